Source: an optimization exercise on an open RTL-to-GDS flow (aim: small area). Production flows keep margins and buffers that such runs may drop. In this exercise RTL edits were held to simulation tests only and were not proved equivalent to the original. Order is by start time. A run may have started before the one above it ended, and the first run may already hold edits. Not every run is shown, and edits may drop behaviour that the tests do not exercise. No activity file was given, so power comes from the tool's default toggle rates. The flow treats the clock pin as an ideal source, which a real chip does not have.

[design/flow/design.v]
module sprite_loader (
   input  logic       clk,
   input  logic       reset,
   input  logic [7:0] rx_data,
   input  logic       rx_valid,
   output logic       rx_ready,
   input  logic       vblank,
   input  logic [7:0] rd_addr,
   output logic [7:0] rd_bits,
   output logic       busy,
   output logic       done,
   output logic       err,
   output logic [4:0] loaded_mask
);
   localparam logic [7:0] SYNC_BYTE = 8'hA5;
   localparam logic [7:0] MAX_INDEX = 8'd4;
   localparam logic [4:0] LAST      = 5'd31;
   typedef enum logic [2:0] {
      S_IDLE,
      S_INDEX,
      S_DATA,
      S_CHECK,
      S_COMMIT_WAIT,
      S_COMMIT
   } state_t;
   state_t     state;
   state_t     next_state;
   logic [7:0] sprite_ram [0:255];
   logic [7:0] staging    [0:31];
   logic [4:0] counter;
   logic [2:0] index;
   logic       accept;
   logic       ld_index;
   logic       cnt_inc;
   logic       stage_we;
   logic       ram_we;
   logic       err_set;
   logic       done_set;
   logic [7:0] xor_sum;
   assign rx_ready = (state == S_IDLE) || (state == S_INDEX) ||
                     (state == S_DATA) || (state == S_CHECK);
   assign busy     = (state != S_IDLE);
   assign accept   = rx_valid && rx_ready;
   assign rd_bits  = sprite_ram[rd_addr];
   always_ff @(posedge clk or posedge reset) begin
      if (reset) begin
         state <= S_IDLE;
      end else begin
         state <= next_state;
      end
   end
   always_comb begin
      next_state = state;
      ld_index   = 1'b0;
      cnt_inc    = 1'b0;
      stage_we   = 1'b0;
      ram_we     = 1'b0;
      err_set    = 1'b0;
      done_set   = 1'b0;
      case (state)
         S_IDLE: begin
            if (accept && (rx_data == SYNC_BYTE)) begin
               next_state = S_INDEX;
            end
         end
         S_INDEX: begin
            if (accept) begin
               if (rx_data <= MAX_INDEX) begin
                  ld_index   = 1'b1;
                  next_state = S_DATA;
               end else begin
                  err_set    = 1'b1;
                  next_state = S_IDLE;
               end
            end
         end
         S_DATA: begin
            if (accept) begin
               stage_we = 1'b1;
               cnt_inc  = 1'b1;
               if (counter == LAST) begin
                  next_state = S_CHECK;
               end
            end
         end
         S_CHECK: begin
            if (accept) begin
               if (rx_data == xor_sum) begin
                  next_state = vblank ? S_COMMIT : S_COMMIT_WAIT;
               end else begin
                  err_set    = 1'b1;
                  next_state = S_IDLE;
               end
            end
         end
         S_COMMIT_WAIT: begin
            if (vblank) begin
               next_state = S_COMMIT;
            end
         end
         S_COMMIT: begin
            ram_we  = 1'b1;
            cnt_inc = 1'b1;
            if (counter == LAST) begin
               done_set   = 1'b1;
               next_state = S_IDLE;
            end
         end
         default: begin
            next_state = S_IDLE;
         end
      endcase
   end
   always_ff @(posedge clk or posedge reset) begin
      if (reset) begin
         counter     <= '0;
         index       <= '0;
         done        <= 1'b0;
         err         <= 1'b0;
         loaded_mask <= '0;
      end else begin
         done <= done_set;
         err  <= err_set;
         if (ld_index) begin
            index   <= rx_data[2:0];
            counter <= '0;
         end else if (cnt_inc) begin
            counter <= counter + 5'd1;
         end
         if (done_set) begin
            loaded_mask <= loaded_mask | (5'd1 << index);
         end
      end
   end
   always_ff @(posedge clk or posedge reset) begin
      if (reset) begin
         xor_sum <= '0;
      end else if (ld_index) begin
         xor_sum <= '0;
      end else if (stage_we) begin
         xor_sum <= xor_sum ^ rx_data;
      end
   end
   always_ff @(posedge clk) begin
      if (stage_we) begin
         staging[counter] <= rx_data;
      end
      if (ram_we) begin
         sprite_ram[{index, counter}] <= staging[counter];
      end
   end
endmodule
[design/flow/run.sh]
#!/bin/bash
# synth_recipe.tcl (not shown) runs the flow's synth.tcl, then flattens the netlist and writes it again
# the make line also repeats each setting of config.mk as NAME=value (left out here)
make -C /OpenROAD-flow-scripts/flow DESIGN_CONFIG=/design/flow/config.mk WORK_HOME=/design/flow/orfs CLKGATE_MAP_FILE= SYNTH_SCRIPT=/design/flow/synth_recipe.tcl finish
[design/flow/config.mk]
export PLATFORM = sky130hd
export DESIGN_NAME = sprite_loader
export DESIGN_NICKNAME = sprite_loader
export VERILOG_FILES = /design/flow/design.v
export SDC_FILE = /design/flow/constraint.sdc
export NUM_CORES = 4
export LEC_CHECK = 0
export CAP_MARGIN = 20
export CORE_MARGIN = 2
export CORE_UTILIZATION = 40
export SLEW_MARGIN = 20
[design/flow/constraint.sdc]
create_clock -name core_clock -period 10.0 [get_ports {clk}]
set_input_delay 2.0000 -clock core_clock [delete_from_list [all_inputs] [get_ports {clk}]]
set_output_delay 2.0000 -clock core_clock [all_outputs]
set_load 0.01 [all_outputs]
==> summary.txt, run 1 <==
Syn Std Cell Area -> 90,380 um2
worst-case reg-to-reg path depth -> 6
clock power share -> 38.1%
Max Freq -> 0.1177 GHz
Setup TNS -> 0 ns
half-perimeter wire length after placement -> 136,300 um
Worst Path Arrival -> 6.49 ns
Compound-Gate Fraction of Synth Area -> 3.522%
Slew @ Worst Pin -> 1.280 ns
Post-Syn Nets -> 4,288
top post-synthesis cells by area -> edfxtp_1 77%, mux4_2 13%, mux2i_1 1.5%
top cell type's share of synthesized area -> 76.55%
Worst Path Required -> 8.00 ns
Ys Warns -> 1
CTS Buf Count -> 222
CORE AREA -> 224,700 um2
status -> timing/DRC/antenna clean
MaxCap Viol Count -> 0
Worst Path Buf+Inv -> 3
worst hold path type -> reg -> reg
Filler cells -> 18,760
most frequent cell after synthesis -> edfxtp_1
Initial Utilization -> 40.23%
Final min period -> 8.494 ns
largest net degree at the start of global routing -> 165
multiplexer share of the synthesized area -> 14.69%
Post-synth EDFFs -> 2,304
final setup violation count -> 0
GRT busiest layer -> met2
Post-CTS Setup Repair Bufs -> 0
skew final -> 0.04443 ns
DR iter-0 viols -> 5,132
CTS Buffer Depth -> 3
Pleak -> 31.19 nW
Via Count -> 43,740
area delta synth->final -> 12.40%
post-synthesis simple-gate area fraction -> 2.521%
Global Route met3 Usage -> 3.572%
nets -> 4,400
pre-CTS WS -> 1.654 ns
Worst slew margin -> 14.45%
FFs w/ async S/R, synth -> 1.116%
layout cell share with drive strength beyond 1 -> 22.09%
Crit. End Element -> output pin
crit-path leading delay family -> buffers and inverters
routed len/inst -> 29.59 um
GRT Resource Usage Total -> 19.29%
switch share -> 23.94%
DIE HEIGHT -> 479.4 um
total gr overflow -> 0
multi-input logic area -> 19,190 um2
register area share after synthesis -> 77.27%
synthesized flop and latch total -> 2,330
Max Fanout on Critical Path -> 42
final setup margin -> 1.506 ns
Max Slew Vio Count -> 0
Register Area -> 69,840 um2
Final Routed Wirelength -> 223,600 um
PortBufs -> 36
Worst R2R Start -> counter[0]$_DFFE_PP0P_
Crit path largest cell delay -> 0.94 ns
clk sinks -> 2,330
Pint -> 0.01713 W
WP depth -> 9
sequential power share -> 52.1%
Syn Inst Count -> 4,263
Hold Path End -> loaded_mask[1]$_DFFE_PP0P_
distinct cell type count after synthesis -> 65
Post-CTS Resized -> 0
crit path kind -> in -> out
Logic pwr share -> 9.8%
slowest CP cell -> nor4_1
GR Util met2 -> 30.79%
TritonCTS clock tree -> done
top cell type by total area after synthesis -> edfxtp_1
Worst VDD drop -> 0.1780 mV
Hold Path Origin -> loaded_mask[1]$_DFFE_PP0P_
first-pass GRT wire length -> 321,000 um
ANT nets after route -> 0
Syn Area/Cell -> 21.20 um2
vias in the first global route -> 43,840
GP Congestion -> 0.8620
largest family of logic cells by synthesized area -> multiplexers
# DRC -> 0
Hold Violations, Final -> 0
top cells by count, synth -> 2,304 x edfxtp_1, 519 x mux4_2, 335 x nor2_1
synthesized-area fraction occupied by adder cells -> 0.06922%
clock slew at reported path FFs -> 0.06 ns
DR vias/cell -> 5.788
M1 GR Usage -> 27.13%
R2R setup slack -> 5.27 ns
clock root buffer -> clkbuf_16
post-synthesis xor/xnor area fraction -> 0.1841%
Cell Chain, Critical Path -> buf_2, buf_4, nand2_2, o221ai_1, a21oi_1, o32ai_1, nor3_1, nor4_1, clkdlybuf4s50_1
TritonRoute pass-1 iters -> 7
Psw -> 0.005394 W
Post-synth top flop -> edfxtp_1
# IOs -> 37
Die X -> 479.4 um
hold depth -> 1
Rows -> 174
Tcrit/Tclk final -> 84.94%
RSZ-0062 raised after global routing -> no
worst-skew pair later-pin latency -> 0.87 ns
initial antenna violation count -> 14
CTS H-tree lvls -> 4
capture point of the worst reg-to-reg path -> sprite_ram[2][5]$_DFFE_PP_
# hold bufs at CTS -> 0
die area -> 229,800 um2
Power Dens Cells -> 221.8 nW/um2
CP startpoint kind -> primary input
## cells by family (layout without fill, tap and decap cells)
group / Yosys count / after routing
buffers and inverters: 265 / 565
DFF: 2330 / 2330
adders and majority gates: 5 / 5
and+or+nand+nor: 523 / 523
muxes: 671 / 671
AOI/OAI and AO/OA: 450 / 450
xor gates and xnor gates: 19 / 19
other: 0 / 1
## cell usage in the layout, fill, tap and decap left out, types with 6 or more instances in the layout
cell type        count
clkinv_2            37
nor4_1              13
inv_1                7
nor2b_1             10
o21a_1               6
clkdlybuf4s50_1     31
o22ai_1             28
bufinv_16           31
edfxtp_1          2304
clkinvlp_4          12
a21oi_1             94
mux4_2             519
o221ai_1            38
nand2_2             14
xor2_1              17
a31oi_1             13
nand2_1             51
clkbuf_1            38
a22oi_1            161
buf_12              15
a221oi_1            16
clkbuf_16          223
nor3_1              25
and3_1               9
nor2_1             332
clkinv_1            56
a22o_1              25
nand3b_1             6
nand3_1             12
a211oi_1             9
mux2_8               8
buf_4               92
dfrtp_1             24
o21ai_0             24
mux2i_1            137
## state kept, by name, summed over array words and instances, names as in the netlist
register	count
index	3
done	1
counter	5
state	3
staging	256
loaded_mask	5
xor_sum	8
sprite_ram	2048
err	1
## area by class of cell
cell class | count | share of cell area (%)
flip-flops and latches | 2330 | 68.75
multi-input cells | 1668 | 18.89
clock buffers | 261 | 5.633
well taps | 2992 | 3.685
clock inverters | 151 | 1.680
repair buffers | 143 | 1.325
inverters | 10 | 0.03695
diodes | 1 | 0.002463
## per-layer routing
| metal | share of wire, % | routed length (um) | up-vias |
|---|---|---|---|
| met3 | 7.6 | 16900 | 347 |
| met2 | 48 | 107400 | 1805 |
| li1 | - | - | 18070 |
| met5 | 0 | 0 | - |
| met4 | 2.8 | 6264 | 0 |
| met1 | 42 | 93080 | 23520 |
## how the worst max path moves through the flow
| stage | start | endpoint | slack, ns |
|---|---|---|---|
| 3_5_place_dp | rd_addr[2] | rd_bits[2] | 1.65 |
| 4_1_cts | rd_addr[2] | rd_bits[2] | 1.63 |
| 6_report | rd_addr[2] | rd_bits[2] | 1.51 |
| 5_1_grt | rd_addr[2] | rd_bits[2] | 1.48 |
| 2_1_floorplan | rd_addr[0] | rd_bits[3] | 4.23 |
| 3_3_place_gp | rd_addr[2] | rd_bits[0] | 1.58 |
## power groups by stage
stage	clock [W]	sequential [W]	combinational, W
5_1_grt	0.00906	0.0117	0.00238
6_report	0.00858	0.0117	0.00222
2_1_floorplan	0	0.0120	0.00125
3_5_place_dp	0	0.0119	0.00227
3_3_place_gp	0	0.0119	0.00220
4_1_cts	0.00870	0.0117	0.00227
## metrics by stage
step	area (um2)	utilization, %	hold WS (ns)	instances	total power, W
2_1_floorplan	90380	-	0.4932	4263	0.01322
4_1_cts	101600	45.21	0.4696	7555	0.02270
3_3_place_gp	94140	41.90	0.4537	7143	0.01414
5_1_grt	101600	45.22	0.4799	7556	0.02318
3_5_place_dp	94150	41.90	0.4482	7143	0.01421
6_report	101600	45.22	0.4677	7556	0.02253
==> inputs of run 2 (changes only) <==
==> design/flow/design.v (replaced) <==
module sprite_loader (
   input  logic       clk,
   input  logic       reset,
   input  logic [7:0] rx_data,
   input  logic       rx_valid,
   output logic       rx_ready,
   input  logic       vblank,
   input  logic [7:0] rd_addr,
   output logic [7:0] rd_bits,
   output logic       busy,
   output logic       done,
   output logic       err,
   output logic [4:0] loaded_mask
);
   localparam logic [7:0] SYNC_BYTE = 8'hA5;
   localparam logic [7:0] MAX_INDEX = 8'd4;
   localparam int         NGRP      = 40;      
   localparam logic [5:0] DONE_AT   = 6'd46;   
   localparam logic [1:0] S_HUNT  = 2'd0;
   localparam logic [1:0] S_INDEX = 2'd1;
   localparam logic [1:0] S_DATA  = 2'd2;
   localparam logic [1:0] S_CHECK = 2'd3;
   logic [1:0]  st;
   logic        pend;        
   logic        armed;       
   logic [5:0]  cnt;         
   logic [2:0]  index;
   logic        ins_run;     
   logic        ins_done;    
   logic [5:0]  phase;       
   logic [31:0] ring  [0:NGRP-1];
   logic [7:0]  lane0 [0:7];
   logic [7:0]  lane1 [0:7];
   logic [7:0]  lane2 [0:7];
   logic [7:0]  lane3 [0:7];
   logic [7:0] xor_sum;
   logic accept, acc_idx, acc_data, acc_chk;
   logic idx_ok, sum_ok, frame_good, go, ins, done_set;
   logic [3:0] lane_we;
   assign rx_ready = ~pend;
   assign busy     = (st != S_HUNT) | pend;
   assign accept   = rx_valid & ~pend;
   assign acc_idx  = accept & (st == S_INDEX);
   assign acc_data = accept & (st == S_DATA);
   assign acc_chk  = accept & (st == S_CHECK);
   assign idx_ok   = (rx_data <= MAX_INDEX);
   assign sum_ok     = (rx_data == xor_sum);
   assign frame_good = acc_chk & sum_ok;
   assign go       = (pend & (armed | vblank)) | (frame_good & vblank);
   assign ins      = ins_run | (go & ~ins_done & (phase == {index, 3'b000}));
   assign done_set = armed & (cnt == DONE_AT);
   always_ff @(posedge clk or posedge reset) begin
      if (reset) begin
         st          <= S_HUNT;
         pend        <= 1'b0;
         armed       <= 1'b0;
         cnt         <= '0;
         index       <= '0;
         ins_run     <= 1'b0;
         ins_done    <= 1'b0;
         done        <= 1'b0;
         err         <= 1'b0;
         loaded_mask <= '0;
      end else begin
         done    <= done_set;
         err     <= (acc_idx & ~idx_ok)
                    | (acc_chk & ~sum_ok)
                    ;
         ins_run <= ins & (phase[2:0] != 3'd7);
         if (ins & (phase[2:0] == 3'd7)) ins_done <= 1'b1;
         if (accept) begin
            case (st)
               S_HUNT:  if (rx_data == SYNC_BYTE) st <= S_INDEX;
               S_INDEX: st <= idx_ok ? S_DATA : S_HUNT;
               S_DATA:  if (cnt[4:0] == 5'd31) st <= S_CHECK;
               default: st <= S_HUNT;
            endcase
         end
         if (acc_idx & idx_ok) begin
            index <= rx_data[2:0];
            cnt   <= '0;
         end else if (acc_data) begin
            cnt   <= cnt + 6'd1;
         end else if (go & ~armed) begin
            cnt   <= 6'd1;
         end else if (armed) begin
            cnt   <= cnt + 6'd1;
         end
         if (frame_good) pend <= 1'b1;
         if (go) armed <= 1'b1;
         if (done_set) begin
            pend        <= 1'b0;
            armed       <= 1'b0;
            ins_done    <= 1'b0;
            loaded_mask <= loaded_mask | (5'd1 << index);
         end
      end
   end
   always_ff @(posedge clk or posedge reset) begin
      if (reset) begin
         xor_sum <= '0;
      end else if (acc_idx) begin
         xor_sum <= '0;
      end else if (acc_data) begin
         xor_sum <= xor_sum ^ rx_data;
      end
   end
   always_ff @(posedge clk) begin
      phase <= (phase >= 6'(NGRP - 1)) ? 6'd0 : phase + 6'd1;
   end
   always_comb begin
      for (int l = 0; l < 4; l++) lane_we[l] = ins | (acc_data & (cnt[1:0] == 2'(l)));
   end
   always_ff @(posedge clk) begin
      if (lane_we[0]) begin
         lane0[0] <= rx_data;
         for (int n = 1; n < 8; n++) lane0[n] <= lane0[n-1];
      end
      if (lane_we[1]) begin
         lane1[0] <= rx_data;
         for (int n = 1; n < 8; n++) lane1[n] <= lane1[n-1];
      end
      if (lane_we[2]) begin
         lane2[0] <= rx_data;
         for (int n = 1; n < 8; n++) lane2[n] <= lane2[n-1];
      end
      if (lane_we[3]) begin
         lane3[0] <= rx_data;
         for (int n = 1; n < 8; n++) lane3[n] <= lane3[n-1];
      end
   end
   always_ff @(posedge clk) begin
      for (int p = 0; p < NGRP - 1; p++) ring[p] <= ring[p+1];
      ring[NGRP-1] <= ins ? {lane3[7], lane2[7], lane1[7], lane0[7]} : ring[0];
   end
   logic [6:0]  diff;
   logic [5:0]  slot;
   logic [31:0] col;
   assign diff = {1'b0, rd_addr[7:2]} - {1'b0, phase};
   assign slot = diff[6] ? 6'(diff + 7'(NGRP)) : diff[5:0];
   always_comb begin
      col = '0;
      for (int p = 0; p < NGRP; p++) col = col | (ring[p] & {32{slot == 6'(p)}});
   end
   always_comb begin
      case (rd_addr[1:0])
         2'd0:    rd_bits = col[7:0];
         2'd1:    rd_bits = col[15:8];
         2'd2:    rd_bits = col[23:16];
         default: rd_bits = col[31:24];
      endcase
   end
endmodule
==> summary.txt, run 2 <==
status -> timing/DRC/antenna clean
Rows -> 123
GRT Resource Usage Total -> 25.78%
top cells by count, synth -> 1,286 x dfxtp_1, 256 x edfxtp_1, 221 x a22oi_1
multi-input logic area -> 11,090 um2
PortBufs -> 36
Cell Chain, Critical Path -> clkdlybuf4s50_1, inv_1, ha_2, fa_2, nand2b_1, a21oi_1, a2111o_1, buf_4, nand3_2, nor4_4, buf_4, a22oi_1, nand4_1, nor3_1, and4_1, nor4_2, buf_4, clkdlybuf4s50_1
CORE AREA -> 112,800 um2
Ys Warns -> 6
slowest CP cell -> nor4_4
total gr overflow -> 0
DR iter-0 viols -> 4,084
Psw -> 0.003006 W
CTS Buf Count -> 148
Tcrit/Tclk final -> 98.71%
switch share -> 23.16%
largest net degree at the start of global routing -> 65
fin cells -> 5,168
worst hold path type -> reg -> reg
Pint -> 0.009969 W
final setup violation count -> 0
Logic pwr share -> 6.0%
clock slew at reported path FFs -> 0.06 ns
most frequent cells in the layout -> 1,286 x dfxtp_1, 256 x edfxtp_1, 221 x a22oi_1
Power Dens Cells -> 237.9 nW/um2
Worst slew margin -> 24.28%
Filler cells -> 9,783
MaxCap Viol Count -> 0
synthesized flop and latch total -> 1,572
Slew @ Worst Pin -> 1.133 ns
TritonRoute pass-1 iters -> 6
Largest register FFs -> 1,280
vias in the first global route -> 29,790
commonest non-fill, non-tap cell in the layout -> dfxtp_1
R2R setup slack -> 6.27 ns
half-perimeter wire length after placement -> 100,200 um
Syn Inst Count -> 3,327
Most flops, register -> ring
Max Fanout on Critical Path -> 15
area delta synth->final -> 19.42%
clk sinks -> 1,572
layout cell share with drive strength beyond 1 -> 15.83%
Worst Path Required -> 8.00 ns
Pleak -> 19.77 nW
Register Area -> 34,180 um2
top post-synthesis cells by area -> dfxtp_1 56%, edfxtp_1 17%, a22oi_1 3.6%
Post-synth EDFFs -> 256
die area -> 116,900 um2
first-pass GRT wire length -> 215,900 um
Crit path largest cell delay -> 0.89 ns
crit path kind -> in -> out
DP Cell Count -> 4,882
Final min period -> 9.871 ns
most frequent cell after synthesis -> dfxtp_1
initial antenna violation count -> 19
clock power share -> 44.3%
Hold Violations, Final -> 0
top cell type's share of synthesized area -> 56.37%
clock root buffer -> clkbuf_16
CTS H-tree lvls -> 4
Final Routed Wirelength -> 153,400 um
CP startpoint kind -> primary input
TritonCTS clock tree -> done
worst-skew pair later-pin latency -> 0.76 ns
RSZ-0062 raised after global routing -> yes
Syn Std Cell Area -> 45,670 um2
DIE HEIGHT -> 341.9 um
Worst Path Arrival -> 7.87 ns
routed len/inst -> 29.69 um
# IOs -> 37
nets -> 3,581
Syn Area/Cell -> 13.73 um2
# DRC -> 0
GP Congestion -> 0.9641
distinct cell type count after synthesis -> 86
CTS Buffer Depth -> 3
Initial Utilization -> 40.48%
FFs w/ async S/R, synth -> 1.908%
Post-synth top flop -> dfxtp_1
Max Slew Vio Count -> 0
Setup TNS -> 0 ns
Max Freq -> 0.1013 GHz
# hold bufs at CTS -> 0
Worst VDD drop -> 0.1692 mV
Post-Syn Nets -> 3,363
crit-path most repeated cell -> buf_4
Die X -> 341.9 um
Crit. End Element -> output pin
skew final -> 0.02901 ns
register area share after synthesis -> 74.85%
Via Count -> 30,590
DR vias/cell -> 5.919
top cell type by total area after synthesis -> dfxtp_1
ANT nets after route -> 0
sequential power share -> 49.7%
## run 2: logic make-up (layout without fill, tap and decap cells)
logic type | Yosys count | in the layout | share of synthesized area, %
flip-flops | 1572 | 1572 | 74.85
buffers and inverters | 196 | 534 | 1.808
multiplexers | 92 | 92 | 2.159
other | 0 | 3 | 0
adder cells (fa/ha/maj) | 16 | 16 | 0.4548
XOR/XNOR | 18 | 18 | 0.3452
AND/OR/NAND/NOR | 599 | 599 | 6.787
AO/OA/AOI/OAI | 834 | 834 | 13.59
## run 2: per-layer routing
metal	up-vias	global-route usage [%]	routed length (um)
li1	12960	-	-
met1	15170	34.71	62530
met5	-	0.3268	145
met2	1979	37.49	64700
met3	467	7.629	17590
met4	16	13.43	8449
## run 2: critical path: cells and delay by family
family,cells,cell delay (ns)
AO/OA/AOI/OAI,3,1.11
adder cells (fa/ha/maj),2,0.63
buffers and inverters,6,1.94
AND/OR/NAND/NOR,7,2.17
## run 2: cell type report
type | instances | share of cell area, %
sequential | 1572 | 62.68
multi-input combinational | 1559 | 20.34
clock buffer | 212 | 7.812
timing repair buffer | 246 | 4.160
tap | 1500 | 3.441
clock inverter | 58 | 1.427
inverter | 18 | 0.1239
antenna | 3 | 0.01377
## run 2: final timing paths
| check | startpoint | endpoint | cells past startpoint |
|---|---|---|---|
| max | rd_addr[2] | rd_bits[4] | 18 |
| min in group asynchronous | reset | xor_sum[0]$_DFFE_PP0P_ | 3 |
| max in group asynchronous | reset | cnt[3]$_DFFE_PP0P_ | 3 |
| min reg2reg | ring[31][11]$_DFF_P_ | ring[30][11]$_DFF_P_ | 0 |
| max reg2reg | xor_sum[6]$_DFFE_PP0P_ | lane2[5][3]$_DFFE_PP_ | 9 |
| min | ring[31][11]$_DFF_P_ | ring[30][11]$_DFF_P_ | 0 |
## run 2: power by group through the flow
stage	clock network [W]	logic, W	registers (W)
6_report	0.00575	0.000774	0.00645
5_1_grt	0.00607	0.000784	0.00645
4_1_cts	0.00581	0.000732	0.00645
3_5_place_dp	0	0.000726	0.00659
3_3_place_gp	0	0.000723	0.00659
2_1_floorplan	0	0.000333	0.00659
## run 2: per-stage QoR
stage               total power, W  hold slack, ns  setup WS [ns]  util (%)  instance area, um2
detailed placement        0.007320          0.3312      -0.002992     43.71               49310
global route               0.01331          0.3354     -0.0009450     48.34               54530
finish                     0.01297          0.3249         0.1287     48.34               54540
floorplan                 0.006919          0.3230          1.902         -               45670
CTS                        0.01300          0.3273       0.002736     48.26               54440
global placement          0.007317          0.3249        0.02888     43.69               49290
## run 2: timing repair
action | 4_1_cts | 5_1_grt
endpoints found under the setup margin | 1 | 7
setup buffers | 7 | 6
pin swaps | 2 | 3
hold endpoints to repair | 0 | 0
gates resized for setup | 1 | 9
==> inputs of run 3 (changes only) <==
--- a/design/flow/design.v
+++ b/design/flow/design.v
@@ -111,37 +111,74 @@
    always_comb begin
       for (int l = 0; l < 4; l++) lane_we[l] = ins | (acc_data & (cnt[1:0] == 2'(l)));
    end
+   logic [63:0] lane_q [0:3];
+   logic [63:0] lane_d [0:3];
+   logic [3:0]  lane_wen;
+   assign lane_wen = ~lane_we;
+   assign lane_q[0] = {lane0[7], lane0[6], lane0[5], lane0[4], lane0[3], lane0[2], lane0[1], lane0[0]};
+   assign lane_q[1] = {lane1[7], lane1[6], lane1[5], lane1[4], lane1[3], lane1[2], lane1[1], lane1[0]};
+   assign lane_q[2] = {lane2[7], lane2[6], lane2[5], lane2[4], lane2[3], lane2[2], lane2[1], lane2[0]};
+   assign lane_q[3] = {lane3[7], lane3[6], lane3[5], lane3[4], lane3[3], lane3[2], lane3[1], lane3[0]};
+   for (genvar l = 0; l < 4; l++) begin : g_lane
+      sl_ao22 #(.W(64)) u_hold (
+         .a  ({lane_q[l][55:0], rx_data}),
+         .sa (lane_we[l]),
+         .b  (lane_q[l]),
+         .sb (lane_wen[l]),
+         .y  (lane_d[l])
+      );
+   end
    always_ff @(posedge clk) begin
-      if (lane_we[0]) begin
-         lane0[0] <= rx_data;
-         for (int n = 1; n < 8; n++) lane0[n] <= lane0[n-1];
+      for (int n = 0; n < 8; n++) begin
+         lane0[n] <= lane_d[0][8*n +: 8];
+         lane1[n] <= lane_d[1][8*n +: 8];
+         lane2[n] <= lane_d[2][8*n +: 8];
+         lane3[n] <= lane_d[3][8*n +: 8];
       end
-      if (lane_we[1]) begin
-         lane1[0] <= rx_data;
-         for (int n = 1; n < 8; n++) lane1[n] <= lane1[n-1];
-      end
-      if (lane_we[2]) begin
-         lane2[0] <= rx_data;
-         for (int n = 1; n < 8; n++) lane2[n] <= lane2[n-1];
-      end
-      if (lane_we[3]) begin
-         lane3[0] <= rx_data;
-         for (int n = 1; n < 8; n++) lane3[n] <= lane3[n-1];
-      end
-   end
+   end
+   logic [31:0] ring_in;
+   sl_ao22 #(.W(32)) u_entry (
+      .a  ({lane3[7], lane2[7], lane1[7], lane0[7]}),
+      .sa (ins),
+      .b  (ring[0]),
+      .sb (~ins),
+      .y  (ring_in)
+   );
    always_ff @(posedge clk) begin
       for (int p = 0; p < NGRP - 1; p++) ring[p] <= ring[p+1];
-      ring[NGRP-1] <= ins ? {lane3[7], lane2[7], lane1[7], lane0[7]} : ring[0];
+      ring[NGRP-1] <= ring_in;
    end
    logic [6:0]  diff;
    logic [5:0]  slot;
    logic [31:0] col;
    assign diff = {1'b0, rd_addr[7:2]} - {1'b0, phase};
    assign slot = diff[6] ? 6'(diff + 7'(NGRP)) : diff[5:0];
+   logic [NGRP-1:0] sel;
    always_comb begin
-      col = '0;
-      for (int p = 0; p < NGRP; p++) col = col | (ring[p] & {32{slot == 6'(p)}});
-   end
+      for (int p = 0; p < NGRP; p++) sel[p] = (slot == 6'(p));
+   end
+   logic [31:0] t [0:13];
+   for (genvar j = 0; j < 12; j++) begin : g_aoi3
+      sl_aoi222 #(.W(32)) u_aoi (
+         .a (ring[3*j]),   .sa (sel[3*j]),
+         .b (ring[3*j+1]), .sb (sel[3*j+1]),
+         .c (ring[3*j+2]), .sc (sel[3*j+2]),
+         .y (t[j])
+      );
+   end
+   for (genvar j = 0; j < 2; j++) begin : g_aoi2
+      sl_aoi22 #(.W(32)) u_aoi (
+         .a (ring[36+2*j]),   .sa (sel[36+2*j]),
+         .b (ring[36+2*j+1]), .sb (sel[36+2*j+1]),
+         .y (t[12+j])
+      );
+   end
+   logic [31:0] u [0:3];
+   for (genvar j = 0; j < 3; j++) begin : g_nand
+      sl_nand4 #(.W(32)) u_nand (.a (t[4*j]), .b (t[4*j+1]), .c (t[4*j+2]), .d (t[4*j+3]), .y (u[j]));
+   end
+   assign u[3] = ~(t[12] & t[13]);
+   assign col  = u[0] | u[1] | u[2] | u[3];
    always_comb begin
       case (rd_addr[1:0])
          2'd0:    rd_bits = col[7:0];
@@ -151,3 +188,41 @@
       endcase
    end
 endmodule
+module sl_ao22 #(parameter int W = 8) (
+   input  logic [W-1:0] a,
+   input  logic         sa,
+   input  logic [W-1:0] b,
+   input  logic         sb,
+   output logic [W-1:0] y
+);
+   assign y = (a & {W{sa}}) | (b & {W{sb}});
+endmodule
+module sl_aoi22 #(parameter int W = 8) (
+   input  logic [W-1:0] a,
+   input  logic         sa,
+   input  logic [W-1:0] b,
+   input  logic         sb,
+   output logic [W-1:0] y
+);
+   assign y = ~((a & {W{sa}}) | (b & {W{sb}}));
+endmodule
+module sl_aoi222 #(parameter int W = 8) (
+   input  logic [W-1:0] a,
+   input  logic         sa,
+   input  logic [W-1:0] b,
+   input  logic         sb,
+   input  logic [W-1:0] c,
+   input  logic         sc,
+   output logic [W-1:0] y
+);
+   assign y = ~((a & {W{sa}}) | (b & {W{sb}}) | (c & {W{sc}}));
+endmodule
+module sl_nand4 #(parameter int W = 8) (
+   input  logic [W-1:0] a,
+   input  logic [W-1:0] b,
+   input  logic [W-1:0] c,
+   input  logic [W-1:0] d,
+   output logic [W-1:0] y
+);
+   assign y = ~(a & b & c & d);
+endmodule
--- a/design/flow/config.mk
+++ b/design/flow/config.mk
@@ -9,3 +9,5 @@
 export CORE_MARGIN = 2
 export CORE_UTILIZATION = 40
 export SLEW_MARGIN = 20
+export SYNTH_HIERARCHICAL = 1
+export SYNTH_MINIMUM_KEEP_SIZE = 0
==> summary.txt, run 3 <==
register area share after synthesis -> 73.08%
Max Fanout on Critical Path -> 21
Pleak -> 18.67 nW
clock power share -> 45.4%
Power Dens Cells -> 243.4 nW/um2
Fin Hold WS -> 0.3388 ns
Final Routed Wirelength -> 102,200 um
area delta synth->final -> 15.14%
Ys Warns -> 23
Worst Path Required -> 8.00 ns
DIE HEIGHT -> 332.9 um
TritonRoute pass-1 iters -> 9
PortBufs -> 36
Largest register FFs -> 1,280
layout cell share with drive strength beyond 1 -> 13.76%
Post-synth EDFFs -> 0
Crit. End Element -> output pin
Final min period -> 9.642 ns
Syn Area/Cell -> 14.59 um2
commonest non-fill, non-tap cell in the layout -> dfxtp_1
CTS H-tree lvls -> 4
initial antenna violation count -> 5
Via Count -> 25,720
sequential power share -> 52.1%
CP startpoint kind -> primary input
Most flops, register -> ring
Worst slew margin -> 39.13%
top cells by count, synth -> 1,542 x dfxtp_1, 384 x a222oi_1, 270 x a22o_1
Rows -> 120
MaxCap Viol Count -> 0
top cell type's share of synthesized area -> 71.35%
Logic pwr share -> 2.5%
most frequent cells in the layout -> 1,542 x dfxtp_1, 384 x a222oi_1, 270 x a22o_1
switch share -> 21.07%
Max Freq -> 0.1037 GHz
Syn Std Cell Area -> 43,270 um2
GRT Resource Usage Total -> 18.03%
Slew @ Worst Pin -> 0.9111 ns
Initial Utilization -> 40.36%
CORE AREA -> 107,200 um2
Syn Inst Count -> 2,965
routed len/inst -> 22.25 um
Hold Violations, Final -> 0
Worst Path Arrival -> 7.64 ns
Worst VDD drop -> 0.1780 mV
CTS Buffer Depth -> 3
first-pass GRT wire length -> 154,600 um
FFs w/ async S/R, synth -> 1.908%
# DRC -> 0
status -> timing/DRC/antenna clean
CTS Buf Count -> 146
Pint -> 0.009570 W
Die X -> 332.9 um
most frequent cell after synthesis -> dfxtp_1
# IOs -> 37
Max Slew Vio Count -> 0
DR vias/cell -> 5.597
Setup TNS -> 0 ns
top cell type by total area after synthesis -> dfxtp_1
Psw -> 0.002555 W
skew final -> 0.02200 ns
Tcrit/Tclk final -> 96.42%
Post-synth top flop -> dfxtp_1
distinct cell type count after synthesis -> 66
worst-skew pair later-pin latency -> 0.73 ns
top post-synthesis cells by area -> dfxtp_1 71%, a222oi_1 8.9%, a22o_1 5.5%
crit path kind -> in -> out
die area -> 110,800 um2
Post-Syn Nets -> 3,001
synthesized flop and latch total -> 1,572
ANT nets after route -> 0
nets -> 3,113
GP Congestion -> 0.8305
final setup violation count -> 0
RSZ-0062 raised after global routing -> no
vias in the first global route -> 24,650
half-perimeter wire length after placement -> 65,060 um
DR iter-0 viols -> 3,786
clk sinks -> 1,572
largest net degree at the start of global routing -> 65
clock slew at reported path FFs -> 0.06 ns
TritonCTS clock tree -> done
total gr overflow -> 0
clock root buffer -> clkbuf_16
worst hold path type -> reg -> reg
run 3: through the flow:
stage	worst slack (ns)	power (W)	util (%)	cells	instance area, um2
finish	0.3577	0.01212	46.47	4595	49820
detailed placement	0.2528	0.006759	41.91	4327	44930
global route	0.09087	0.01250	46.47	4594	49810
CTS	0.2453	0.01221	46.42	4589	49760
floorplan	1.995	0.006626	-	2965	43270
global placement	0.2889	0.006755	41.91	4327	44930
run 3: cell families after synthesis:
group           after synthesis  synth area share (%)
flops                      1572                 73.08
simple gates                317                 4.289
buf+inv                     215                 4.477
fa+ha+maj                    16                0.4800
xor+xnor                     18                0.4078
compound gates              822                 17.14
mux                           5                0.1243
run 3: worst paths after layout:
| check | start | end | slack [ns] | cells past startpoint |
|---|---|---|---|---|
| hold / removal | ring[2][8]$_DFF_P_ | ring[1][8]$_DFF_P_ | 0.34 | 0 |
| max in group asynchronous | reset | xor_sum[7]$_DFFE_PP0P_ | 8.07 | 3 |
| setup reg to reg | pend$_DFFE_PP0P_ | ring[39][18]$_DFF_P_ | 6.44 | 9 |
| setup / recovery | rd_addr[2] | rd_bits[0] | 0.36 | 21 |
| min in group asynchronous | reset | loaded_mask[0]$_DFFE_PP0P_ | 1.64 | 3 |
| hold reg to reg | ring[2][8]$_DFF_P_ | ring[1][8]$_DFF_P_ | 0.34 | 0 |
run 3: worst max-delay path: stages:
cell and delay (ns):
clkdlybuf4s50_1 0.47, inv_1 0.06, ha_1 0.23, fa_1 0.44, nand2b_1 0.19, a21oi_1 0.24
xor2_1 0.18, ha_1 0.26, a211oi_1 0.30, o21ai_1 0.18, o221a_4 0.37, buf_4 0.25
nor4_2 0.39, buf_12 0.24, buf_4 0.24, a222oi_1 0.13, nand4_1 0.27, nor4_1 0.13
nor3_2 0.36, buf_4 0.18, clkdlybuf4s50_1 0.52
run 3: timing repair:
action	4_1_cts	5_1_grt
gates resized for setup	0	2
setup buffers	0	5
endpoints found under the setup margin	0	4
hold buffers	0	0
run 3: per-layer routing:
metal,global-route usage (%),vias to the layer above,share of wire [%]
met5,0,-,0.026
met4,5.045,4,1.7
met3,3.417,129,6.7
met2,25.81,864,41
met1,27.44,12790,50
li1,-,11940,-
run 3: area by class of cell:
cell class | instances | area (um2)
Timing Repair Buffer | 161 | 1511
Tap cell | 1403 | 1755
Inverter | 18 | 70.07
Fill cell | 9430 | 57390
Antenna cell | 1 | 2.502
Clock inverter | 49 | 520.5
Clock buffer | 213 | 4310
Multi-Input combinational cell | 1178 | 10020
Sequential cell | 1572 | 31620
run 3: power by group through the flow:
stage / Combinational, W / Sequential, W / Clock, W
after floorplan: 0.000173 / 0.00645 / 0
after global placement: 0.000298 / 0.00646 / 0
after detailed placement: 0.000300 / 0.00646 / 0
after CTS: 0.000301 / 0.00632 / 0.00559
after global routing: 0.000329 / 0.00632 / 0.00585
final: 0.000306 / 0.00632 / 0.00550
==> inputs of run 4 (changes only) <==
--- a/design/flow/config.mk
+++ b/design/flow/config.mk
@@ -7,7 +7,10 @@
 export LEC_CHECK = 0
 export CAP_MARGIN = 20
 export CORE_MARGIN = 2
-export CORE_UTILIZATION = 40
+export CORE_UTILIZATION = 70
+export CTS_CLUSTER_DIAMETER = 80
+export CTS_CLUSTER_SIZE = 32
+export PLACE_DENSITY = 0.8
 export SLEW_MARGIN = 20
 export SYNTH_HIERARCHICAL = 1
 export SYNTH_MINIMUM_KEEP_SIZE = 0
==> summary.txt, run 4 <==
status -> timing/DRC/antenna clean
Cell Area, Placed -> 43,960 um2
Post-CTS Resized -> 0
Most flops, register -> ring
R2R setup slack -> 6.71 ns
Worst Path Buf+Inv -> 5
clk sinks -> 1,572
Max Slew Vio Count -> 0
TritonRoute pass-1 iters -> 10
Post-CTS Setup Repair Bufs -> 0
WL met3 -> 8853 um
nets -> 2,978
FFs w/ async S/R, synth -> 1.908%
crit-path leading delay family -> buffers and inverters
DIE HEIGHT -> 252.6 um
fin cells -> 3,742
routed len/inst -> 25.66 um
CORE AREA -> 61,370 um2
Worst VDD drop -> 0.1540 mV
first-pass GRT wire length -> 146,100 um
top routing layer used -> met4
ANT nets after route -> 0
# DRC -> 0
Hold Violations, Final -> 0
Die X -> 252.6 um
register area share after synthesis -> 73.08%
Design Area, Final -> 45,530 um2
CTS Buf Count -> 56
clock power share -> 30.1%
Via Count -> 25,800
layout cell share with drive strength beyond 1 -> 7.690%
distinct cell type count after synthesis -> 66
clock root buffer -> clkbuf_16
met2 WL -> 42,420 um
final setup violation count -> 0
Syn Inst Count -> 2,965
Setup TNS -> 0 ns
Rows -> 91
CTS Buffer Depth -> 3
Final min period -> 9.805 ns
top cell type by total area after synthesis -> dfxtp_1
pre-CTS WS -> 0.2957 ns
Initial Utilization -> 70.50%
final setup margin -> 0.1954 ns
worst-skew pair later-pin latency -> 0.68 ns
Cell Chain, Critical Path -> clkdlybuf4s50_1, inv_1, ha_1, fa_1, nand2b_1, a21oi_1, xor2_1, ha_1, a211oi_1, o21ai_1, o221a_4, nor4_2, buf_12, a222oi_1, nand4_1, nor3_1, nand4_1, a21oi_1, buf_4, nor3_1, clkdlybuf4s50_1
Max Freq -> 0.1020 GHz
DR vias/cell -> 6.894
slowest CP cell -> clkdlybuf4s50_1
TritonCTS clock tree -> done
top cell type's share of synthesized area -> 71.35%
skew final -> 0.03702 ns
Syn Std Cell Area -> 43,270 um2
largest net degree at the start of global routing -> 65
half-perimeter wire length after placement -> 62,820 um
worst hold path type -> reg -> reg
CP startpoint kind -> primary input
Worst Path Arrival -> 7.80 ns
Slew @ Worst Pin -> 0.8239 ns
Pleak -> 16.82 nW
Pint -> 0.007446 W
most frequent cell after synthesis -> dfxtp_1
clock slew at reported path FFs -> 0.11 ns
GP Congestion -> 0.9235
MaxCap Viol Count -> 0
WL met1 -> 43,110 um
die area -> 63,810 um2
Power Dens Cells -> 207.7 nW/um2
Logic pwr share -> 3.1%
GRT Resource Usage Total -> 29.40%
Syn Area/Cell -> 14.59 um2
Psw -> 0.002011 W
Post-Syn Nets -> 3,001
Max Fanout on Critical Path -> 32
vias in the first global route -> 24,670
switch share -> 21.27%
synthesized flop and latch total -> 1,572
DR iter-0 viols -> 4,019
Largest register FFs -> 1,280
most frequent cells in the layout -> 1,542 x dfxtp_1, 384 x a222oi_1, 270 x a22o_1
Worst Path Required -> 8.00 ns
Worst slew margin -> 44.62%
area delta synth->final -> 5.243%
PortBufs -> 36
Final Routed Wirelength -> 96,000 um
top cells by count, synth -> 1,542 x dfxtp_1, 384 x a222oi_1, 270 x a22o_1
# hold bufs at CTS -> 0
top post-synthesis cells by area -> dfxtp_1 71%, a222oi_1 8.9%, a22o_1 5.5%
crit path kind -> in -> out
Crit. End Element -> output pin
Tcrit/Tclk final -> 98.05%
Post-synth EDFFs -> 0
Final Util -> 74.20%
Ant. Diodes -> 0
CTS H-tree lvls -> 2
RSZ-0062 raised after global routing -> no
Filler cells -> 3,778
Crit path largest cell delay -> 0.65 ns
# IOs -> 37
commonest non-fill, non-tap cell in the layout -> dfxtp_1
initial antenna violation count -> 0
Ys Warns -> 23
sequential power share -> 66.8%
DP Cell Count -> 3,674
Post-synth top flop -> dfxtp_1
total gr overflow -> 0
-- run 4: final cells by class --
class                      instances  area [um2]  area share (%)
sequential                      1572       31620           69.44
timing repair buffer             116        1274           2.797
clock inverter                     9       116.4          0.2555
clock buffer                      59        1434           3.149
tap                              790       988.4           2.171
multi-input combinational       1178       10030           22.03
inverter                          18       70.07          0.1539
-- run 4: layer usage --
metal	global-route usage [%]	up-vias
met5	0	-
met4	6.915	0
met3	4.964	118
met2	44.38	1186
met1	44.52	12980
li1	-	11520
-- run 4: cells by family (layout without fill, tap and decap cells) --
| logic type | after synthesis | count (layout) | share of synthesized area, % |
|---|---|---|---|
| buffers and inverters | 215 | 202 | 4.477 |
| and+or+nand+nor | 317 | 317 | 4.289 |
| adders and majority gates | 16 | 16 | 0.4800 |
| DFF | 1572 | 1572 | 73.08 |
| AOI/OAI and AO/OA | 822 | 822 | 17.14 |
| xor gates and xnor gates | 18 | 18 | 0.4078 |
| muxes | 5 | 5 | 0.1243 |
-- run 4: final timing paths --
kind,startpoint,endpoint,depth (start not counted)
worst max-delay path,rd_addr[2],rd_bits[0],21
worst min-delay path,ring[37][21]$_DFF_P_,ring[36][21]$_DFF_P_,0
worst max register to register,pend$_DFFE_PP0P_,ring[39][29]$_DFF_P_,9
worst min register to register,ring[37][21]$_DFF_P_,ring[36][21]$_DFF_P_,0
max in group asynchronous,reset,cnt[0]$_DFFE_PP0P_,2
min in group asynchronous,reset,pend$_DFFE_PP0P_,2
-- run 4: power by group through the flow --
stage               clock network [W]  registers, W  logic [W]
floorplan                           0       0.00645   0.000173
global placement                    0       0.00646   0.000275
detailed placement                  0       0.00646   0.000284
CTS                           0.00287       0.00632   0.000286
global route                  0.00307       0.00632   0.000311
finish                        0.00285       0.00632   0.000292
-- run 4: metrics by stage --
stage                     hold WS [ns]  total power, W
after floorplan                 0.3304        0.006626
after global placement          0.3320        0.006731
after detailed placement        0.3353        0.006741
after CTS                       0.3416        0.009469
after global routing            0.3521        0.009707
final                           0.3417        0.009458
==> inputs of run 5 (changes only) <==
--- a/design/flow/design.v
+++ b/design/flow/design.v
@@ -54,8 +54,6 @@
          st          <= S_HUNT;
          pend        <= 1'b0;
          armed       <= 1'b0;
-         cnt         <= '0;
-         index       <= '0;
          ins_run     <= 1'b0;
          ins_done    <= 1'b0;
          done        <= 1'b0;
@@ -76,16 +74,6 @@
                default: st <= S_HUNT;
             endcase
          end
-         if (acc_idx & idx_ok) begin
-            index <= rx_data[2:0];
-            cnt   <= '0;
-         end else if (acc_data) begin
-            cnt   <= cnt + 6'd1;
-         end else if (go & ~armed) begin
-            cnt   <= 6'd1;
-         end else if (armed) begin
-            cnt   <= cnt + 6'd1;
-         end
          if (frame_good) pend <= 1'b1;
          if (go) armed <= 1'b1;
          if (done_set) begin
@@ -96,10 +84,20 @@
          end
       end
    end
-   always_ff @(posedge clk or posedge reset) begin
-      if (reset) begin
-         xor_sum <= '0;
-      end else if (acc_idx) begin
+   always_ff @(posedge clk) begin
+      if (acc_idx & idx_ok) begin
+         index <= rx_data[2:0];
+         cnt   <= '0;
+      end else if (acc_data) begin
+         cnt   <= cnt + 6'd1;
+      end else if (go & ~armed) begin
+         cnt   <= 6'd1;
+      end else if (armed) begin
+         cnt   <= cnt + 6'd1;
+      end
+   end
+   always_ff @(posedge clk) begin
+      if (acc_idx) begin
          xor_sum <= '0;
       end else if (acc_data) begin
          xor_sum <= xor_sum ^ rx_data;
==> summary.txt, run 5 <==
Ys Warns -> 23
CTS Buffer Depth -> 3
Pint -> 0.007443 W
GP Congestion -> 0.8869
capture point of the worst reg-to-reg path -> ring[39][11]$_DFF_P_
Crit path largest cell delay -> 0.65 ns
switch share -> 20.65%
CP startpoint kind -> primary input
routed len/inst -> 25.16 um
GRT Resource Usage Total -> 28.65%
vias in the first global route -> 24,320
Worst Path Buf+Inv -> 4
Final Util -> 73.62%
Largest register FFs -> 1,280
sequential power share -> 67.3%
largest net degree at the start of global routing -> 65
Rows -> 91
Post-synth EDFFs -> 3
clk sinks -> 1,572
top cell type's share of synthesized area -> 72.15%
most frequent cells in the layout -> 1,556 x dfxtp_1, 384 x a222oi_1, 270 x a22o_1
die area -> 63,680 um2
Worst slew margin -> 23.75%
TritonCTS clock tree -> done
WP depth -> 21
CTS Buf Count -> 56
area delta synth->final -> 4.643%
top cell type by total area after synthesis -> dfxtp_1
skew final -> 0.02517 ns
Pleak -> 16.80 nW
final setup margin -> 0.2719 ns
Logic pwr share -> 2.7%
Syn Area/Cell -> 14.64 um2
total gr overflow -> 0
# hold bufs at CTS -> 0
ANT nets after route -> 0
Max Fanout on Critical Path -> 20
crit path kind -> in -> out
Filler cells -> 3,807
CTS H-tree lvls -> 2
initial antenna violation count -> 2
Initial Utilization -> 70.35%
DR vias/cell -> 6.826
clock slew at reported path FFs -> 0.11 ns
top post-synthesis cells by area -> dfxtp_1 72%, a222oi_1 8.9%, a22o_1 5.5%
register area share after synthesis -> 73.11%
Setup TNS -> 0 ns
synthesized flop and latch total -> 1,572
DR iter-0 viols -> 4,356
Slew @ Worst Pin -> 1.144 ns
Hold Path End -> ring[38][10]$_DFF_P_
status -> timing/DRC/antenna clean
Psw -> 0.001936 W
slowest CP cell -> nor3_4
worst-case reg-to-reg path depth -> 9
Power Dens Cells -> 207.6 nW/um2
Max Slew Vio Count -> 0
Via Count -> 25,370
Post-Syn Nets -> 2,986
PortBufs -> 36
Max Freq -> 0.1028 GHz
Tcrit/Tclk final -> 97.28%
Syn Std Cell Area -> 43,180 um2
commonest non-fill, non-tap cell in the layout -> dfxtp_1
half-perimeter wire length after placement -> 61,820 um
layout cell share with drive strength beyond 1 -> 7.724%
Die X -> 252.4 um
Worst Path Required -> 8.00 ns
Crit. End Element -> output pin
most frequent cell after synthesis -> dfxtp_1
distinct cell type count after synthesis -> 62
FFs w/ async S/R, synth -> 0.8270%
crit-path leading delay family -> simple AND/OR/NAND/NOR gates
Post-synth top flop -> dfxtp_1
DIE HEIGHT -> 252.4 um
Final Routed Wirelength -> 93,500 um
MaxCap Viol Count -> 0
Register Area -> 31,570 um2
Worst R2R Start -> pend$_DFFE_PP0P_
multi-input logic area -> 9936 um2
worst hold path type -> reg -> reg
Worst Path Arrival -> 7.73 ns
clock power share -> 30.1%
# IOs -> 37
nets -> 2,955
R2R setup slack -> 6.88 ns
Ant. Diodes -> 0
RSZ-0062 raised after global routing -> no
# DRC -> 0
TritonRoute pass-1 iters -> 11
Most flops, register -> ring
Hold Path Origin -> ring[39][10]$_DFF_P_
Cell Chain, Critical Path -> clkdlybuf4s50_1, inv_1, ha_1, fa_1, nand2b_1, a21oi_2, xor2_1, ha_1, nand2b_1, o31a_1, o21ai_2, or3_1, buf_12, nor3_4, a222oi_1, nand4_1, nor3_1, nand4_1, a21oi_1, nor3_1, clkdlybuf4s50_1
CORE AREA -> 61,370 um2
Worst VDD drop -> 0.1535 mV
top cells by count, synth -> 1,556 x dfxtp_1, 384 x a222oi_1, 270 x a22o_1
Final min period -> 9.728 ns
pre-CTS WS -> 0.2306 ns
worst-skew pair later-pin latency -> 0.66 ns
clock root buffer -> clkbuf_16
Syn Inst Count -> 2,950
first-pass GRT wire length -> 142,500 um
hold depth -> 0
Hold Violations, Final -> 0
final setup violation count -> 0
run 5: cell type report:
class / instances / area share (%)
Sequential cell: 1572 / 69.87
Multi-Input combinational cell: 1158 / 21.99
Clock buffer: 58 / 3.165
Timing Repair Buffer: 111 / 2.404
Tap cell: 790 / 2.188
Clock inverter: 7 / 0.2188
Inverter: 20 / 0.1662
run 5: worst max path at each step:
stage | from | slack (ns) | endpoint
final | rd_addr[2] | 0.27 | rd_bits[7]
after global routing | rd_addr[2] | 0.02 | rd_bits[7]
after CTS | rd_addr[2] | 0.21 | rd_bits[7]
after detailed placement | rd_addr[2] | 0.23 | rd_bits[7]
after global placement | rd_addr[2] | 0.49 | rd_bits[7]
after floorplan | rd_addr[2] | 2.43 | rd_bits[0]
run 5: logic make-up (layout without fill, tap and decap cells):
kind of cell | count (synthesis) | count (layout) | synth area share [%]
AOI/OAI and AO/OA | 788 | 788 | 16.74
adders and majority gates | 16 | 16 | 0.4811
muxes | 3 | 3 | 0.07245
DFF | 1572 | 1572 | 73.11
and+or+nand+nor | 325 | 325 | 4.451
buffers and inverters | 220 | 196 | 4.561
xor gates and xnor gates | 26 | 26 | 0.5883
run 5: power groups by stage:
stage	registers [W]	logic, W	clock network (W)
after floorplan	0.00645	0.000146	0
after global placement	0.00645	0.000235	0
after detailed placement	0.00645	0.000242	0
after CTS	0.00631	0.000244	0.00285
after global routing	0.00631	0.000267	0.00307
final	0.00631	0.000250	0.00282
run 5: through the flow:
stage | instances | area, um2 | power [W] | hold WS [ns]
after floorplan | 2950 | 43180 | 0.006592 | 0.3304
after global placement | 3646 | 43560 | 0.006685 | 0.3314
after detailed placement | 3646 | 43560 | 0.006691 | 0.3348
after CTS | 3711 | 45090 | 0.009400 | 0.3483
after global routing | 3716 | 45180 | 0.009648 | 0.3536
final | 3716 | 45180 | 0.009379 | 0.3435
run 5: per-layer routing:
metal	global-route usage (%)	vias up	share of wire (%)
li1	-	11400	-
met1	44.10	12630	45
met2	41.35	1184	43
met3	5.314	143	9.4
met4	8.402	4	2.4
met5	0	-	0.059
run 5: timing repair:
item | 4_1_cts | 5_1_grt
gates resized for setup | 0 | 6
endpoints found under the setup margin | 0 | 7
setup buffers | 0 | 5
hold endpoints to repair | 0 | 0
==> inputs of run 6 (changes only) <==
--- a/design/flow/design.v
+++ b/design/flow/design.v
@@ -146,14 +146,29 @@
       for (int p = 0; p < NGRP - 1; p++) ring[p] <= ring[p+1];
       ring[NGRP-1] <= ring_in;
    end
-   logic [6:0]  diff;
-   logic [5:0]  slot;
    logic [31:0] col;
-   assign diff = {1'b0, rd_addr[7:2]} - {1'b0, phase};
-   assign slot = diff[6] ? 6'(diff + 7'(NGRP)) : diff[5:0];
+   logic [2:0]  kk;
+   logic        bor;
+   logic [2:0]  hs;           
+   logic [7:0]  ksel;
+   logic [4:0]  hsel;
    logic [NGRP-1:0] sel;
+   assign kk  = rd_addr[4:2] - phase[2:0];
+   assign bor = rd_addr[4:2] < phase[2:0];
+   assign hs  = phase[5:3] + {2'b00, bor};
+   logic [4:0] idec;
    always_comb begin
-      for (int p = 0; p < NGRP; p++) sel[p] = (slot == 6'(p));
+      for (int k = 0; k < 8; k++) ksel[k] = (kk == 3'(k));
+      for (int i = 0; i < 5; i++) idec[i] = (rd_addr[7:5] == 3'(i));
+      case (hs)
+         3'd0:    hsel = idec;
+         3'd1:    hsel = {idec[0], idec[4:1]};
+         3'd2:    hsel = {idec[1:0], idec[4:2]};
+         3'd3:    hsel = {idec[2:0], idec[4:3]};
+         3'd4:    hsel = {idec[3:0], idec[4]};
+         default: hsel = idec;
+      endcase
+      for (int p = 0; p < NGRP; p++) sel[p] = hsel[p / 8] & ksel[p % 8];
    end
    logic [31:0] t [0:13];
    for (genvar j = 0; j < 12; j++) begin : g_aoi3
==> summary.txt, run 6 <==
TritonRoute pass-1 iters -> 10
Global Route met3 Usage -> 8.476%
Max Fanout on Critical Path -> 25
crit path kind -> in -> out
Tcrit/Tclk final -> 97.48%
vias in the first global route -> 24,750
top cell type by total area after synthesis -> dfxtp_1
first-pass GRT wire length -> 145,000 um
total gr overflow -> 0
clk sinks -> 1,572
pre-CTS WS -> 0.1894 ns
Crit. End Element -> output pin
Worst Path Arrival -> 7.75 ns
CTS H-tree lvls -> 2
Largest register FFs -> 1,280
FFs w/ async S/R, synth -> 0.8270%
Post-synth EDFFs -> 3
M1 GR Usage -> 41.96%
RSZ-0062 raised after global routing -> no
nets -> 2,972
Initial Utilization -> 70.32%
GP Congestion -> 0.9003
MaxCap Viol Count -> 0
Filler cells -> 3,845
Worst slew margin -> 31.28%
fin cells -> 3,738
half-perimeter wire length after placement -> 62,340 um
top post-synthesis cells by area -> dfxtp_1 72%, a222oi_1 8.9%, a22o_1 5.5%
Via Count -> 25,600
# IOs -> 37
Max Slew Vio Count -> 0
most frequent cell after synthesis -> dfxtp_1
TritonCTS clock tree -> done
Post-CTS Setup Repair Bufs -> 0
Worst Path Required -> 8.00 ns
top cell type's share of synthesized area -> 72.18%
Die X -> 252.3 um
Cell Chain, Critical Path -> clkdlybuf4s50_1, ha_1, a21oi_2, and3_4, ha_1, nand2b_1, or3_1, nand2_1, mux2i_1, o22ai_4, nor2_4, a222oi_1, nand4_1, nor3_1, a31oi_1, nor2_1, nor2_1, a21oi_1, nor2_1, clkdlybuf4s50_1
clock root buffer -> clkbuf_16
commonest non-fill, non-tap cell in the layout -> dfxtp_1
PortBufs -> 36
routed len/inst -> 25.56 um
Hold Violations, Final -> 0
initial antenna violation count -> 4
DR iter-0 viols -> 3,879
GRT Resource Usage Total -> 29.33%
Power Dens Cells -> 209.2 nW/um2
Syn Std Cell Area -> 43,150 um2
final setup violation count -> 0
synthesized flop and latch total -> 1,572
most frequent cells in the layout -> 1,556 x dfxtp_1, 384 x a222oi_1, 270 x a22o_1
Worst VDD drop -> 0.1323 mV
Final Routed Wirelength -> 95,550 um
ANT nets after route -> 0
slowest CP cell -> nor2_4
Syn Area/Cell -> 14.49 um2
Slew @ Worst Pin -> 1.029 ns
Final min period -> 9.748 ns
Ant. Diodes -> 0
skew final -> 0.03204 ns
Crit path largest cell delay -> 0.73 ns
Syn Inst Count -> 2,979
distinct cell type count after synthesis -> 66
clock slew at reported path FFs -> 0.11 ns
Fin Hold WS -> 0.3359 ns
worst-skew pair later-pin latency -> 0.68 ns
Ys Warns -> 23
multi-input logic area -> 9852 um2
worst hold path type -> reg -> reg
Max Freq -> 0.1026 GHz
crit-path most repeated cell -> nor2_1
die area -> 63,650 um2
DR vias/cell -> 6.849
GR Util met2 -> 44.13%
Post-synth top flop -> dfxtp_1
area delta synth->final -> 4.111%
status -> timing/DRC/antenna clean
largest net degree at the start of global routing -> 66
# DRC -> 0
layout cell share with drive strength beyond 1 -> 7.225%
final setup margin -> 0.2525 ns
Rows -> 91
CORE AREA -> 61,370 um2
Tot Pwr -> 0.009397 W
CTS Buffer Depth -> 3
Post-Syn Nets -> 3,012
top cells by count, synth -> 1,556 x dfxtp_1, 384 x a222oi_1, 270 x a22o_1
DIE HEIGHT -> 252.3 um
Most flops, register -> ring
Register Area -> 31,570 um2
Final Util -> 73.21%
CTS Buf Count -> 55
Pleak -> 16.63 nW
DP Cell Count -> 3,672
CP startpoint kind -> primary input
GRT busiest layer -> met2
register area share after synthesis -> 73.15%
## run 6: area by class of cell
type                    instances  share of cell area, %
clock inverters                 4                 0.1170
flip-flops and latches       1572                  70.26
well taps                     790                  2.200
repair buffers                101                  2.111
clock buffers                  62                  3.236
inverters                      18                 0.1504
multi-input cells            1191                  21.93
## run 6: path summary, 6_finish.rpt
check,start,endpoint,slack (ns),cells after the start
max,rd_addr[4],rd_bits[7],0.25,20
min,ring[32][2]$_DFF_P_,ring[31][2]$_DFF_P_,0.34,0
max reg2reg,phase[3]$_SDFF_PP0_,lane3[0][2]$_DFF_P_,5.77,10
min reg2reg,ring[32][2]$_DFF_P_,ring[31][2]$_DFF_P_,0.34,0
max in group asynchronous,reset,armed$_DFFE_PP0P_,8.02,2
min in group asynchronous,reset,st[0]$_DFFE_PP0P_,1.63,2
## run 6: metrics by stage
step	area [um2]	setup TNS, ns
after floorplan	43150	0
after global placement	43380	-0.02305
after detailed placement	43390	0
after CTS	44900	0
after global routing	44930	0
final	44930	0
## run 6: timing repair
item                                    CTS  global route
endpoints found under the setup margin    0             8
hold buffers                              0             0
gates resized for setup                   0             4
endpoints found under the hold margin     0             0
## run 6: routing by layer
layer  vias up  wire, um
met1     12740     41240
met2      1224     41770
met3       148     10350
met5         -        22
met4         4      2174
li1      11490         -
## run 6: where the power goes
group,leakage (nW),internal (W),switching (W)
Combinational,3.16,0.000108,0.000149
Sequential,12.7,0.00630,0.0000363
Clock,0.740,0.00105,0.00175
## run 6: cell families after synthesis
| logic type | count (synthesis) | synth area share [%] |
|---|---|---|
| and+or+nand+nor | 348 | 4.340 |
| AOI/OAI and AO/OA | 799 | 17.02 |
| buffers and inverters | 216 | 4.465 |
| adders and majority gates | 13 | 0.3943 |
| xor gates and xnor gates | 29 | 0.5886 |
| DFF | 1572 | 73.15 |
| muxes | 2 | 0.04639 |
## run 6: worst max-delay path, delay by kind of cell
kind	cells	cell delay, ns
and+or+nand+nor	10	2.60
buffers and inverters	2	1.06
AOI/OAI and AO/OA	5	0.95
adders and majority gates	2	0.83
muxes	1	0.31
==> inputs of run 7 (changes only) <==
--- a/design/flow/design.v
+++ b/design/flow/design.v
@@ -146,29 +146,14 @@
       for (int p = 0; p < NGRP - 1; p++) ring[p] <= ring[p+1];
       ring[NGRP-1] <= ring_in;
    end
+   logic [6:0]  diff;
+   logic [5:0]  slot;
    logic [31:0] col;
-   logic [2:0]  kk;
-   logic        bor;
-   logic [2:0]  hs;           
-   logic [7:0]  ksel;
-   logic [4:0]  hsel;
+   assign diff = {1'b0, rd_addr[7:2]} - {1'b0, phase};
+   assign slot = diff[6] ? 6'(diff + 7'(NGRP)) : diff[5:0];
    logic [NGRP-1:0] sel;
-   assign kk  = rd_addr[4:2] - phase[2:0];
-   assign bor = rd_addr[4:2] < phase[2:0];
-   assign hs  = phase[5:3] + {2'b00, bor};
-   logic [4:0] idec;
    always_comb begin
-      for (int k = 0; k < 8; k++) ksel[k] = (kk == 3'(k));
-      for (int i = 0; i < 5; i++) idec[i] = (rd_addr[7:5] == 3'(i));
-      case (hs)
-         3'd0:    hsel = idec;
-         3'd1:    hsel = {idec[0], idec[4:1]};
-         3'd2:    hsel = {idec[1:0], idec[4:2]};
-         3'd3:    hsel = {idec[2:0], idec[4:3]};
-         3'd4:    hsel = {idec[3:0], idec[4]};
-         default: hsel = idec;
-      endcase
-      for (int p = 0; p < NGRP; p++) sel[p] = hsel[p / 8] & ksel[p % 8];
+      for (int p = 0; p < NGRP; p++) sel[p] = (slot == 6'(p));
    end
    logic [31:0] t [0:13];
    for (genvar j = 0; j < 12; j++) begin : g_aoi3
==> design/flow/flow/run.sh (new file) <==
#!/bin/bash
# The standard layout, with plain buffers (instead of the default choice) on the ports.
set -e
echo 'export BUFFER_PORTS_ARGS = -buffer_cell sky130_fd_sc_hd__buf_1' >> config.mk
bash standard.sh > standard.log 2>&1
==> design/flow/standard.sh (new file) <==
#!/bin/bash
# synth_recipe.tcl (not shown) runs the flow's synth.tcl, then flattens the netlist and writes it again
# the make line also repeats each setting of config.mk as NAME=value (left out here)
make -C /OpenROAD-flow-scripts/flow DESIGN_CONFIG=/design/flow/config.mk WORK_HOME=/design/flow/orfs CLKGATE_MAP_FILE= SYNTH_SCRIPT=/design/flow/synth_recipe.tcl "${@:-finish}"
--- a/design/flow/config.mk
+++ b/design/flow/config.mk
@@ -14,3 +14,4 @@
 export SLEW_MARGIN = 20
 export SYNTH_HIERARCHICAL = 1
 export SYNTH_MINIMUM_KEEP_SIZE = 0
+export BUFFER_PORTS_ARGS = -buffer_cell sky130_fd_sc_hd__buf_1
removed: design/flow/run.sh
==> summary.txt, run 7 <==
routed len/inst -> 26.89 um
Setup TNS -> 0 ns
nets -> 2,946
most frequent cell after synthesis -> dfxtp_1
DP Cell Count -> 3,643
PortBufs -> 36
status -> timing/DRC/antenna clean
largest net degree at the start of global routing -> 65
Ant. Diodes -> 0
fin cells -> 3,707
CTS Buf Count -> 55
top cell type's share of synthesized area -> 72.15%
Pleak -> 16.64 nW
Largest register FFs -> 1,280
total gr overflow -> 0
top cells by count, synth -> 1,556 x dfxtp_1, 384 x a222oi_1, 270 x a22o_1
first-pass GRT wire length -> 150,000 um
layout cell share with drive strength beyond 1 -> 7.371%
GRT busiest layer -> met2
top post-synthesis cells by area -> dfxtp_1 72%, a222oi_1 8.9%, a22o_1 5.5%
clock root buffer -> clkbuf_16
# hold bufs at CTS -> 0
FFs w/ async S/R, synth -> 0.8270%
Max Slew Vio Count -> 0
Fin Hold WS -> 0.3347 ns
commonest non-fill, non-tap cell in the layout -> dfxtp_1
# IOs -> 37
Hold Violations, Final -> 0
DIE HEIGHT -> 252.4 um
Worst slew margin -> 26.65%
CORE AREA -> 61,370 um2
clk sinks -> 1,572
top cell type by total area after synthesis -> dfxtp_1
crit path kind -> in -> out
Post-synth EDFFs -> 3
Global Route met3 Usage -> 6.365%
DR vias/cell -> 6.942
die area -> 63,680 um2
Rows -> 91
multi-input logic area -> 9913 um2
area delta synth->final -> 3.599%
synthesized flop and latch total -> 1,572
GP Congestion -> 0.8938
skew final -> 0.02375 ns
vias in the first global route -> 25,040
Filler cells -> 3,901
RSZ-0062 raised after global routing -> no
Post-CTS Setup Repair Bufs -> 0
TritonRoute pass-1 iters -> 11
worst hold path type -> reg -> reg
Crit. End Element -> output pin
Most flops, register -> ring
Power Dens Cells -> 209.0 nW/um2
Register Area -> 31,570 um2
Slew @ Worst Pin -> 1.097 ns
Die X -> 252.4 um
initial antenna violation count -> 1
Final Util -> 72.88%
Tcrit/Tclk final -> 94.04%
TritonCTS clock tree -> done
CTS Buffer Depth -> 3
Final min period -> 9.404 ns
Final Routed Wirelength -> 99,690 um
half-perimeter wire length after placement -> 64,450 um
distinct cell type count after synthesis -> 62
GRT Resource Usage Total -> 30.50%
MaxCap Viol Count -> 0
M1 GR Usage -> 44.78%
Initial Utilization -> 70.35%
Post-Syn Nets -> 2,986
Post-synth top flop -> dfxtp_1
# DRC -> 0
Worst Path Arrival -> 7.40 ns
CTS H-tree lvls -> 2
Tot Pwr -> 0.009346 W
DR iter-0 viols -> 4,486
Ys Warns -> 23
Syn Area/Cell -> 14.64 um2
clock slew at reported path FFs -> 0.12 ns
Syn Std Cell Area -> 43,180 um2
most frequent cells in the layout -> 1,556 x dfxtp_1, 384 x a222oi_1, 270 x a22o_1
Worst Path Required -> 8.00 ns
ANT nets after route -> 0
register area share after synthesis -> 73.11%
GR Util met2 -> 46.08%
Max Freq -> 0.1063 GHz
worst-skew pair later-pin latency -> 0.67 ns
Worst VDD drop -> 0.1764 mV
CP startpoint kind -> primary input
Max Fanout on Critical Path -> 9
final setup violation count -> 0
Syn Inst Count -> 2,950
Post-CTS Resized -> 0
Via Count -> 25,730
-- run 7: cell count changes after synthesis, sizes merged, moves of 4 or more --
| cell | change |
|---|---|
| xor2 | -10 |
| a211oi | -5 |
| nor4 | -6 |
| buf | +6 |
| xnor2 | +7 |
| nor3 | +31 |
| clkbuf | -4 |
| nor2b | -8 |
| nand2b | +4 |
| and2 | +6 |
| nor2 | -40 |
| nand2 | -5 |
-- run 7: final timing paths --
kind,startpoint,cells past startpoint,endpoint,slack (ns)
worst min-delay path,ring[39][1]$_DFF_P_,0,ring[38][1]$_DFF_P_,0.33
worst max register to register,pend$_DFFE_PP0P_,9,ring[39][14]$_DFF_P_,6.91
worst max-delay path,rd_addr[2],21,rd_bits[5],0.60
max in group asynchronous,reset,2,loaded_mask[1]$_DFFE_PP0P_,8.36
min in group asynchronous,reset,2,st[0]$_DFFE_PP0P_,1.31
worst min register to register,ring[39][1]$_DFF_P_,0,ring[38][1]$_DFF_P_,0.33
-- run 7: area by class of cell --
class                   count  share of cell area, %
clock buffers              59                  3.228
inverters                  20                 0.1678
well taps                 790                  2.210
multi-input cells        1158                  22.16
flip-flops and latches   1572                  70.57
clock inverters             5                 0.1231
repair buffers            103                  1.539
-- run 7: per-layer routing --
metal	wire, um	vias to the layer above
met5	13	-
met4	2556	2
met3	9546	157
met2	43640	1267
met1	43930	12900
li1	-	11410
-- run 7: per-stage QoR --
step / setup WS [ns] / instance area (um2)
after floorplan: 2.428 / 43180
after global placement: 0.9438 / 43210
after detailed placement: 0.8803 / 43210
after CTS: 0.8377 / 44710
after global routing: 0.3665 / 44730
final: 0.5965 / 44730
-- run 7: power by group --
| group | internal, W | total, W | switching [W] | leakage, nW |
|---|---|---|---|---|
| registers | 0.00629 | 0.00631 | 0.0000232 | 12.7 |
| clock network | 0.00105 | 0.00280 | 0.00175 | 0.740 |
| logic | 0.0000629 | 0.000236 | 0.000174 | 3.17 |
-- run 7: critical path, stage by stage --
cell and delay, ns:
buf_1 0.06, inv_1 0.04, ha_1 0.24, fa_1 0.45
nand2b_1 0.22, a21oi_2 0.23, xor2_1 0.10, ha_1 0.22
nor2_1 0.18, nor2_1 0.10, mux2_2 0.29, o2111ai_1 0.83
nor2_2 0.27, buf_4 0.27, a222oi_1 0.43, nand4_1 0.32
nor3_1 0.25, nand4b_1 0.12, a21oi_1 0.46, nor3_1 0.15
buf_1 0.16
-- run 7: cell families (layout without fill, tap and decap cells) --
logic type,after synthesis,in the layout,share of synthesized area [%]
AND/OR/NAND/NOR,325,325,4.451
multiplexers,3,3,0.07245
adder cells (fa/ha/maj),16,16,0.4811
AO/OA/AOI/OAI,788,788,16.74
XOR/XNOR,26,26,0.5883
buffers and inverters,220,187,4.561
flip-flops,1572,1572,73.11
==> inputs of run 8 (changes only) <==
--- a/design/flow/design.v
+++ b/design/flow/design.v
@@ -146,14 +146,29 @@
       for (int p = 0; p < NGRP - 1; p++) ring[p] <= ring[p+1];
       ring[NGRP-1] <= ring_in;
    end
-   logic [6:0]  diff;
-   logic [5:0]  slot;
    logic [31:0] col;
-   assign diff = {1'b0, rd_addr[7:2]} - {1'b0, phase};
-   assign slot = diff[6] ? 6'(diff + 7'(NGRP)) : diff[5:0];
+   logic [2:0]  kk;
+   logic        bor;
+   logic [2:0]  hs;           
+   logic [7:0]  ksel;
+   logic [4:0]  hsel;
    logic [NGRP-1:0] sel;
+   assign kk  = rd_addr[4:2] - phase[2:0];
+   assign bor = rd_addr[4:2] < phase[2:0];
+   assign hs  = phase[5:3] + {2'b00, bor};
+   logic [4:0] idec;
    always_comb begin
-      for (int p = 0; p < NGRP; p++) sel[p] = (slot == 6'(p));
+      for (int k = 0; k < 8; k++) ksel[k] = (kk == 3'(k));
+      for (int i = 0; i < 5; i++) idec[i] = (rd_addr[7:5] == 3'(i));
+      case (hs)
+         3'd0:    hsel = idec;
+         3'd1:    hsel = {idec[0], idec[4:1]};
+         3'd2:    hsel = {idec[1:0], idec[4:2]};
+         3'd3:    hsel = {idec[2:0], idec[4:3]};
+         3'd4:    hsel = {idec[3:0], idec[4]};
+         default: hsel = idec;
+      endcase
+      for (int p = 0; p < NGRP; p++) sel[p] = hsel[p / 8] & ksel[p % 8];
    end
    logic [31:0] t [0:13];
    for (genvar j = 0; j < 12; j++) begin : g_aoi3
==> design/flow/run.sh (new file) <==
#!/bin/bash
# synth_recipe.tcl (not shown) runs the flow's synth.tcl, then flattens the netlist and writes it again
# the make line also repeats each setting of config.mk as NAME=value (left out here)
make -C /OpenROAD-flow-scripts/flow DESIGN_CONFIG=/design/flow/config.mk WORK_HOME=/design/flow/orfs CLKGATE_MAP_FILE= SYNTH_SCRIPT=/design/flow/synth_recipe.tcl finish
--- a/design/flow/config.mk
+++ b/design/flow/config.mk
@@ -7,11 +7,10 @@
 export LEC_CHECK = 0
 export CAP_MARGIN = 20
 export CORE_MARGIN = 2
-export CORE_UTILIZATION = 70
+export CORE_UTILIZATION = 80
 export CTS_CLUSTER_DIAMETER = 80
 export CTS_CLUSTER_SIZE = 32
-export PLACE_DENSITY = 0.8
+export PLACE_DENSITY = 0.88
 export SLEW_MARGIN = 20
 export SYNTH_HIERARCHICAL = 1
 export SYNTH_MINIMUM_KEEP_SIZE = 0
-export BUFFER_PORTS_ARGS = -buffer_cell sky130_fd_sc_hd__buf_1
removed: design/flow/flow/run.sh
removed: design/flow/standard.sh
==> summary.txt, run 8 <==
FFs w/ async S/R, synth -> 0.8270%
crit path kind -> in -> out
Psw -> 0.001949 W
# IOs -> 37
Filler cells -> 2,636
synthesized flop and latch total -> 1,572
Worst slew margin -> 32.80%
Worst Path Arrival -> 7.84 ns
status -> timing/DRC/antenna clean
# hold bufs at CTS -> 0
Pleak -> 16.62 nW
Post-Syn Nets -> 3,012
Worst Path Buf+Inv -> 4
Hold Violations, Final -> 0
top cell type's share of synthesized area -> 72.18%
multiplexer share of the synthesized area -> 0.04639%
Logic pwr share -> 2.8%
sequential power share -> 67.5%
synthesized-area fraction occupied by adder cells -> 0.3943%
Rows -> 85
Final Routed Wirelength -> 103,400 um
crit-path leading delay family -> simple AND/OR/NAND/NOR gates
Post-CTS Resized -> 0
PortBufs -> 36
layout cell share with drive strength beyond 1 -> 7.228%
Tcrit/Tclk final -> 98.38%
Cell Area, Placed -> 43,280 um2
clock power share -> 29.8%
Initial Utilization -> 80.51%
Syn Inst Count -> 2,979
Design Area, Final -> 44,760 um2
Worst Path Required -> 8.00 ns
CTS Buf Count -> 55
clock slew at reported path FFs -> 0.12 ns
worst-skew pair later-pin latency -> 0.67 ns
top cells by count, synth -> 1,556 x dfxtp_1, 384 x a222oi_1, 270 x a22o_1
Ys Warns -> 23
MaxCap Viol Count -> 0
final setup violation count -> 0
skew final -> 0.03738 ns
Slew @ Worst Pin -> 1.006 ns
clock root buffer -> clkbuf_16
half-perimeter wire length after placement -> 66,910 um
first-pass GRT wire length -> 156,300 um
Post-synth top flop -> dfxtp_1
CP startpoint kind -> primary input
top cell type by total area after synthesis -> dfxtp_1
area delta synth->final -> 3.717%
# DRC -> 0
commonest non-fill, non-tap cell in the layout -> dfxtp_1
Setup TNS -> 0 ns
post-synthesis simple-gate area fraction -> 4.340%
Largest register FFs -> 1,280
most frequent cell after synthesis -> dfxtp_1
CORE AREA -> 53,600 um2
Most flops, register -> ring
DIE HEIGHT -> 236.3 um
Compound-Gate Fraction of Synth Area -> 17.02%
largest net degree at the start of global routing -> 66
Max Fanout on Critical Path -> 26
TritonCTS clock tree -> done
Crit. End Element -> output pin
Cell Chain, Critical Path -> clkdlybuf4s50_1, ha_1, a21oi_2, and3_4, ha_1, xor2_1, buf_4, nor3_1, nor3b_1, nor4_1, o22a_2, nor2_2, buf_4, a222oi_1, nand4_1, nor3_1, nand4b_1, a21oi_1, nor3_1, clkdlybuf4s50_1
distinct cell type count after synthesis -> 66
Final min period -> 9.838 ns
nets -> 2,975
switch share -> 20.75%
die area -> 55,820 um2
TritonRoute pass-1 iters -> 12
CTS H-tree lvls -> 2
CTS Buffer Depth -> 3
initial antenna violation count -> 4
total gr overflow -> 0
Syn Area/Cell -> 14.49 um2
Via Count -> 26,760
DR vias/cell -> 7.344
worst hold path type -> reg -> reg
Pint -> 0.007443 W
GRT Resource Usage Total -> 36.19%
top post-synthesis cells by area -> dfxtp_1 72%, a222oi_1 8.9%, a22o_1 5.5%
Max Freq -> 0.1016 GHz
Power Dens Cells -> 209.8 nW/um2
Post-CTS Setup Repair Bufs -> 0
Post-synth EDFFs -> 3
crit-path most repeated cell -> nor3_1
Die X -> 236.3 um
RSZ-0062 raised after global routing -> no
ANT nets after route -> 0
post-synthesis xor/xnor area fraction -> 0.5886%
DP Cell Count -> 3,581
Crit path largest cell delay -> 0.62 ns
GP Congestion -> 0.9285
Syn Std Cell Area -> 43,150 um2
routed len/inst -> 28.37 um
DR iter-0 viols -> 5,294
slowest CP cell -> a222oi_1
Max Slew Vio Count -> 0
register area share after synthesis -> 73.15%
R2R setup slack -> 5.75 ns
Worst VDD drop -> 0.1700 mV
clk sinks -> 1,572
vias in the first global route -> 26,160
largest family of logic cells by synthesized area -> compound AO/OA/AOI/OAI gates
most frequent cells in the layout -> 1,556 x dfxtp_1, 384 x a222oi_1, 270 x a22o_1
fin cells -> 3,644
## run 8: cell families after synthesis
family / after synthesis
adders and majority gates: 13
muxes: 2
buffers and inverters: 216
and+or+nand+nor: 348
DFF: 1572
AOI/OAI and AO/OA: 799
xor gates and xnor gates: 29
## run 8: cell type report
cell class / instances / area, um2 / share of cell area (%)
repair buffers: 104 / 945.9 / 2.113
inverters: 18 / 67.56 / 0.1510
diodes: 1 / 2.502 / 0.005591
well taps: 696 / 870.8 / 1.946
multi-input cells: 1191 / 9827 / 21.96
clock inverters: 4 / 60.06 / 0.1342
flip-flops and latches: 1572 / 31570 / 70.52
clock buffers: 58 / 1419 / 3.170
## run 8: routing by layer
| layer | wire length (um) | GRT usage, % | vias to the layer above |
|---|---|---|---|
| li1 | - | - | 11510 |
| met1 | 40470 | 49.61 | 13190 |
| met2 | 47390 | 57.74 | 1730 |
| met3 | 11840 | 8.286 | 325 |
| met4 | 3644 | 11.72 | 4 |
| met5 | 29 | 0 | - |
## run 8: stage by stage
| stage | setup WS, ns | hold WS, ns | util, % | power, W |
|---|---|---|---|---|
| floorplan | 2.500 | 0.3304 | - | 0.006622 |
| global placement | 0.6630 | 0.3310 | 80.74 | 0.006718 |
| detailed placement | 0.4648 | 0.3346 | 80.74 | 0.006731 |
| CTS | 0.3558 | 0.3408 | 83.50 | 0.009386 |
| global route | 0.1036 | 0.3472 | 83.50 | 0.009626 |
| finish | 0.1615 | 0.3390 | 83.50 | 0.009392 |
## run 8: power groups by stage
| stage | clock network (W) | logic [W] | registers, W |
|---|---|---|---|
| finish | 0.00280 | 0.000259 | 0.00634 |
| global route | 0.00300 | 0.000276 | 0.00635 |
| CTS | 0.00280 | 0.000254 | 0.00634 |
| detailed placement | 0 | 0.000253 | 0.00648 |
| global placement | 0 | 0.000242 | 0.00648 |
| floorplan | 0 | 0.000147 | 0.00648 |
## run 8: path summary, 6_finish.rpt
path / depth (start not counted) / from / end
setup reg to reg: 10 / phase[3]$_SDFF_PP0_ / lane1[0][2]$_DFF_P_
hold / removal: 0 / ring[1][19]$_DFF_P_ / ring[0][19]$_DFF_P_
hold reg to reg: 0 / ring[1][19]$_DFF_P_ / ring[0][19]$_DFF_P_
min in group asynchronous: 2 / reset / done$_DFF_PP0_
setup / recovery: 20 / rd_addr[4] / rd_bits[1]
max in group asynchronous: 2 / reset / loaded_mask[3]$_DFFE_PP0P_
==> inputs of run 9 (changes only) <==
==> design/flow/flow/run.sh (new file) <==
#!/bin/bash
# The standard layout, with plain buffers (instead of the default choice) on the ports.
set -e
echo 'export BUFFER_PORTS_ARGS = -buffer_cell sky130_fd_sc_hd__buf_1' >> config.mk
bash standard.sh > standard.log 2>&1
==> design/flow/standard.sh (new file) <==
#!/bin/bash
# synth_recipe.tcl (not shown) runs the flow's synth.tcl, then flattens the netlist and writes it again
# the make line also repeats each setting of config.mk as NAME=value (left out here)
make -C /OpenROAD-flow-scripts/flow DESIGN_CONFIG=/design/flow/config.mk WORK_HOME=/design/flow/orfs CLKGATE_MAP_FILE= SYNTH_SCRIPT=/design/flow/synth_recipe.tcl "${@:-finish}"
--- a/design/flow/config.mk
+++ b/design/flow/config.mk
@@ -7,10 +7,11 @@
 export LEC_CHECK = 0
 export CAP_MARGIN = 20
 export CORE_MARGIN = 2
-export CORE_UTILIZATION = 80
+export CORE_UTILIZATION = 70
 export CTS_CLUSTER_DIAMETER = 80
 export CTS_CLUSTER_SIZE = 32
-export PLACE_DENSITY = 0.88
+export PLACE_DENSITY = 0.8
 export SLEW_MARGIN = 20
 export SYNTH_HIERARCHICAL = 1
 export SYNTH_MINIMUM_KEEP_SIZE = 0
+export BUFFER_PORTS_ARGS = -buffer_cell sky130_fd_sc_hd__buf_1
removed: design/flow/run.sh
==> summary.txt, run 9 <==
status -> timing/DRC/antenna clean
Max Freq -> 0.1064 GHz
Crit. Startpoint -> rd_addr[4]
clock slew at reported path FFs -> 0.11 ns
Max Slew Vio Count -> 0
Post-synth EDFFs -> 3
top post-synthesis cells by area -> dfxtp_1 72%, a222oi_1 8.9%, a22o_1 5.5%
most frequent cell after synthesis -> dfxtp_1
Ant. Diodes -> 0
PortBufs -> 36
first-pass GRT wire length -> 143,900 um
Worst slew margin -> 30.37%
TritonCTS clock tree -> done
distinct cell type count after synthesis -> 66
DIE HEIGHT -> 252.3 um
MaxCap Viol Count -> 0
area delta synth->final -> 2.989%
Setup TNS -> 0 ns
Worst VDD drop -> 0.1904 mV
# IOs -> 37
CTS Buffer Depth -> 3
Crit. End Element -> output pin
Post-CTS Resized -> 0
largest net degree at the start of global routing -> 66
Ys Warns -> 23
Hold Violations, Final -> 0
Max Fanout on Critical Path -> 17
CORE AREA -> 61,370 um2
final setup margin -> 0.6035 ns
crit path kind -> in -> out
routed len/inst -> 25.77 um
CP startpoint kind -> primary input
initial antenna violation count -> 2
worst-skew pair later-pin latency -> 0.67 ns
clk sinks -> 1,572
Syn Inst Count -> 2,979
Power Dens Cells -> 210.5 nW/um2
worst-case reg-to-reg path depth -> 10
Tcrit/Tclk final -> 93.96%
synthesized flop and latch total -> 1,572
Initial Utilization -> 70.32%
Syn Area/Cell -> 14.49 um2
most frequent cells in the layout -> 1,556 x dfxtp_1, 384 x a222oi_1, 270 x a22o_1
CTS H-tree lvls -> 2
Final Routed Wirelength -> 95,800 um
Slew @ Worst Pin -> 1.042 ns
CTS Buf Count -> 55
die area -> 63,650 um2
skew final -> 0.02277 ns
Post-CTS Setup Repair Bufs -> 0
TritonRoute pass-1 iters -> 10
nets -> 2,956
clock root buffer -> clkbuf_16
Most flops, register -> ring
DR vias/cell -> 6.867
Post-Syn Nets -> 3,012
Largest register FFs -> 1,280
top cell type by total area after synthesis -> dfxtp_1
Worst Path Required -> 8.00 ns
ANT nets after route -> 0
Worst Path Arrival -> 7.40 ns
top cell type's share of synthesized area -> 72.18%
# DRC -> 0
Hold Path End -> ring[12][0]$_DFF_P_
Hold Path Origin -> ring[13][0]$_DFF_P_
FFs w/ async S/R, synth -> 0.8270%
Worst R2R Start -> phase[3]$_SDFF_PP0_
Syn Std Cell Area -> 43,150 um2
Rows -> 91
Post-synth top flop -> dfxtp_1
half-perimeter wire length after placement -> 62,550 um
Via Count -> 25,530
hold depth -> 0
R2R setup slack -> 5.84 ns
RSZ-0062 raised after global routing -> no
GP Congestion -> 0.9992
total gr overflow -> 0
top cells by count, synth -> 1,556 x dfxtp_1, 384 x a222oi_1, 270 x a22o_1
vias in the first global route -> 24,350
commonest non-fill, non-tap cell in the layout -> dfxtp_1
capture point of the worst reg-to-reg path -> lane1[7][7]$_DFF_P_
Die X -> 252.3 um
DR iter-0 viols -> 4,055
final setup violation count -> 0
Pleak -> 16.42 nW
register area share after synthesis -> 73.15%
layout cell share with drive strength beyond 1 -> 6.626%
# hold bufs at CTS -> 0
Final min period -> 9.396 ns
worst hold path type -> reg -> reg
pre-CTS WS -> 0.7859 ns
GRT Resource Usage Total -> 29.26%
==> run 9: routing by layer <==
layer / vias up / global-route usage, % / part of all wire (%)
li1: 11470 / - / -
met1: 12740 / 42.89 / 44
met2: 1185 / 43.96 / 44
met3: 133 / 7.302 / 10
met4: 4 / 6.915 / 2.1
met5: - / 0 / 0.028
==> run 9: worst max path at each step <==
stage / end / slack (ns) / cells past startpoint
after floorplan: rd_bits[3] / 2.50 / 18
after global placement: rd_bits[3] / 0.98 / 19
after detailed placement: rd_bits[3] / 0.79 / 19
after CTS: rd_bits[3] / 0.78 / 19
after global routing: rd_bits[3] / 0.41 / 19
final: rd_bits[3] / 0.60 / 19
==> run 9: cell families (layout without fill, tap and decap cells) <==
group / Yosys count / in the layout / share of synthesized area, %
AOI/OAI and AO/OA: 799 / 799 / 17.02
muxes: 2 / 2 / 0.04639
and+or+nand+nor: 348 / 348 / 4.340
xor gates and xnor gates: 29 / 29 / 0.5886
buffers and inverters: 216 / 165 / 4.465
adders and majority gates: 13 / 13 / 0.3943
DFF: 1572 / 1572 / 73.15
==> run 9: area by class of cell <==
cell class              count  area [um2]
fillers                  3858       16930
flip-flops and latches   1572       31570
repair buffers             85       515.5
multi-input cells        1191        9822
inverters                  18       67.56
clock buffers              58        1430
well taps                 790       988.4
clock inverters             4       55.05
==> run 9: where the power goes <==
part | total, W | leakage, nW | switching (W) | internal, W
Clock | 0.00279 | 0.732 | 0.00175 | 0.00104
Combinational | 0.000228 | 2.96 | 0.000147 | 0.0000806
Sequential | 0.00634 | 12.7 | 0.0000368 | 0.00630
==> run 9: worst max-delay path, cell delays in order <==
cell      delay (ns)
buf_1           0.08
ha_1            0.42
nand3b_2        0.14
and3_4          0.22
ha_1            0.61
nand2_1         0.13
nor3_1          0.23
nor3b_1         0.23
nor4_1          0.09
o22a_2          0.36
nor2_2          0.78
buf_4           0.40
a222oi_1        0.17
nand4_1         0.28
nor4b_1         0.10
nand3_1         0.10
a21oi_1         0.06
nor3_1          0.74
buf_1           0.23
==> run 9: per-stage QoR <==
| stage | std cells | utilization (%) | total power, W | hold WS [ns] | cell area, um2 |
|---|---|---|---|---|---|
| floorplan | 2979 | - | 0.006622 | 0.3304 | 43150 |
| global placement | 3656 | 70.00 | 0.006693 | 0.3319 | 42960 |
| detailed placement | 3656 | 70.00 | 0.006704 | 0.3350 | 42960 |
| CTS | 3718 | 72.42 | 0.009381 | 0.3504 | 44440 |
| global route | 3718 | 72.42 | 0.009629 | 0.3570 | 44440 |
| finish | 3718 | 72.42 | 0.009354 | 0.3364 | 44440 |
==> inputs of run 10 (changes only) <==
--- a/design/flow/config.mk
+++ b/design/flow/config.mk
@@ -10,6 +10,7 @@
 export CORE_UTILIZATION = 70
 export CTS_CLUSTER_DIAMETER = 80
 export CTS_CLUSTER_SIZE = 32
+export GPL_TIMING_DRIVEN = 0
 export PLACE_DENSITY = 0.8
 export SLEW_MARGIN = 20
 export SYNTH_HIERARCHICAL = 1
==> summary.txt, run 10 <==
status -> timing/DRC/antenna clean
pre-CTS WS -> 0.7742 ns
Tcrit/Tclk final -> 93.91%
Hold Path Origin -> ring[39][23]$_DFF_P_
Post-synth EDFFs -> 3
Most flops, register -> ring
Largest register FFs -> 1,280
Die X -> 252.3 um
Initial Utilization -> 70.32%
Max Slew Vio Count -> 0
clock slew at reported path FFs -> 0.12 ns
PortBufs -> 35
Crit. End Element -> output pin
# DRC -> 0
GP Congestion -> 0.9135
Worst Path Required -> 8.00 ns
nets -> 3,104
worst hold path type -> reg -> reg
TritonCTS clock tree -> done
CTS Buffer Depth -> 3
Cell Chain, Critical Path -> buf_1, ha_1, a21oi_2, and3_4, buf_6, ha_1, xor2_1, nor4b_1, o21ai_0, nand4_1, o31ai_4, nor2_1, buf_6, a222oi_1, nand4_1, nor3_1, nand4b_1, a21oi_1, nor3_1, buf_1
largest net degree at the start of global routing -> 34
top post-synthesis cells by area -> dfxtp_1 72%, a222oi_1 8.9%, a22o_1 5.5%
Worst Path Arrival -> 7.39 ns
ANT nets after route -> 0
Fin Hold WS -> 0.3452 ns
Via Count -> 25,640
top cell type's share of synthesized area -> 72.18%
area delta synth->final -> 6.100%
FFs w/ async S/R, synth -> 0.8270%
DIE HEIGHT -> 252.3 um
CORE AREA -> 61,370 um2
slowest CP cell -> a21oi_1
Worst VDD drop -> 0.1557 mV
RSZ-0062 raised after global routing -> no
clk sinks -> 1,572
GRT Resource Usage Total -> 29.47%
initial antenna violation count -> 0
final setup margin -> 0.6093 ns
Filler cells -> 3,829
commonest non-fill, non-tap cell in the layout -> dfxtp_1
Power Dens Cells -> 204.9 nW/um2
Worst R2R Start -> phase[1]$_SDFF_PP0_
capture point of the worst reg-to-reg path -> lane3[1][5]$_DFF_P_
Syn Std Cell Area -> 43,150 um2
Syn Area/Cell -> 14.49 um2
vias in the first global route -> 24,880
routed len/inst -> 24.67 um
DR iter-0 viols -> 3,411
distinct cell type count after synthesis -> 66
Hold Path End -> ring[38][23]$_DFF_P_
most frequent cell after synthesis -> dfxtp_1
Crit path largest cell delay -> 0.57 ns
Register Area -> 31,570 um2
layout cell share with drive strength beyond 1 -> 9.324%
Hold Violations, Final -> 0
Ant. Diodes -> 0
Final Routed Wirelength -> 95,440 um
Slew @ Worst Pin -> 1.129 ns
CTS H-tree lvls -> 2
Pleak -> 17.31 nW
# hold bufs at CTS -> 0
MaxCap Viol Count -> 0
DR vias/cell -> 6.628
R2R setup slack -> 6.48 ns
worst-case reg-to-reg path depth -> 10
top cell type by total area after synthesis -> dfxtp_1
Setup TNS -> 0 ns
synthesized flop and latch total -> 1,572
final setup violation count -> 0
Syn Inst Count -> 2,979
total gr overflow -> 0
die area -> 63,650 um2
Tot Pwr -> 0.009383 W
Worst slew margin -> 24.47%
worst-skew pair later-pin latency -> 0.68 ns
crit-path leading delay family -> compound AO/OA/AOI/OAI gates
skew final -> 0.02145 ns
clock root buffer -> clkbuf_16
# IOs -> 37
crit path kind -> in -> out
Max Fanout on Critical Path -> 10
Ys Warns -> 23
TritonRoute pass-1 iters -> 8
half-perimeter wire length after placement -> 67,580 um
first-pass GRT wire length -> 145,300 um
register area share after synthesis -> 73.15%
top cells by count, synth -> 1,556 x dfxtp_1, 384 x a222oi_1, 270 x a22o_1
most frequent cells in the layout -> 1,556 x dfxtp_1, 384 x a222oi_1, 270 x a22o_1
CP startpoint kind -> primary input
CTS Buf Count -> 55
Worst Path Buf+Inv -> 4
Final min period -> 9.391 ns
Max Freq -> 0.1065 GHz
Post-CTS Setup Repair Bufs -> 0
multi-input logic area -> 9662 um2
Post-Syn Nets -> 3,012
Rows -> 91
hold depth -> 0
Post-synth top flop -> dfxtp_1
Post-CTS Resized -> 0
==> run 10: cell count changes in the layout (fill, tap and decap cells not counted), sizes merged <==
cell,delta
buf,+137
clkbuf,+12
bufinv,+1
clkinv,-1
inv,+1
==> run 10: kinds of logic (layout without fill, tap and decap cells) <==
group                    Yosys count  in the layout  share of synthesized area [%]
AND/OR/NAND/NOR                  348            348                          4.340
adder cells (fa/ha/maj)           13             13                         0.3943
multiplexers                       2              2                        0.04639
AO/OA/AOI/OAI                    799            799                          17.02
flip-flops                      1572           1572                          73.15
buffers and inverters            216            315                          4.465
XOR/XNOR                          29             29                         0.5886
==> run 10: area by class of cell <==
| class | instances | share of cell area (%) |
|---|---|---|
| Multi-Input combinational cell | 1191 | 21.10 |
| Clock inverter | 5 | 0.1749 |
| Timing Repair Buffer | 35 | 0.2869 |
| Sequential cell | 1572 | 68.94 |
| Clock buffer | 59 | 3.129 |
| Tap cell | 790 | 2.159 |
| Buffer | 198 | 4.061 |
| Inverter | 18 | 0.1476 |
==> run 10: metal layers <==
layer,track usage (%),vias up,wire length [um]
met2,46.27,967,43110
met1,42.96,12760,42420
met5,0,-,0
met3,4.408,121,7399
li1,-,11790,-
met4,8.183,0,2512
==> run 10: metrics by stage <==
step	instances	area [um2]	util (%)
finish	3868	45790	74.61
global route	3868	45790	74.61
CTS	3868	45790	74.61
detailed placement	3804	44270	72.14
global placement	3804	44270	72.14
floorplan	2979	43150	-
==> run 10: report_power, final <==
group	switching [W]	total, W	leakage (nW)	internal (W)
Sequential	0.0000369	0.00634	12.7	0.00630
Combinational	0.000142	0.000228	3.84	0.0000863
Clock	0.00175	0.00282	0.743	0.00107
==> run 10: worst max path at each step <==
stage | start | to | depth (start not counted)
floorplan | rd_addr[4] | rd_bits[3] | 18
global placement | rd_addr[4] | rd_bits[2] | 20
detailed placement | rd_addr[4] | rd_bits[2] | 20
CTS | rd_addr[4] | rd_bits[4] | 20
global route | rd_addr[4] | rd_bits[7] | 23
finish | rd_addr[4] | rd_bits[4] | 20
==> inputs of run 11 (changes only) <==
==> design/flow/config.mk (replaced) <==
export PLATFORM = sky130hd
export DESIGN_NAME = sprite_loader
export DESIGN_NICKNAME = sprite_loader
export VERILOG_FILES = /design/flow/design.v
export SDC_FILE = /design/flow/constraint.sdc
export NUM_CORES = 4
export LEC_CHECK = 0
export CAP_MARGIN = 5
export CORE_MARGIN = 2
export CORE_UTILIZATION = 70
export CTS_CLUSTER_DIAMETER = 80
export CTS_CLUSTER_SIZE = 32
export PLACE_DENSITY = 0.8
export SLEW_MARGIN = 5
export SYNTH_HIERARCHICAL = 1
export SYNTH_MINIMUM_KEEP_SIZE = 0
export BUFFER_PORTS_ARGS = -buffer_cell sky130_fd_sc_hd__buf_1
==> summary.txt, run 11 <==
worst-skew pair later-pin latency -> 0.67 ns
register area share after synthesis -> 73.15%
# hold bufs at CTS -> 0
clk sinks -> 1,572
FFs w/ async S/R, synth -> 0.8270%
CORE AREA -> 61,370 um2
Rows -> 91
# IOs -> 37
Worst Path Arrival -> 7.40 ns
Hold Path Origin -> ring[13][0]$_DFF_P_
worst-case reg-to-reg path depth -> 10
initial antenna violation count -> 2
Design Area, Final -> 44,440 um2
Syn Area/Cell -> 14.49 um2
DIE HEIGHT -> 252.3 um
commonest non-fill, non-tap cell in the layout -> dfxtp_1
CTS Buffer Depth -> 3
Worst R2R Start -> phase[3]$_SDFF_PP0_
layout cell share with drive strength beyond 1 -> 6.626%
Initial Utilization -> 70.32%
die area -> 63,650 um2
Max Fanout on Critical Path -> 17
most frequent cell after synthesis -> dfxtp_1
most frequent cells in the layout -> 1,556 x dfxtp_1, 384 x a222oi_1, 270 x a22o_1
Via Count -> 25,530
synthesized flop and latch total -> 1,572
Crit. Startpoint -> rd_addr[4]
CP startpoint kind -> primary input
vias in the first global route -> 24,350
top cell type by total area after synthesis -> dfxtp_1
top cell type's share of synthesized area -> 72.18%
DR iter-0 viols -> 4,055
Cell Area, Placed -> 42,960 um2
TritonCTS clock tree -> done
status -> timing/DRC/antenna clean
Worst Path Required -> 8.00 ns
Power Dens Cells -> 210.5 nW/um2
ANT nets after route -> 0
total gr overflow -> 0
Final Routed Wirelength -> 95,800 um
area delta synth->final -> 2.989%
skew final -> 0.02277 ns
Ant. Diodes -> 0
top post-synthesis cells by area -> dfxtp_1 72%, a222oi_1 8.9%, a22o_1 5.5%
clock root buffer -> clkbuf_16
Final min period -> 9.396 ns
Post-synth EDFFs -> 3
Die X -> 252.3 um
Max Freq -> 0.1064 GHz
Setup TNS -> 0 ns
Hold Violations, Final -> 0
Ys Warns -> 23
RSZ-0062 raised after global routing -> no
Pleak -> 16.42 nW
GP Congestion -> 0.9992
crit path kind -> in -> out
final setup violation count -> 0
hold depth -> 0
Filler cells -> 3,858
top cells by count, synth -> 1,556 x dfxtp_1, 384 x a222oi_1, 270 x a22o_1
Syn Inst Count -> 2,979
nets -> 2,956
first-pass GRT wire length -> 143,900 um
Most flops, register -> ring
PortBufs -> 36
Slew @ Worst Pin -> 1.042 ns
clock slew at reported path FFs -> 0.11 ns
Worst VDD drop -> 0.1904 mV
TritonRoute pass-1 iters -> 10
Post-Syn Nets -> 3,012
DR vias/cell -> 6.867
largest net degree at the start of global routing -> 66
GRT Resource Usage Total -> 29.26%
Post-synth top flop -> dfxtp_1
MaxCap Viol Count -> 0
Post-CTS Setup Repair Bufs -> 0
CTS H-tree lvls -> 2
Post-CTS Resized -> 0
Largest register FFs -> 1,280
worst hold path type -> reg -> reg
Max Slew Vio Count -> 0
Crit. End Element -> output pin
Syn Std Cell Area -> 43,150 um2
CTS Buf Count -> 55
half-perimeter wire length after placement -> 62,550 um
routed len/inst -> 25.77 um
distinct cell type count after synthesis -> 66
# DRC -> 0
Worst slew margin -> 30.37%
Tcrit/Tclk final -> 93.96%
-- run 11: logic make-up (layout without fill, tap and decap cells) --
kind of cell             count (synthesis)  count (layout)  share of synthesized area, %
XOR/XNOR                                29              29                        0.5886
buffers and inverters                  216             165                         4.465
adder cells (fa/ha/maj)                 13              13                        0.3943
AND/OR/NAND/NOR                        348             348                         4.340
multiplexers                             2               2                       0.04639
flip-flops                            1572            1572                         73.15
AO/OA/AOI/OAI                          799             799                         17.02
-- run 11: per-layer routing --
metal	up-vias	GRT usage [%]	routed length, um
met5	-	0	27
met4	4	6.915	1984
met3	133	7.302	9642
met2	1185	43.96	42040
met1	12740	42.89	42100
li1	11470	-	-
-- run 11: worst paths after layout --
| path | endpoint | slack [ns] |
|---|---|---|
| min in group asynchronous | err$_DFF_PP0_ | 1.31 |
| worst min register to register | ring[12][0]$_DFF_P_ | 0.34 |
| worst min-delay path | ring[12][0]$_DFF_P_ | 0.34 |
| worst max register to register | lane1[7][7]$_DFF_P_ | 5.84 |
| max in group asynchronous | armed$_DFFE_PP0P_ | 8.36 |
| worst max-delay path | rd_bits[3] | 0.60 |
-- run 11: critical path, cell delays in order --
cell and delay [ns]:
buf_1 0.08, ha_1 0.42, nand3b_2 0.14, and3_4 0.22
ha_1 0.61, nand2_1 0.13, nor3_1 0.23, nor3b_1 0.23
nor4_1 0.09, o22a_2 0.36, nor2_2 0.78, buf_4 0.40
a222oi_1 0.17, nand4_1 0.28, nor4b_1 0.10, nand3_1 0.10
a21oi_1 0.06, nor3_1 0.74, buf_1 0.23
-- run 11: area by class of cell --
cell class | instances | area [um2] | share of cell area (%)
inverters | 18 | 67.56 | 0.1520
multi-input cells | 1191 | 9822 | 22.10
clock inverters | 4 | 55.05 | 0.1239
repair buffers | 85 | 515.5 | 1.160
well taps | 790 | 988.4 | 2.224
clock buffers | 58 | 1430 | 3.218
flip-flops and latches | 1572 | 31570 | 71.02
-- run 11: metrics by stage --
stage / util [%] / worst slack, ns / std cells / power [W] / hold slack (ns)
global route: 72.42 / 0.4097 / 3718 / 0.009629 / 0.3570
global placement: 70.00 / 0.9791 / 3656 / 0.006693 / 0.3319
floorplan: - / 2.500 / 2979 / 0.006622 / 0.3304
finish: 72.42 / 0.6035 / 3718 / 0.009354 / 0.3364
CTS: 72.42 / 0.7788 / 3718 / 0.009381 / 0.3504
detailed placement: 70.00 / 0.7859 / 3656 / 0.006704 / 0.3350
-- run 11: power by group --
part           internal [W]  switching (W)
Clock               0.00104        0.00175
Combinational     0.0000806       0.000147
Sequential          0.00630      0.0000368

==> port drivers added, routing unchanged <==
No port has a modelled driver above. Below, the same layouts with a new extraction and two added sets of constraints. Step 1 (the two cells are an assumption about what drives the block):
set clk [get_ports {clk}]
set_driving_cell -lib_cell sky130_fd_sc_hd__clkbuf_16 $clk
set_driving_cell -lib_cell sky130_fd_sc_hd__buf_2 [delete_from_list [all_inputs] $clk]
Step 2 also shifts input and output timing later by t, the mid clock arrival at the registers, as if the neighbouring blocks saw the same clock. Three values: no drivers, after step 1, after step 2; two values: the first two.
run | shift t [ns] | slack for setup (ns) | worst setup path at the end | latest minus earliest clock arrival (ns) | worst register clock-pin slew, ns
run 1 | 0.946 | 1.506 / 1.394 / 1.394 | input to output | 0.050 / 0.050 | 0.07 / 0.07
run 2 | 0.828 | 0.129 / 0.107 / 0.107 | input to output | 0.042 / 0.041 | 0.07 / 0.07
run 3 | 0.790 | 0.358 / 0.336 / 0.336 | input to output | 0.030 / 0.030 | 0.07 / 0.07
run 4 | 0.724 | 0.195 / 0.173 / 0.173 | input to output | 0.046 / 0.046 | 0.12 / 0.12
run 5 | 0.716 | 0.272 / 0.240 / 0.240 | input to output | 0.028 / 0.028 | 0.12 / 0.12
run 6 | 0.729 | 0.252 / 0.228 / 0.228 | input to output | 0.042 / 0.042 | 0.12 / 0.12
run 7 | 0.729 | 0.596 / 0.562 / 0.562 | input to output | 0.026 / 0.026 | 0.12 / 0.12
run 8 | 0.717 | 0.162 / 0.114 / 0.114 | input to output | 0.042 / 0.042 | 0.12 / 0.12
run 9 | 0.725 | 0.604 / 0.551 / 0.551 | input to output | 0.033 / 0.032 | 0.12 / 0.12
run 10 | 0.731 | 0.609 / 0.556 / 0.556 | input to output | 0.026 / 0.026 | 0.12 / 0.12
run 11 | 0.725 | 0.604 / 0.551 / 0.551 | input to output | 0.033 / 0.032 | 0.12 / 0.12
After both steps setup and hold are still met in every run listed. For run 1, which loses most, drivers alone change the setup slack by -0.112 ns; drivers and shift together by -0.112 ns.
